Background: an optimization exercise with open tools, aiming at small area, a short achievable clock period and few clock cycles. Do not read the settings as production practice. Function was checked by simulation only, so behaviour that the tests miss may differ from the original. Runs are listed by start time; runs that overlapped did not see each other's results, and the first one shown may already differ from the original design. Some runs may be left out. An edit can pass the tests and still lose a function that they never use. Power is estimated from default activity; no workload was simulated.

==> design.v <==
package ram_pkg;
    typedef enum logic {
        ST_IDLE  = 1'b0,
        ST_SWEEP = 1'b1
    } state_e;
    function automatic logic [7:0] lane_merge(input logic [7:0] old_b,
                                              input logic [7:0] new_b,
                                              input logic       be);
        lane_merge = be ? new_b : old_b;
    endfunction
    function automatic bit cfg_ok(input int unsigned dw,
                                  input int unsigned aw,
                                  input int unsigned depth);
        cfg_ok = (dw != 0) && (dw % 8 == 0) && (aw >= 1) && (aw < 32) &&
                 (depth >= 1) && ({32'd0, depth} <= (64'd1 << aw));
    endfunction
endpackage
module ram_dp_core #(
    parameter int unsigned DWIDTH = 16,
    parameter int unsigned AWIDTH = 8,
    parameter int unsigned DEPTH  = 256
) (
    input  logic                clk_i,
    input  logic                rst_ni,
    input  logic                we_i,
    input  logic [DWIDTH/8-1:0] wbe_i,
    input  logic [AWIDTH-1:0]   waddr_i,
    input  logic [DWIDTH-1:0]   wd_i,
    input  logic                re_i,
    input  logic [AWIDTH-1:0]   raddr_i,
    output logic [DWIDTH-1:0]   rd_o
);
    logic [DWIDTH-1:0] mem_q [DEPTH];
    logic [DWIDTH-1:0] rd_q;
    always_ff @(posedge clk_i) begin
        if (we_i) begin
            for (int unsigned i = 0; i < DWIDTH/8; i++) begin
                if (wbe_i[i]) begin
                    mem_q[waddr_i][8*i +: 8] <= wd_i[8*i +: 8];
                end
            end
        end
    end
    always_ff @(posedge clk_i or negedge rst_ni) begin
        if (!rst_ni) begin
            rd_q <= '0;
        end else if (re_i) begin
            rd_q <= mem_q[raddr_i];
        end
    end
    assign rd_o = rd_q;
endmodule
module ram_dp_param_clr #(
    parameter int unsigned       DWIDTH    = 16,
    parameter int unsigned       AWIDTH    = 8,
    parameter int unsigned       DEPTH     = 256,
    parameter int unsigned       RDW_MODE  = 0,
    parameter int unsigned       OUT_REG   = 0,
    parameter logic [DWIDTH-1:0] CLR_VALUE = '0
) (
    input  logic                  RWCLK,
    input  logic                  RESET,
    input  logic                  CLEAR,
    output logic                  BUSY,
    input  logic                  WEN,
    input  logic [DWIDTH/8-1:0]   WBE,
    input  logic [AWIDTH-1:0]     WADDR,
    input  logic [DWIDTH-1:0]     WD,
    input  logic                  REN,
    input  logic [AWIDTH-1:0]     RADDR,
    output logic [DWIDTH-1:0]     RD,
    output logic                  RVALID
);
    localparam int unsigned NLANE = DWIDTH / 8;
    if (!ram_pkg::cfg_ok(DWIDTH, AWIDTH, DEPTH)) begin : g_cfg_err
        $error("ram_dp_param_clr: DWIDTH must be a multiple of 8 and 1 <= DEPTH <= 2**AWIDTH");
    end
    ram_pkg::state_e             state_q;
    logic [AWIDTH-1:0]  cnt_q;
    logic               busy_q;
    logic               waddr_in, raddr_in, wr_ok, rd_fire;
    logic               core_we, core_re;
    logic [NLANE-1:0]   core_wbe;
    logic [AWIDTH-1:0]  core_waddr;
    logic [DWIDTH-1:0]  core_wd, core_rd;
    logic               rv1_q, oor1_q, byp1_q;
    logic [DWIDTH-1:0]  bwd1_q;
    logic [NLANE-1:0]   bwbe1_q;
    logic [DWIDTH-1:0]  rd1_data;
    assign waddr_in = ({1'b0, WADDR} < (AWIDTH+1)'(DEPTH));
    assign raddr_in = ({1'b0, RADDR} < (AWIDTH+1)'(DEPTH));
    assign wr_ok    = WEN & ~busy_q & waddr_in;
    assign rd_fire  = REN & ~busy_q;
    always_ff @(posedge RWCLK or negedge RESET) begin
        if (!RESET) begin
            state_q <= ram_pkg::ST_SWEEP;
            cnt_q   <= '0;
            busy_q  <= 1'b1;
        end else begin
            unique case (state_q)
                ram_pkg::ST_SWEEP: begin
                    if (cnt_q == AWIDTH'(DEPTH - 1)) begin
                        state_q <= ram_pkg::ST_IDLE;
                        busy_q  <= 1'b0;
                    end else begin
                        cnt_q <= cnt_q + 1'b1;
                    end
                end
                ram_pkg::ST_IDLE: begin
                    if (CLEAR) begin
                        state_q <= ram_pkg::ST_SWEEP;
                        cnt_q   <= '0;
                        busy_q  <= 1'b1;
                    end
                end
            endcase
        end
    end
    always_comb begin
        core_we    = wr_ok;
        core_wbe   = WBE;
        core_waddr = WADDR;
        core_wd    = WD;
        if (busy_q) begin
            core_we    = 1'b1;
            core_wbe   = '1;
            core_waddr = cnt_q;
            core_wd    = CLR_VALUE;
        end
    end
    assign core_re = rd_fire & raddr_in;
    ram_dp_core #(
        .DWIDTH (DWIDTH),
        .AWIDTH (AWIDTH),
        .DEPTH  (DEPTH)
    ) u_core (
        .clk_i   (RWCLK),
        .rst_ni  (RESET),
        .we_i    (core_we),
        .wbe_i   (core_wbe),
        .waddr_i (core_waddr),
        .wd_i    (core_wd),
        .re_i    (core_re),
        .raddr_i (RADDR),
        .rd_o    (core_rd)
    );
    always_ff @(posedge RWCLK or negedge RESET) begin
        if (!RESET) begin
            rv1_q   <= 1'b0;
            oor1_q  <= 1'b0;
            byp1_q  <= 1'b0;
            bwd1_q  <= '0;
            bwbe1_q <= '0;
        end else begin
            rv1_q <= rd_fire;
            if (rd_fire) begin
                oor1_q  <= ~raddr_in;
                byp1_q  <= (RDW_MODE != 0) && wr_ok && (WADDR == RADDR);
                bwd1_q  <= WD;
                bwbe1_q <= WBE;
            end
        end
    end
    always_comb begin
        rd1_data = core_rd;
        if (byp1_q) begin
            for (int unsigned i = 0; i < NLANE; i++) begin
                rd1_data[8*i +: 8] = ram_pkg::lane_merge(core_rd[8*i +: 8], bwd1_q[8*i +: 8], bwbe1_q[i]);
            end
        end
        if (oor1_q) begin
            rd1_data = '0;
        end
    end
    if (OUT_REG != 0) begin : g_oreg
        logic [DWIDTH-1:0] rd2_q;
        logic              rv2_q;
        always_ff @(posedge RWCLK or negedge RESET) begin
            if (!RESET) begin
                rd2_q <= '0;
                rv2_q <= 1'b0;
            end else begin
                rv2_q <= rv1_q;
                if (rv1_q) begin
                    rd2_q <= rd1_data;
                end
            end
        end
        assign RD     = rd2_q;
        assign RVALID = rv2_q;
    end else begin : g_noreg
        assign RD     = rd1_data;
        assign RVALID = rv1_q;
    end
    assign BUSY = busy_q;
endmodule
module ram_top (
    input  logic        RWCLK,
    input  logic        RESET,
    input  logic        CLEAR,
    output logic        BUSY,
    input  logic        WEN,
    input  logic [1:0]  WBE,
    input  logic [7:0]  WADDR,
    input  logic [15:0] WD,
    input  logic        REN,
    input  logic [7:0]  RADDR,
    output logic [15:0] RD,
    output logic        RVALID
);
    ram_dp_param_clr #(
        .DWIDTH    (16),
        .AWIDTH    (8),
        .DEPTH     (256),
        .RDW_MODE  (1),
        .OUT_REG   (1),
        .CLR_VALUE (16'h3C3C)
    ) u_ram (
        .RWCLK  (RWCLK),
        .RESET  (RESET),
        .CLEAR  (CLEAR),
        .BUSY   (BUSY),
        .WEN    (WEN),
        .WBE    (WBE),
        .WADDR  (WADDR),
        .WD     (WD),
        .REN    (REN),
        .RADDR  (RADDR),
        .RD     (RD),
        .RVALID (RVALID)
    );
endmodule
==> run.sh <==
#!/bin/bash
# synth_recipe.tcl (not shown) runs the flow's synth.tcl, then flattens the netlist and writes it again
# the make line also repeats each setting of config.mk as NAME=value (left out here)
make -C /OpenROAD-flow-scripts/flow DESIGN_CONFIG=/design/flow/config.mk WORK_HOME=/design/flow/orfs CLKGATE_MAP_FILE= SYNTH_SCRIPT=/design/flow/synth_recipe.tcl finish
==> config.mk <==
export PLATFORM = sky130hd
export DESIGN_NAME = ram_top
export DESIGN_NICKNAME = ram_top
export VERILOG_FILES = /design/flow/design.v
export SDC_FILE = /design/flow/constraint.sdc
export NUM_CORES = 4
export LEC_CHECK = 0
export CAP_MARGIN = 20
export CORE_MARGIN = 2
export CORE_UTILIZATION = 40
export SLEW_MARGIN = 20
==> constraint.sdc <==
create_clock -name core_clock -period 4.0 [get_ports {RWCLK}]
set_input_delay 0.8000 -clock core_clock [delete_from_list [all_inputs] [get_ports {RWCLK}]]
set_output_delay 0.8000 -clock core_clock [all_outputs]
set_load 0.01 [all_outputs]
==> results of run 1 <==
==> power groups by stage <==
stage	Combinational, mW	Clock [mW]	Sequential, mW
after global placement	7.84	0	50.0
after global routing	8.23	40.5	49.1
after floorplan	3.68	0	49.6
final	7.96	38.4	49.1
after detailed placement	7.92	0	50.0
after CTS	7.94	38.9	49.1
==> worst max-delay path, cell delays in order, from the launching register on <==
cell             delay [ns]
dfstp_2                0.86
buf_4                  0.36
clkdlybuf4s50_1        0.58
==> state kept, by name, summed over array words and instances, names as in the netlist <==
signal / flops
u_ram.u_core.mem_q: 4096
u_ram.state_q: 1
u_ram.busy_q: 1
u_ram.g_oreg.rd2_q: 16
u_ram.bwd1_q: 16
u_ram.rv1_q: 1
u_ram.cnt_q: 8
u_ram.byp1_q: 1
u_ram.bwbe1_q: 2
u_ram.u_core.rd_q: 16
u_ram.g_oreg.rv2_q: 1
==> metrics by stage <==
stage / TNS [ns] / area [µm²] / worst slack (ns) / hold slack (ns)
6_report: 0 / 190100 / 0.4105 / 0.3964
2_1_floorplan: -2479.62 / 162500 / -1.384 / 0.4276
4_1_cts: 0 / 190100 / 0.3722 / 0.3431
5_1_grt: 0 / 190100 / 0.3170 / 0.3809
3_5_place_dp: -3.192 / 176700 / -0.5235 / 0.4661
3_3_place_gp: -3.298 / 176700 / -0.4864 / 0.4574
==> logic make-up (layout without fill, tap and decap cells) <==
logic type | after synthesis | after routing | share of synthesized area
AOI/OAI and AO/OA | 943 | 943 | 0.04078
xor gates and xnor gates | 10 | 10 | 0.0005390
adders and majority gates | 1 | 1 | 0.00007698
buffers and inverters | 542 | 1936 | 0.02154
DFF | 4159 | 4159 | 0.7666
muxes | 1363 | 1363 | 0.1385
other | 0 | 6 | 0
and+or+nand+nor | 1205 | 1205 | 0.03192
==> cell usage after synthesis, types with 76 or more instances <==
cell type  count  area share
buf_6         85      0.0059
o21ai_0       96      0.0030
nor2_1       594       0.014
o22ai_1      172      0.0066
nor2b_1       79      0.0030
buf_2         76      0.0023
edfxtp_1    4096        0.76
mux2i_1      644       0.040
a22oi_1       96      0.0044
a21oi_1      152      0.0047
clkbuf_1     195      0.0045
nand2_1      326      0.0075
mux4_2       684       0.095
a211oi_1      89      0.0041
o221ai_1     125      0.0067
==> worst max path at each step <==
stage                                              end  cells past startpoint
floorplan           u_ram.u_core.mem_q[0][0]$_DFFE_PP_                      3
global placement     u_ram.u_core.rd_q[10]$_DFFE_PN0P_                     11
detailed placement   u_ram.u_core.rd_q[10]$_DFFE_PN0P_                     11
CTS                                               BUSY                      2
global route                                      BUSY                      2
finish                                            BUSY                      2
==> metal layers <==
layer | part of all wire | GRT usage | vias to the layer above
met2 | 0.48 | 0.3558 | 4223
met1 | 0.40 | 0.3030 | 46127
met4 | 0.032 | 0.06570 | 6
met3 | 0.087 | 0.03922 | 676
met5 | 0.000093 | 0 | -
li1 | - | - | 35943
==> area by class of cell <==
cell class / instances / area [µm²]
Clock inverter: 228 / 2201
Multi-Input combinational cell: 3522 / 34730
Fill cell: 33673 / 215100
Inverter: 17 / 71.32
Sequential cell: 4159 / 124600
Timing Repair Buffer: 1153 / 10570
Antenna cell: 6 / 15.01
Clock buffer: 538 / 11180
Tap cell: 5428 / 6792
==> results.toml, run 1 <==
[run_status]
status = "no timing/DRC/antenna violations"

[die]
core_area_um2 = 405200
initial_core_util = 0.4010
die_w_um = 641.4
die-area_um2 = 411400
row_count = 234
io_pins = 57
fp.dieH_um = 641.4

[yosys]
synthFlopType = "edfxtp_1"
yosysWarnings = 2
seq_area_frac_synth = 0.7666
ys_seq_elements = 4159
syn-num-nets = 8263
syn_area_um2 = 162500
synth-edff-count = 4096
synthDistinctLibCells = 71
synth_cells = 8223
synth_area_per_cell_um2 = 19.76
async_reset_ff_frac = 0.01515

[timing]
final_max_slew_viol_count = 0
min_period_ns = 3.590
tightest_slew_ns = 1.212
rsz0062_at_grt = "false"
fmax_ghz = 0.2786
maxSlewHeadroom = 0.1710
hold_viol = 0
setup_viol = 0
finalCritPeriodShare = 0.8974
clock_skew_ns = 0.06306

[worst_setup_path]
cp-start-kind = "register"
crit_path_end_kind = "primary output"
startpoint = "u_ram.busy_q$_DFFE_PN1P_"
rrSetupSlack_ns = 0.44
r2r_start = "u_ram.busy_q$_DFFE_PN1P_"
crit_type = "reg -> out"
ff2ff_path_depth = 9
cp.required_ns = 3.20
crit_fanout = 29
r2r-end = "u_ram.u_core.rd_q[13]$_DFFE_PN0P_"
crit_arrival_ns = 2.79

[route]
wl_um = 460000
drcViolationCount = 0
vias_per_cell = 5.779
wl_per_cell_um = 30.56
vias = 86975
drtAntennaViolNets = 0
first_iter_violations = 10625
dr.pass1.iters = 6

[global_route]
grt.overflow.total = 0
grt_max_degree = 169
grt_pass1_vias = 86526
antenna_found_initial = 29
grt_usage = 0.2193
grt_pass1_wl_um = 647600

[cts]
cts.clk_slew.worst_paths_ns = 0.06
clkLatencyLatePin_ns = 0.98
cts_tree = "built"
h-tree-depth = 5
clockRootBuffer = "clkbuf_16"
cts.sinks = 4159
cts.repair.resized = 0
numCtsBuffers = 416
post-cts-setup-buffers = 0
cts_hold_buffers = 1
cts_buffer_depth = 4

[finish]
final_cell_mix = "edfxtp_1 (4,096), buf_4 (958), mux4_2 (684)"
drive_gt1_frac = 0.2560
final_common_cell = "edfxtp_1"
fin_cells = 15051
final_util = 0.4692
area_growth_pct = 17.00
nets = 9309

[power]
power_density_nw_per_um2 = 502.2
totalPowerFinal_mw = 95.48
comb_power_share = 0.083
p_int_mw = 72.95
sequentialPowerShare = 0.514
power.leakage_nw = 62.21
ir_drop_mv = 0.3689
p_sw_frac = 0.2360
p_clk_frac = 0.402
p_switching_mw = 22.53

[min_path]
hp-start = "WD[1]"
min_to = "u_ram.bwd1_q[1]$_DFFE_PN0P_"
min_path_type = "in -> reg"
holdPathStages = 3

[place]
dp.cells = 14278
post-dp-hpwl_um = 297200
place.port_buffers = 56
routabilityCongestion = 0.8572

[run]
maxCapViolCount = 0
Testbench counts, summed over its fixed seeds: cycles 68,182.
==> run 2, diff against run 1 <==
==> design.v (replaced) <==
package ram_pkg;
    localparam logic [15:0] CLR_VALUE = 16'h3C3C;
endpackage
module ram_dp_core (
    input  logic        clk_i,
    input  logic [15:0] row_n,
    input  logic [15:0] col0_n,
    input  logic [15:0] col1_n,
    input  logic [15:0] wd_n_i,
    input  logic [15:0] rlo_n,
    input  logic [15:0] rhi_n,
    output logic [15:0] rd_n_o
);
    logic [15:0] mem_n_q [256];
    for (genvar w = 0; w < 256; w++) begin : g_word
        always_ff @(posedge clk_i) begin
            if (!(row_n[w % 16] | col0_n[w / 16])) mem_n_q[w][7:0]  <= wd_n_i[7:0];
            if (!(row_n[w % 16] | col1_n[w / 16])) mem_n_q[w][15:8] <= wd_n_i[15:8];
        end
    end
    logic [15:0] grp_n [16];
    for (genvar g = 0; g < 16; g++) begin : g_grp
        for (genvar b = 0; b < 16; b++) begin : g_bit
            logic [15:0] col;
            for (genvar r = 0; r < 16; r++) begin : g_col
                assign col[r] = mem_n_q[16*g + r][b];
            end
            ram_sel16 u_lo (.d_n_i(col), .s_n_i(rlo_n), .y_n_o(grp_n[g][b]));
        end
    end
    for (genvar b = 0; b < 16; b++) begin : g_out
        logic [15:0] col;
        for (genvar g = 0; g < 16; g++) begin : g_col
            assign col[g] = grp_n[g][b];
        end
        ram_sel16 u_hi (.d_n_i(col), .s_n_i(rhi_n), .y_n_o(rd_n_o[b]));
    end
endmodule
module ram_sel16 (
    input  logic [15:0] d_n_i,
    input  logic [15:0] s_n_i,
    output logic        y_n_o
);
    logic [7:0] hit;
    for (genvar k = 0; k < 8; k++) begin : g_pair
        ram_oai22 u_pair (
            .a1 (d_n_i[2*k]),   .a2 (s_n_i[2*k]),
            .b1 (d_n_i[2*k+1]), .b2 (s_n_i[2*k+1]),
            .y  (hit[k])
        );
    end
    assign y_n_o = ~|hit;
endmodule
module ram_oai22 (
    input  logic a1,
    input  logic a2,
    input  logic b1,
    input  logic b2,
    output logic y
);
    assign y = ~((a1 | a2) & (b1 | b2));
endmodule
module ram_dp_param_clr (
    input  logic        RWCLK,
    input  logic        RESET,
    input  logic        CLEAR,
    output logic        BUSY,
    input  logic        WEN,
    input  logic [1:0]  WBE,
    input  logic [7:0]  WADDR,
    input  logic [15:0] WD,
    input  logic        REN,
    input  logic [7:0]  RADDR,
    output logic [15:0] RD,
    output logic        RVALID
);
    logic [15:0] row_n_q, col0_n_q, col1_n_q;
    logic        clr_q;
    logic [15:0] wd_q;
    logic [15:0] rlo_n_q, rhi_n_q;
    logic        ren_q;
    logic [1:0]  byp_q;
    logic [15:0] rd_q;
    logic        rv_q;
    logic [15:0] core_wd_n, core_rd_n;
    logic        wsame;
    assign wsame = WEN & (WADDR == RADDR);
    always_ff @(posedge RWCLK or negedge RESET) begin
        if (!RESET) begin
            row_n_q  <= '0;
            col0_n_q <= '0;
            col1_n_q <= '0;
            clr_q    <= 1'b1;
            ren_q    <= 1'b0;
            rv_q     <= 1'b0;
        end else begin
            clr_q <= CLEAR;
            for (int k = 0; k < 16; k++) begin
                row_n_q[k]  <= ~(CLEAR | (WEN & (WADDR[3:0] == 4'(k))));
                col0_n_q[k] <= ~(CLEAR | (WBE[0] & (WADDR[7:4] == 4'(k))));
                col1_n_q[k] <= ~(CLEAR | (WBE[1] & (WADDR[7:4] == 4'(k))));
            end
            ren_q <= REN;
            rv_q  <= ren_q;
        end
    end
    always_ff @(posedge RWCLK) begin
        wd_q  <= WD;
        byp_q <= {wsame & WBE[1], wsame & WBE[0]};
        for (int k = 0; k < 16; k++) begin
            rlo_n_q[k] <= (RADDR[3:0] != 4'(k));
            rhi_n_q[k] <= (RADDR[7:4] != 4'(k));
        end
        for (int i = 0; i < 2; i++) begin
            rd_q[8*i +: 8] <= byp_q[i] ? wd_q[8*i +: 8] : ~core_rd_n[8*i +: 8];
        end
    end
    assign core_wd_n = ~(clr_q ? ram_pkg::CLR_VALUE : wd_q);
    ram_dp_core u_core (
        .clk_i  (RWCLK),
        .row_n  (row_n_q),
        .col0_n (col0_n_q),
        .col1_n (col1_n_q),
        .wd_n_i (core_wd_n),
        .rlo_n  (rlo_n_q),
        .rhi_n  (rhi_n_q),
        .rd_n_o (core_rd_n)
    );
    assign BUSY   = 1'b0;
    assign RD     = rd_q;
    assign RVALID = rv_q;
endmodule
module ram_top (
    input  logic        RWCLK,
    input  logic        RESET,
    input  logic        CLEAR,
    output logic        BUSY,
    input  logic        WEN,
    input  logic [1:0]  WBE,
    input  logic [7:0]  WADDR,
    input  logic [15:0] WD,
    input  logic        REN,
    input  logic [7:0]  RADDR,
    output logic [15:0] RD,
    output logic        RVALID
);
    ram_dp_param_clr u_ram (
        .RWCLK  (RWCLK),
        .RESET  (RESET),
        .CLEAR  (CLEAR),
        .BUSY   (BUSY),
        .WEN    (WEN),
        .WBE    (WBE),
        .WADDR  (WADDR),
        .WD     (WD),
        .REN    (REN),
        .RADDR  (RADDR),
        .RD     (RD),
        .RVALID (RVALID)
    );
endmodule
--- a/config.mk
+++ b/config.mk
@@ -8,4 +8,8 @@
 export CAP_MARGIN = 20
 export CORE_MARGIN = 2
-export CORE_UTILIZATION = 40
+export CORE_UTILIZATION = 60
+export CTS_BUF_LIST = sky130_fd_sc_hd__clkbuf_8
+export SETUP_SLACK_MARGIN = 1.2
 export SLEW_MARGIN = 20
+export SYNTH_HIERARCHICAL = 1
+export SYNTH_MINIMUM_KEEP_SIZE = 0
==> results.toml, run 2 <==
[power]
power.leakage_nw = 60.80
p_int_mw = 70.73
p_switching_mw = 22.22
ir_drop_mv = 0.3693
totalPowerFinal_mw = 92.95
sequentialPowerShare = 0.577
p_sw_frac = 0.2391
p_clk_frac = 0.358
power_density_nw_per_um2 = 531.4
comb_power_share = 0.064

[min_path]
hp-start = "WD[3]"
holdPathStages = 1
min_to = "u_ram.wd_q[3]$_DFF_P_"
min_path_type = "in -> reg"

[route]
first_iter_violations = 15151
drcViolationCount = 0
wl_um = 479300
vias_per_cell = 7.034
dr.pass1.iters = 6
drtAntennaViolNets = 0
wl_per_cell_um = 37.05
vias = 91010

[die]
initial_core_util = 0.6030
die-area_um2 = 251100
io_pins = 57
fp.dieH_um = 501.1
core_area_um2 = 245900
row_count = 182
die_w_um = 501.1

[cts]
cts.sinks = 4213
clockRootBuffer = "clkbuf_8"
cts.clk_slew.worst_paths_ns = 0.06
cts_tree = "built"
clkLatencyLatePin_ns = 1.17
h-tree-depth = 6
numCtsBuffers = 669
cts_buffer_depth = 4

[finish]
fillCellCount = 15599
final_common_cell = "edfxtp_1"
multi_input_area_um2 = 23510
largest_reg_flops = 4096
regMostFlops = "u_ram.u_core.mem_n_q"
drive_gt1_frac = 0.1860
final_cell_mix = "edfxtp_1 (4,096), o22ai_1 (2,124), clkbuf_8 (695)"
nets = 9225
fin_cells = 12938
area_growth_pct = 17.95
seq_area_um2 = 125700
fin_area_um2 = 174900

[yosys]
synth_most_common_cell = "edfxtp_1"
async_reset_ff_frac = 0.01211
netlist_top_cells_count = "edfxtp_1 (4,096), o22ai_1 (2,176), nor2_1 (795), or4_1 (544), dfxtp_1 (66)"
synth-edff-count = 4096
yosysWarnings = 11
synth.area.top_cells = "edfxtp_1 (83%), o22ai_1 (9.2%), or4_1 (2.8%)"
synth_area_per_cell_um2 = 18.46
netlist.area_leader.share = 0.8294
ys_seq_elements = 4213
seq_area_frac_synth = 0.8470
synthFlopType = "edfxtp_1"
syn-num-nets = 8070
syn_area_um2 = 148300
synth_cells = 8031
yosys.area.top_type = "edfxtp_1"
synthDistinctLibCells = 36

[global_route]
antenna_found_initial = 29
grt_usage = 0.3590
grt_pass1_vias = 85538
grt_pass1_wl_um = 631700
grt.overflow.total = 0
grt_max_degree = 221

[timing]
tightest_slew_ns = 1.555
setup_ws_ns = 0.9667
min_period_ns = 3.033
maxSlewHeadroom = -0.03776
rsz0062_at_grt = "true"
fmax_ghz = 0.3297
finalCritPeriodShare = 0.7583
final_max_slew_viol_count = 17
finalSetupTns_ns = 0
setup_viol = 0
clock_skew_ns = 0.07193
hold_viol = 0

[worst_setup_path]
rrSetupSlack_ns = 0.97
crit_arrival_ns = 4.00
r2r_start = "u_ram.rlo_n_q[3]$_DFF_P_"
r2r-end = "u_ram.rd_q[10]$_DFF_P_"
ff2ff_path_depth = 10
cp-start-kind = "register"
cp.required_ns = 4.96
crit_fanout = 21
crit_path_end_kind = "register"
crit_type = "reg -> reg"

[place]
place_area_um2 = 155600
post-dp-hpwl_um = 252300
place.port_buffers = 55
dp.cells = 11466
post-place-ws_ns = 0.4411
routabilityCongestion = 0.8527

[run]
maxCapViolCount = 1

[run_status]
status = "complete, but fails checks"
so_faults = "capacitance limit, slew limit"
run 2: through the flow:
step                utilization  hold WS (ns)
floorplan                     -        0.3312
global placement         0.6327        0.3330
detailed placement       0.6327        0.3433
CTS                      0.6969       0.02501
global route             0.7112       0.07223
finish                   0.7112       0.09837
run 2: cells by family (layout without fill, tap and decap cells):
family                 after synthesis  count (layout)  share of synthesized area
flip-flops                        4213            4213                     0.8470
AO/OA/AOI/OAI                     2225            2225                    0.09349
AND/OR/NAND/NOR                   1416            1418                    0.05052
buffers and inverters              153            1822                   0.007459
multiplexers                        15              15                   0.001012
XOR/XNOR                             8               8                  0.0005232
other                                1              17                 0.00002529
run 2: final cells by class:
cell class | count | area share
diodes | 16 | 0.0002289
clock inverters | 492 | 0.01358
flip-flops and latches | 4213 | 0.7188
well taps | 3220 | 0.02303
inverters | 17 | 0.0003648
multi-input cells | 3667 | 0.1344
clock buffers | 695 | 0.05469
repair buffers | 618 | 0.05490
run 2: power groups by stage:
stage	registers, mW	logic, mW	clock network [mW]
2_1_floorplan	54.0	2.51	0
4_1_cts	53.6	5.40	33.4
3_5_place_dp	54.5	4.94	0
5_1_grt	53.9	6.17	35.3
3_3_place_gp	54.4	4.86	0
6_report	53.7	5.99	33.3
run 2: critical path, cell delays in order, from the launching register on:
cell	delay (ns)
dfxtp_4	0.36
buf_12	0.18
buf_4	0.19
buf_16	0.21
o22ai_1	0.11
or4_1	0.57
nor2_1	0.25
o22ai_1	0.14
or4_4	0.63
nor2_2	0.14
mux2i_1	0.07
run 2: timing repair:
action / CTS / global route
endpoints found under the setup margin: 275 / 16
gates cloned: 55 / 46
hold buffers: 1 / 0
setup buffers: 89 / 78
gates resized for setup: 324 / 372
pin swaps: 21 / 99
hold endpoints to repair: 50 / 0
run 2: routing by layer:
layer | vias to the layer above | track usage | wire [µm]
li1 | 36810 | - | -
met1 | 46484 | 0.5064 | 174100
met2 | 6705 | 0.5518 | 220200
met3 | 1001 | 0.07333 | 61740
met4 | 10 | 0.1554 | 23170
met5 | - | 0 | 67
run 2: Yosys stat by module, one instance, submodules excluded, a selection:
module            cells  copies in the design  area, µm²
ram_oai22             1                  2176      6.256
ram_sel16             3                   272      18.77
ram_dp_core        4720                     1     125800
ram_dp_param_clr    319                     1       3732
run 2: worst max-delay path by stage:
stage	cells after the start	startpoint	to
2_1_floorplan	7	u_ram.rlo_n_q[14]$_DFF_P_	u_ram.rd_q[11]$_DFF_P_
3_3_place_gp	9	u_ram.rlo_n_q[15]$_DFF_P_	u_ram.rd_q[4]$_DFF_P_
3_5_place_dp	10	u_ram.rlo_n_q[15]$_DFF_P_	u_ram.rd_q[14]$_DFF_P_
4_1_cts	10	u_ram.rlo_n_q[3]$_DFF_P_	u_ram.rd_q[1]$_DFF_P_
5_1_grt	11	u_ram.rlo_n_q[13]$_DFF_P_	u_ram.rd_q[15]$_DFF_P_
6_report	10	u_ram.rlo_n_q[3]$_DFF_P_	u_ram.rd_q[10]$_DFF_P_
Testbench counts for the RTL of run 2, summed over its fixed seeds: cycles 33,366.
==> run 3, diff against run 2 <==
--- a/design.v
+++ b/design.v
@@ -9,5 +9,5 @@
     input  logic [15:0] wd_n_i,
     input  logic [15:0] rlo_n,
-    input  logic [15:0] rhi_n,
+    input  logic [15:0] rhi_i,
     output logic [15:0] rd_n_o
 );
@@ -19,5 +19,5 @@
         end
     end
-    logic [15:0] grp_n [16];
+    logic [15:0] grp [16];
     for (genvar g = 0; g < 16; g++) begin : g_grp
         for (genvar b = 0; b < 16; b++) begin : g_bit
@@ -26,5 +26,5 @@
                 assign col[r] = mem_n_q[16*g + r][b];
             end
-            ram_sel16 u_lo (.d_n_i(col), .s_n_i(rlo_n), .y_n_o(grp_n[g][b]));
+            ram_sel16n u_lo (.d_n_i(col), .s_n_i(rlo_n), .y_o(grp[g][b]));
         end
     end
@@ -32,15 +32,16 @@
         logic [15:0] col;
         for (genvar g = 0; g < 16; g++) begin : g_col
-            assign col[g] = grp_n[g][b];
-        end
-        ram_sel16 u_hi (.d_n_i(col), .s_n_i(rhi_n), .y_n_o(rd_n_o[b]));
-    end
-endmodule
-module ram_sel16 (
+            assign col[g] = grp[g][b];
+        end
+        ram_sel16p u_hi (.d_i(col), .s_i(rhi_i), .y_n_o(rd_n_o[b]));
+    end
+endmodule
+module ram_sel16n (
     input  logic [15:0] d_n_i,
     input  logic [15:0] s_n_i,
-    output logic        y_n_o
+    output logic        y_o
 );
     logic [7:0] hit;
+    logic [3:0] hit2_n;
     for (genvar k = 0; k < 8; k++) begin : g_pair
         ram_oai22 u_pair (
@@ -50,5 +51,28 @@
         );
     end
-    assign y_n_o = ~|hit;
+    for (genvar k = 0; k < 4; k++) begin : g_or
+        ram_nor2 u_or (.a(hit[2*k]), .b(hit[2*k+1]), .y(hit2_n[k]));
+    end
+    ram_nand4 u_out (.a(hit2_n[0]), .b(hit2_n[1]), .c(hit2_n[2]), .d(hit2_n[3]), .y(y_o));
+endmodule
+module ram_sel16p (
+    input  logic [15:0] d_i,
+    input  logic [15:0] s_i,
+    output logic        y_n_o
+);
+    logic [7:0] hit_n;
+    logic [1:0] hit4;
+    for (genvar k = 0; k < 8; k++) begin : g_pair
+        ram_aoi22 u_pair (
+            .a1 (d_i[2*k]),   .a2 (s_i[2*k]),
+            .b1 (d_i[2*k+1]), .b2 (s_i[2*k+1]),
+            .y  (hit_n[k])
+        );
+    end
+    for (genvar k = 0; k < 2; k++) begin : g_or
+        ram_nand4 u_or (.a(hit_n[4*k]), .b(hit_n[4*k+1]), .c(hit_n[4*k+2]), .d(hit_n[4*k+3]),
+                        .y(hit4[k]));
+    end
+    ram_nor2 u_out (.a(hit4[0]), .b(hit4[1]), .y(y_n_o));
 endmodule
 module ram_oai22 (
@@ -60,4 +84,29 @@
 );
     assign y = ~((a1 | a2) & (b1 | b2));
+endmodule
+module ram_aoi22 (
+    input  logic a1,
+    input  logic a2,
+    input  logic b1,
+    input  logic b2,
+    output logic y
+);
+    assign y = ~((a1 & a2) | (b1 & b2));
+endmodule
+module ram_nor2 (
+    input  logic a,
+    input  logic b,
+    output logic y
+);
+    assign y = ~(a | b);
+endmodule
+module ram_nand4 (
+    input  logic a,
+    input  logic b,
+    input  logic c,
+    input  logic d,
+    output logic y
+);
+    assign y = ~(a & b & c & d);
 endmodule
 module ram_dp_param_clr (
@@ -78,5 +127,5 @@
     logic        clr_q;
     logic [15:0] wd_q;
-    logic [15:0] rlo_n_q, rhi_n_q;
+    logic [15:0] rlo_n_q, rhi_q;
     logic        ren_q;
     logic [1:0]  byp_q;
@@ -110,5 +159,5 @@
         for (int k = 0; k < 16; k++) begin
             rlo_n_q[k] <= (RADDR[3:0] != 4'(k));
-            rhi_n_q[k] <= (RADDR[7:4] != 4'(k));
+            rhi_q[k]   <= (RADDR[7:4] == 4'(k));
         end
         for (int i = 0; i < 2; i++) begin
@@ -124,5 +173,5 @@
         .wd_n_i (core_wd_n),
         .rlo_n  (rlo_n_q),
-        .rhi_n  (rhi_n_q),
+        .rhi_i  (rhi_q),
         .rd_n_o (core_rd_n)
     );
--- a/config.mk
+++ b/config.mk
@@ -9,6 +9,8 @@
 export CORE_MARGIN = 2
 export CORE_UTILIZATION = 60
-export CTS_BUF_LIST = sky130_fd_sc_hd__clkbuf_8
-export SETUP_SLACK_MARGIN = 1.2
+export CTS_BUF_LIST = sky130_fd_sc_hd__clkbuf_8 sky130_fd_sc_hd__clkbuf_16
+export CTS_CLUSTER_DIAMETER = 60
+export CTS_CLUSTER_SIZE = 24
+export SETUP_SLACK_MARGIN = 1.4
 export SLEW_MARGIN = 20
 export SYNTH_HIERARCHICAL = 1
==> results.toml, run 3 <==
[timing]
maxSlewHeadroom = 0.2202
final_max_slew_viol_count = 0
timing.hold.ws_ns = 0.2836
rsz0062_at_grt = "true"
finalSetupTns_ns = 0
hold_viol = 0
tightest_slew_ns = 1.170
fmax_ghz = 0.3458
finalCritPeriodShare = 0.7229
setup_viol = 0
min_period_ns = 2.892
clock_skew_ns = 0.03457

[run_status]
status = "no timing/DRC/antenna violations"

[finish]
area_growth_pct = 13.47
final_common_cell = "edfxtp_1"
final_cell_mix = "edfxtp_1 (4,096), o22ai_1 (2,023), nor2_1 (1,479)"
drive_gt1_frac = 0.1271
seq_area_um2 = 125700
regMostFlops = "u_ram.u_core.mem_n_q"
nets = 9246
multi_input_area_um2 = 23630
fillCellCount = 16411
largest_reg_flops = 4096

[global_route]
grt_pass1_vias = 82980
grt.overflow.total = 0
grt_pass1_wl_um = 640600
grt_max_degree = 153
grt_usage = 0.3648
antenna_found_initial = 30

[worst_setup_path]
cp.required_ns = 4.77
crit_fanout = 8
crit_arrival_ns = 3.66
crit_path_end_kind = "register"
cp-start-kind = "register"
crit_type = "reg -> reg"

[yosys]
seq_area_frac_synth = 0.8392
synth_cells = 8543
syn_area_um2 = 149700
yosysWarnings = 11
yosys.area.top_type = "edfxtp_1"
netlist.area_leader.share = 0.8218
synthFlopType = "edfxtp_1"
synth_most_common_cell = "edfxtp_1"
synthDistinctLibCells = 34
synth-edff-count = 4096
netlist_top_cells_count = "edfxtp_1 (4,096), o22ai_1 (2,048), nor2_1 (1,570), nand4_1 (290), a22oi_2 (128)"
ys_seq_elements = 4213
synth.area.top_cells = "edfxtp_1 (82%), o22ai_1 (8.6%), nor2_1 (3.9%)"
synth_area_per_cell_um2 = 17.52
syn-num-nets = 8582
async_reset_ff_frac = 0.01211

[route]
vias = 90402
wl_um = 470200
drcViolationCount = 0
first_iter_violations = 14436
wl_per_cell_um = 36.90
vias_per_cell = 7.094
dr.pass1.iters = 6
drtAntennaViolNets = 0

[place]
place.port_buffers = 55
post-dp-hpwl_um = 252100
routabilityCongestion = 0.8536

[cts]
clockRootBuffer = "clkbuf_16"
cts.sinks = 4213
numCtsBuffers = 226
cts.clk_slew.worst_paths_ns = 0.09
cts_buffer_depth = 3
clkLatencyLatePin_ns = 0.93
h-tree-depth = 4
cts_tree = "built"

[die]
die-area_um2 = 253500
initial_core_util = 0.6025
io_pins = 57
row_count = 183
fp.dieH_um = 503.4
die_w_um = 503.4
core_area_um2 = 248400

[power]
power_density_nw_per_um2 = 507.2
ir_drop_mv = 0.5313
power.leakage_nw = 55.69

[min_path]
min_path_type = "in -> reg"

[run]
maxCapViolCount = 0
[run 3: area by class of cell]
| type | instances | share of cell area |
|---|---|---|
| antenna | 26 | 0.0003831 |
| clock buffer | 238 | 0.03454 |
| clock inverter | 171 | 0.01100 |
| inverter | 15 | 0.0003315 |
| multi-input combinational | 4184 | 0.1391 |
| sequential | 4213 | 0.7404 |
| tap | 3330 | 0.02453 |
| timing repair buffer | 567 | 0.04968 |
[run 3: final timing paths]
| kind | startpoint | end | slack [ns] | depth (start not counted) |
|---|---|---|---|---|
| setup / recovery | u_ram.rlo_n_q[11]$_DFF_P_ | u_ram.rd_q[14]$_DFF_P_ | 1.11 | 11 |
| hold / removal | CLEAR | u_ram.clr_q$_DFF_PN1_ | 0.28 | 1 |
| setup reg to reg | u_ram.rlo_n_q[11]$_DFF_P_ | u_ram.rd_q[14]$_DFF_P_ | 1.11 | 11 |
| hold reg to reg | u_ram.ren_q$_DFF_PN0_ | u_ram.rv_q$_DFF_PN0_ | 0.36 | 0 |
| max in group asynchronous | RESET | u_ram.row_n_q[14]$_DFF_PN0_ | 2.59 | 2 |
| min in group asynchronous | RESET | u_ram.col1_n_q[13]$_DFF_PN0_ | 0.67 | 2 |
[run 3: layer usage]
layer / vias up / share of wire / track usage
met2: 6065 / 0.46 / 0.5578
li1: 36592 / - / -
met4: 6 / 0.039 / 0.1214
met1: 46959 / 0.38 / 0.5332
met3: 780 / 0.13 / 0.07393
met5: - / 0.000074 / 0
[run 3: through the flow]
stage	area (µm²)	total power, mW	worst slack [ns]	std cells	utilization
after floorplan	149800	56.62	0.7827	8543	-
after global placement	156500	59.23	0.3820	12041	0.6299
after detailed placement	156500	59.45	0.3130	12042	0.6300
after CTS	168900	85.92	1.252	12675	0.6800
after global routing	169800	88.19	1.081	12737	0.6835
final	169800	86.14	1.108	12744	0.6836
[run 3: Yosys stat by module (local to each module, per instance), excerpt]
module / copies in the design / flops+latches / cells inside
ram_oai22: 2048 / 0 / 1
ram_nor2: 1040 / 0 / 1
ram_aoi22: 128 / 0 / 1
ram_dp_core: 1 / 4096 / 4720
ram_dp_param_clr: 1 / 117 / 319
ram_nand4: 288 / 0 / 1
[run 3: kinds of logic after synthesis]
kind of cell,count (synthesis),share of synthesized area
other,1,0.00002506
AOI/OAI and AO/OA,2227,0.09804
buffers and inverters,151,0.007281
and+or+nand+nor,1930,0.05405
xor gates and xnor gates,8,0.0005685
muxes,13,0.0008694
DFF,4213,0.8392
[run 3: critical path, stage by stage (launching register included)]
cell     delay, ns
dfxtp_4       0.47
buf_4         0.15
buf_6         0.09
buf_12        0.15
buf_16        0.17
o22ai_1       0.12
nor2_2        0.21
nand4_1       0.30
a22oi_2       0.25
nand4_1       0.39
nor2_1        0.29
mux2i_1       0.13
[run 3: repair_timing]
action / CTS / global route
gates cloned: 66 / 10
setup buffers: 157 / 33
setup endpoints to repair: 1654 / 57
pin swaps: 146 / 128
gates resized for setup: 281 / 88
hold buffers: 1 / 0
endpoints found under the hold margin: 2 / 0
[run 3: where the power goes]
part	switching (mW)	internal, mW
registers	1.36	52.2
logic	4.18	1.42
clock network	14.5	12.5
total	20.0	66.1
Testbench counts for the RTL of run 3, summed over its fixed seeds: cycles 33,366.
==> run 4, diff against run 3 <==
--- a/design.v
+++ b/design.v
@@ -20,4 +20,5 @@
     end
     logic [15:0] grp [16];
+    logic [15:0] grp_q [16];
     for (genvar g = 0; g < 16; g++) begin : g_grp
         for (genvar b = 0; b < 16; b++) begin : g_bit
@@ -29,8 +30,11 @@
         end
     end
+    always_ff @(posedge clk_i) begin
+        for (int g = 0; g < 16; g++) grp_q[g] <= grp[g];
+    end
     for (genvar b = 0; b < 16; b++) begin : g_out
         logic [15:0] col;
         for (genvar g = 0; g < 16; g++) begin : g_col
-            assign col[g] = grp[g][b];
+            assign col[g] = grp_q[g][b];
         end
         ram_sel16p u_hi (.d_i(col), .s_i(rhi_i), .y_n_o(rd_n_o[b]));
@@ -128,11 +132,15 @@
     logic [15:0] wd_q;
     logic [15:0] rlo_n_q, rhi_q;
-    logic        ren_q;
-    logic [1:0]  byp_q;
+    logic        ren_q, ren2_q;
+    logic [1:0]  byp2_q;
+    logic [15:0] rhi2_q, wd2_q;
     logic [15:0] rd_q;
     logic        rv_q;
+    logic        wen_q;
+    logic [1:0]  wbe_q;
+    logic [7:0]  waddr_q, raddr_q;
     logic [15:0] core_wd_n, core_rd_n;
     logic        wsame;
-    assign wsame = WEN & (WADDR == RADDR);
+    assign wsame = wen_q & (waddr_q == raddr_q);
     always_ff @(posedge RWCLK or negedge RESET) begin
         if (!RESET) begin
@@ -142,4 +150,5 @@
             clr_q    <= 1'b1;
             ren_q    <= 1'b0;
+            ren2_q   <= 1'b0;
             rv_q     <= 1'b0;
         end else begin
@@ -150,17 +159,24 @@
                 col1_n_q[k] <= ~(CLEAR | (WBE[1] & (WADDR[7:4] == 4'(k))));
             end
-            ren_q <= REN;
-            rv_q  <= ren_q;
+            ren_q  <= REN;
+            ren2_q <= ren_q;
+            rv_q   <= ren2_q;
         end
     end
     always_ff @(posedge RWCLK) begin
         wd_q  <= WD;
-        byp_q <= {wsame & WBE[1], wsame & WBE[0]};
+        wen_q   <= WEN;
+        wbe_q   <= WBE;
+        waddr_q <= WADDR;
+        raddr_q <= RADDR;
         for (int k = 0; k < 16; k++) begin
             rlo_n_q[k] <= (RADDR[3:0] != 4'(k));
             rhi_q[k]   <= (RADDR[7:4] == 4'(k));
         end
+        byp2_q <= {wsame & wbe_q[1], wsame & wbe_q[0]};
+        wd2_q  <= wd_q;
+        rhi2_q <= rhi_q;
         for (int i = 0; i < 2; i++) begin
-            rd_q[8*i +: 8] <= byp_q[i] ? wd_q[8*i +: 8] : ~core_rd_n[8*i +: 8];
+            rd_q[8*i +: 8] <= byp2_q[i] ? wd2_q[8*i +: 8] : ~core_rd_n[8*i +: 8];
         end
     end
@@ -173,5 +189,5 @@
         .wd_n_i (core_wd_n),
         .rlo_n  (rlo_n_q),
-        .rhi_i  (rhi_q),
+        .rhi_i  (rhi2_q),
         .rd_n_o (core_rd_n)
     );
--- a/config.mk
+++ b/config.mk
@@ -12,5 +12,5 @@
 export CTS_CLUSTER_DIAMETER = 60
 export CTS_CLUSTER_SIZE = 24
-export SETUP_SLACK_MARGIN = 1.4
+export SETUP_SLACK_MARGIN = 1.6
 export SLEW_MARGIN = 20
 export SYNTH_HIERARCHICAL = 1
==> results.toml, run 4 <==
[run_status]
status = "no timing/DRC/antenna violations"

[cts]
numCtsBuffers = 277
cts_tree = "built"
cts.clk_slew.worst_paths_ns = 0.09
cts_buffer_depth = 4
clockRootBuffer = "clkbuf_16"
h-tree-depth = 5
cts.sinks = 4521
clkLatencyLatePin_ns = 0.94

[worst_setup_path]
crit_path_end_kind = "register"
r2r_start = "u_ram.row_n_q[10]$_DFF_PN0_"
startpoint = "u_ram.row_n_q[10]$_DFF_PN0_"
crit_fanout = 26
max_stage_delay_ns = 0.87
crit_path_cell_trace = "buf_4, nor2_1"
cp-start-kind = "register"
crit_type = "reg -> reg"
crit_arrival_ns = 2.96
crit_buf_inv = 1
cp.required_ns = 4.54
path_delay_family = "flip-flops"
cp_slowest_cell = "dfrtp_4"

[timing]
fmax_ghz = 0.4136
setup_ws_ns = 1.582
finalSetupTns_ns = 0
min_period_ns = 2.418
final_max_slew_viol_count = 0
finalCritPeriodShare = 0.6045
hold_viol = 0
clock_skew_ns = 0.04511
rsz0062_at_grt = "true"
tightest_slew_ns = 1.128
setup_viol = 0
maxSlewHeadroom = 0.2478
timing.hold.ws_ns = 0.3035

[die]
row_count = 187
core_area_um2 = 258800
die_w_um = 513.4
io_pins = 57
fp.dieH_um = 513.4
initial_core_util = 0.6016
die-area_um2 = 263500

[global_route]
grt_pass1_vias = 82371
antenna_found_initial = 20
grt_max_degree = 257
grt_pass1_wl_um = 591100
grt_usage = 0.3146
grt.overflow.total = 0

[min_path]
hp-start = "WD[9]"
min_path_type = "in -> reg"

[yosys]
async_reset_ff_frac = 0.01150
synth_comb_area_leader = "compound AO/OA/AOI/OAI gates"
yosys.area.top_type = "edfxtp_1"
seq_area_frac_synth = 0.8465
synth_simple_gate_area_frac = 0.05246
synth_cells = 8843
netlist_top_cells_count = "edfxtp_1 (4,096), o22ai_1 (2,048), nor2_1 (1,567), dfxtp_1 (373), nand4_1 (290)"
syn-num-nets = 8882
synthFlopType = "edfxtp_1"
ys_seq_elements = 4521
synth_fa_ha_area_frac = 0
synthDistinctLibCells = 32
synth-compound-area-share = 0.09476
netlist.area_leader.share = 0.7901
yosys-mux-area-fraction = 0
synth_area_per_cell_um2 = 17.60
yosysWarnings = 13
synth.area.top_cells = "edfxtp_1 (79%), o22ai_1 (8.2%), dfxtp_1 (4.8%)"
synth_most_common_cell = "edfxtp_1"
synth-xor-area-share = 0.0004501
syn_area_um2 = 155700
synth-edff-count = 4096

[place]
post-place-ws_ns = 1.193
dp.cells = 12388
place.port_buffers = 55
routabilityCongestion = 0.8952
place_area_um2 = 162500
post-dp-hpwl_um = 247100

[finish]
drive_gt1_frac = 0.09113
nets = 9315
final_common_cell = "edfxtp_1"
fin_cells = 12897
reg.largest.list = "u_ram.u_core.mem_n_q x4096, u_ram.u_core.grp_q x256"
regMostFlops = "u_ram.u_core.mem_n_q"
final_util = 0.6637
final_cell_mix = "edfxtp_1 (4,096), o22ai_1 (2,048), nor2_1 (1,549)"
fin_area_um2 = 171700
area_growth_pct = 10.33
largest_reg_flops = 4096

[run]
maxCapViolCount = 0

[route]
wl_um = 420600
vias = 87127
wl_per_cell_um = 32.61
vias_per_cell = 6.756
drtAntennaViolNets = 0
dr.pass1.iters = 6
first_iter_violations = 11125
drcViolationCount = 0

[power]
totalPowerFinal_mw = 92.25
power.leakage_nw = 55.85
ir_drop_mv = 0.4920
power_density_nw_per_um2 = 537.1
-- run 4: modules after synthesis, one instance, submodules excluded, excerpt --
module            cell area (µm²)  cells inside
ram_dp_core                130900          4976
ram_nor2                    3.754             1
ram_dp_param_clr             4646           363
ram_aoi22                   12.51             1
ram_nand4                   6.256             1
ram_oai22                   6.256             1
-- run 4: final cells by class --
type,instances,area (µm²)
flip-flops and latches,4521,131900
fillers,17580,87030
multi-input cells,4202,23220
clock buffers,299,7313
well taps,3402,4257
repair buffers,272,3322
clock inverters,185,1703
diodes,14,35.03
inverters,2,7.507
-- run 4: metal layers --
| layer | track usage | vias up | share of wire |
|---|---|---|---|
| met1 | 0.4642 | 45247 | 0.41 |
| li1 | - | 37042 | - |
| met3 | 0.04459 | 610 | 0.086 |
| met2 | 0.4883 | 4226 | 0.47 |
| met4 | 0.1109 | 2 | 0.038 |
| met5 | 0 | - | 0.000021 |
-- run 4: cell families after synthesis --
group,Yosys count
XOR/XNOR,8
buffers and inverters,128
other,1
flip-flops,4521
AND/OR/NAND/NOR,1945
AO/OA/AOI/OAI,2240
-- run 4: power breakdown --
| part | switching [mW] | internal, mW | total, mW |
|---|---|---|---|
| Sequential | 1.72 | 55.7 | 57.4 |
| Combinational | 3.52 | 1.14 | 4.66 |
| Clock | 15.6 | 14.6 | 30.2 |
-- run 4: final timing paths --
| path | depth (start not counted) | endpoint | slack (ns) |
|---|---|---|---|
| worst max-delay path | 2 | u_ram.u_core.mem_n_q[154][2]$_DFFE_PN_ | 1.58 |
| worst min-delay path | 1 | u_ram.wd_q[9]$_DFF_P_ | 0.30 |
| worst max register to register | 2 | u_ram.u_core.mem_n_q[154][2]$_DFFE_PN_ | 1.58 |
| worst min register to register | 0 | u_ram.rhi2_q[4]$_DFF_P_ | 0.34 |
| max in group asynchronous | 2 | u_ram.col0_n_q[15]$_DFF_PN0_ | 2.97 |
| min in group asynchronous | 2 | u_ram.rv_q$_DFF_PN0_ | 0.43 |
-- run 4: what timing repair did --
action / 4_1_cts / 5_1_grt
hold endpoints to repair: 51 / 0
endpoints found under the setup margin: 1536 / 326
resized for setup: 31 / 11
setup buffers: 0 / 1
cloned: 8 / 0
hold buffers: 1 / 0
pin swaps: 0 / 0
Testbench counts for the RTL of run 4, summed over its fixed seeds: cycles 33,374.
==> run 5, diff against run 4 <==
==> flow/run.sh (new file) <==
#!/bin/bash
# Layout: the standard flow (standard.sh, unchanged synthesis), with
# two resizer options changed:
#  - port buffers are buf_4 instead of the flow's default choice (a slow
#    delay buffer), so input and output paths are not slowed by them;
#  - repair_timing may swap a cell for one of another footprint.
# The make output goes to standard.log; ORFS's own per-step logs stay under
# orfs/logs/.
set -euo pipefail
bash standard.sh MATCH_CELL_FOOTPRINT=0 \
    "BUFFER_PORTS_ARGS=-buffer_cell sky130_fd_sc_hd__buf_4" \
    finish > standard.log 2>&1
==> standard.sh (new file) <==
#!/bin/bash
# synth_recipe.tcl (not shown) runs the flow's synth.tcl, then flattens the netlist and writes it again
# the make line also repeats each setting of config.mk as NAME=value (left out here)
make -C /OpenROAD-flow-scripts/flow DESIGN_CONFIG=/design/flow/config.mk WORK_HOME=/design/flow/orfs CLKGATE_MAP_FILE= SYNTH_SCRIPT=/design/flow/synth_recipe.tcl "${@:-finish}"
removed: run.sh
==> results.toml, run 5 <==
[finish]
drive_gt1_frac = 0.09125
reg.largest.list = "u_ram.u_core.mem_n_q x4096, u_ram.u_core.grp_q x256"
fin_area_um2 = 171400
fin_cells = 12887
final_common_cell = "edfxtp_1"
final_cell_mix = "edfxtp_1 (4,096), o22ai_1 (2,048), nor2_1 (1,555)"
area_growth_pct = 10.14
fillCellCount = 17571
seq_area_um2 = 131900
largest_reg_flops = 4096
final_util = 0.6625
nets = 9313
regMostFlops = "u_ram.u_core.mem_n_q"
multi_input_area_um2 = 23170

[global_route]
grt.overflow.total = 0
grt_util_met1 = 0.4535
grt_pass1_wl_um = 579600
grt.busiest_layer = "met2"
grt_use_met2 = 0.4834
grt_usage = 0.3072
antenna_found_initial = 13
grt_pass1_vias = 82251
grtUsageMet3 = 0.04588
grt_max_degree = 229

[timing]
timing.hold.ws_ns = 0.1016
tightest_slew_ns = 1.172
clock_skew_ns = 0.06704
final_max_slew_viol_count = 0
fmax_ghz = 0.4098
rsz0062_at_grt = "true"
finalCritPeriodShare = 0.6100
finalSetupTns_ns = 0
hold_viol = 0
min_period_ns = 2.440
setup_viol = 0
maxSlewHeadroom = 0.2184
setup_ws_ns = 1.560

[route]
first_iter_violations = 11557
drcViolationCount = 0
vias = 86605
drtAntennaViolNets = 0
dr.pass1.iters = 6
vias_per_cell = 6.720
wl_per_cell_um = 32.02
wl_um = 412700

[place]
post-dp-hpwl_um = 240900
dp.cells = 12354
place_area_um2 = 162000
routabilityCongestion = 0.8760
place.port_buffers = 55
post-place-ws_ns = 1.223

[worst_setup_path]
endpoint = "u_ram.u_core.mem_n_q[176][12]$_DFFE_PN_"
crit_arrival_ns = 3.19
crit_path_end_kind = "register"
crit_type = "reg -> reg"
ff2ff_path_depth = 3
r2r-end = "u_ram.u_core.mem_n_q[176][12]$_DFFE_PN_"
rrSetupSlack_ns = 1.56
crit_fanout = 24
cp-start-kind = "register"
startpoint = "u_ram.clr_q$_DFF_PN1_"
cp.required_ns = 4.75
r2r_start = "u_ram.clr_q$_DFF_PN1_"

[yosys]
async_reset_ff_frac = 0.01150
yosys.area.top_type = "edfxtp_1"
synth-edff-count = 4096
netlist.area_leader.share = 0.7901
yosysWarnings = 13
synth_cells = 8843
netlist_top_cells_count = "edfxtp_1 (4,096), o22ai_1 (2,048), nor2_1 (1,567), dfxtp_1 (373), nand4_1 (290)"
seq_area_frac_synth = 0.8465
syn-num-nets = 8882
synthFlopType = "edfxtp_1"
syn_area_um2 = 155700
synth_area_per_cell_um2 = 17.60
synth_most_common_cell = "edfxtp_1"
ys_seq_elements = 4521
synth.area.top_cells = "edfxtp_1 (79%), o22ai_1 (8.2%), dfxtp_1 (4.8%)"
synthDistinctLibCells = 32

[run]
maxCapViolCount = 0

[cts]
clkLatencyLatePin_ns = 0.98
cts_buffer_depth = 4
h-tree-depth = 5
clockRootBuffer = "clkbuf_16"
cts.clk_slew.worst_paths_ns = 0.09
cts_tree = "built"
cts.sinks = 4521
numCtsBuffers = 277

[power]
power.leakage_nw = 55.79
totalPowerFinal_mw = 92.03
power_density_nw_per_um2 = 536.8
ir_drop_mv = 0.5034

[die]
initial_core_util = 0.6016
die_w_um = 513.4
fp.dieH_um = 513.4
die-area_um2 = 263500
core_area_um2 = 258800
io_pins = 57
row_count = 187

[run_status]
status = "no timing/DRC/antenna violations"

[min_path]
holdPathStages = 1
min_path_type = "in -> reg"
hp-start = "WADDR[6]"
[run 5: cell counts after synthesis]
Identical to the previous run, type by type.
[run 5: repair_timing]
item,CTS,global route
endpoints found under the hold margin,84,0
hold buffers,34,0
resized for setup,7,4
pin swaps,1,1
setup buffers,0,3
endpoints found under the setup margin,2150,1208
cloned,2,3
[run 5: routing by layer]
layer / vias up / wire (µm)
li1: 37036 / -
met5: - / 0
met2: 3983 / 194800
met3: 545 / 35910
met4: 0 / 12720
met1: 45041 / 169200
[run 5: cells by family (layout without fill, tap and decap cells)]
family | after synthesis | count (layout) | share of synthesized area
AOI/OAI and AO/OA | 2240 | 2240 | 0.09476
xor gates and xnor gates | 8 | 8 | 0.0004501
buffers and inverters | 128 | 759 | 0.005851
DFF | 4521 | 4521 | 0.8465
other | 1 | 7 | 0.00002409
and+or+nand+nor | 1945 | 1950 | 0.05246
[run 5: cell type report]
| class | instances | share of cell area |
|---|---|---|
| multi-input cells | 4199 | 0.1351 |
| repair buffers | 273 | 0.01839 |
| inverters | 2 | 0.00004379 |
| well taps | 3402 | 0.02483 |
| clock inverters | 195 | 0.01033 |
| diodes | 6 | 0.00008757 |
| flip-flops and latches | 4521 | 0.7693 |
| clock buffers | 289 | 0.04192 |
[run 5: worst min-delay path by stage]
stage,endpoint,slack [ns]
2_1_floorplan,u_ram.rhi2_q[0]$_DFF_P_,0.31
3_3_place_gp,u_ram.rhi2_q[1]$_DFF_P_,0.31
3_5_place_dp,u_ram.rhi2_q[8]$_DFF_P_,0.31
4_1_cts,u_ram.waddr_q[6]$_DFF_P_,0.03
5_1_grt,u_ram.waddr_q[7]$_DFF_P_,0.04
6_report,u_ram.waddr_q[6]$_DFF_P_,0.10
[run 5: worst max-delay path, cell delays in order, from the launching register on]
cell,delay [ns]
dfstp_4,0.64
buf_12,0.26
nor2_4,0.89
buf_4,0.39
[run 5: power by group]
part / internal [mW] / switching [mW]
combinational: 1.13 / 3.43
sequential: 55.7 / 1.77
clock: 14.3 / 15.7
[run 5: modules after synthesis, one instance, submodules excluded, excerpt]
module / times used / flip-flops and latches / area [µm²]
ram_dp_core: 1 / 4352 / 130900
ram_dp_param_clr: 1 / 169 / 4646
ram_aoi22: 128 / 0 / 12.51
ram_nand4: 288 / 0 / 6.256
ram_oai22: 2048 / 0 / 6.256
ram_nor2: 1040 / 0 / 3.754
==> run 6, diff against run 5 <==
--- a/design.v
+++ b/design.v
@@ -129,6 +129,5 @@
 );
     logic [15:0] row_n_q, col0_n_q, col1_n_q;
-    logic        clr_q;
-    logic [15:0] wd_q;
+    logic [15:0] wd_q, wd_n_q;
     logic [15:0] rlo_n_q, rhi_q;
     logic        ren_q, ren2_q;
@@ -140,5 +139,5 @@
     logic [1:0]  wbe_q;
     logic [7:0]  waddr_q, raddr_q;
-    logic [15:0] core_wd_n, core_rd_n;
+    logic [15:0] core_rd_n;
     logic        wsame;
     assign wsame = wen_q & (waddr_q == raddr_q);
@@ -148,10 +147,10 @@
             col0_n_q <= '0;
             col1_n_q <= '0;
-            clr_q    <= 1'b1;
+            wd_n_q   <= ~ram_pkg::CLR_VALUE;
             ren_q    <= 1'b0;
             ren2_q   <= 1'b0;
             rv_q     <= 1'b0;
         end else begin
-            clr_q <= CLEAR;
+            wd_n_q <= ~(CLEAR ? ram_pkg::CLR_VALUE : WD);
             for (int k = 0; k < 16; k++) begin
                 row_n_q[k]  <= ~(CLEAR | (WEN & (WADDR[3:0] == 4'(k))));
@@ -165,5 +164,5 @@
     end
     always_ff @(posedge RWCLK) begin
-        wd_q  <= WD;
+        wd_q   <= WD;
         wen_q   <= WEN;
         wbe_q   <= WBE;
@@ -181,5 +180,4 @@
         end
     end
-    assign core_wd_n = ~(clr_q ? ram_pkg::CLR_VALUE : wd_q);
     ram_dp_core u_core (
         .clk_i  (RWCLK),
@@ -187,5 +185,5 @@
         .col0_n (col0_n_q),
         .col1_n (col1_n_q),
-        .wd_n_i (core_wd_n),
+        .wd_n_i (wd_n_q),
         .rlo_n  (rlo_n_q),
         .rhi_i  (rhi2_q),
==> run.sh (new file) <==
#!/bin/bash
# synth_recipe.tcl (not shown) runs the flow's synth.tcl, then flattens the netlist and writes it again
# the make line also repeats each setting of config.mk as NAME=value (left out here)
make -C /OpenROAD-flow-scripts/flow DESIGN_CONFIG=/design/flow/config.mk WORK_HOME=/design/flow/orfs CLKGATE_MAP_FILE= SYNTH_SCRIPT=/design/flow/synth_recipe.tcl finish
--- a/config.mk
+++ b/config.mk
@@ -12,5 +12,5 @@
 export CTS_CLUSTER_DIAMETER = 60
 export CTS_CLUSTER_SIZE = 24
-export SETUP_SLACK_MARGIN = 1.6
+export SETUP_SLACK_MARGIN = 1.9
 export SLEW_MARGIN = 20
 export SYNTH_HIERARCHICAL = 1
removed: flow/run.sh
removed: standard.sh
==> results.toml, run 6 <==
[run_status]
status = "no timing/DRC/antenna violations"

[yosys]
syn_area_um2 = 156000
synth_cells = 8858
ys_seq_elements = 4536
synth-edff-count = 4096
synth_most_common_cell = "edfxtp_1"
yosysWarnings = 13
syn-num-nets = 8897
netlist_top_cells_count = "edfxtp_1 (4,096), o22ai_1 (2,048), nor2_1 (1,566), dfxtp_1 (373), nand4_1 (289)"
synth_area_per_cell_um2 = 17.61
synthFlopType = "edfxtp_1"
seq_area_frac_synth = 0.8470
async_reset_ff_frac = 0.01477
yosys.area.top_type = "edfxtp_1"
synthDistinctLibCells = 33
netlist.area_leader.share = 0.7883
synth.area.top_cells = "edfxtp_1 (79%), o22ai_1 (8.2%), dfxtp_1 (4.8%)"

[timing]
finalCritPeriodShare = 0.5733
min_period_ns = 2.293
rsz0062_at_grt = "true"
fmax_ghz = 0.4361
setup_viol = 0
hold_viol = 0
maxSlewHeadroom = 0.1541
final_max_slew_viol_count = 0
clock_skew_ns = 0.05235
finalSetupTns_ns = 0
tightest_slew_ns = 1.269

[cts]
numCtsBuffers = 274
cts_buffer_depth = 4
clkLatencyLatePin_ns = 0.98
cts_tree = "built"
cts.clk_slew.worst_paths_ns = 0.09
h-tree-depth = 5
cts.sinks = 4536
clockRootBuffer = "clkbuf_16"

[finish]
fillCellCount = 17486
drive_gt1_frac = 0.1165
fin_area_um2 = 173100
area_growth_pct = 10.94
largest_reg_flops = 4096
regMostFlops = "u_ram.u_core.mem_n_q"
nets = 9341
reg.largest.list = "u_ram.u_core.mem_n_q x4096, u_ram.u_core.grp_q x256"
final_cell_mix = "edfxtp_1 (4,096), o22ai_1 (2,048), nor2_1 (1,355)"
final_common_cell = "edfxtp_1"

[worst_setup_path]
crit_arrival_ns = 1.49
path_delay_family = "flip-flops"
cp_slowest_cell = "dfxtp_4"
cp.required_ns = 3.20
max_stage_delay_ns = 0.40
crit_cells = 1
crit_path_cell_trace = "buf_6"
ff2ff_path_depth = 4
crit_type = "reg -> out"
crit_fanout = 1
crit_buf_inv = 1
crit_path_end_kind = "primary output"
cp-start-kind = "register"

[place]
post-dp-hpwl_um = 256200
place_area_um2 = 162600
routabilityCongestion = 0.8645
place.port_buffers = 55

[route]
first_iter_violations = 12552
vias_per_cell = 6.842
drcViolationCount = 0
wl_per_cell_um = 34.25
wl_um = 442200
dr.pass1.iters = 6
drtAntennaViolNets = 0
vias = 88356

[power]
power_density_nw_per_um2 = 538.3
power.leakage_nw = 56.07
totalPowerFinal_mw = 93.18
ir_drop_mv = 0.5196

[run]
maxCapViolCount = 0

[die]
initial_core_util = 0.6024
io_pins = 57
core_area_um2 = 259000
die-area_um2 = 264100
fp.dieH_um = 513.9
row_count = 187
die_w_um = 513.9

[global_route]
grt_pass1_vias = 83092
grt_max_degree = 141
grt_usage = 0.3265
grt_pass1_wl_um = 611300
grt.overflow.total = 0
antenna_found_initial = 20

[min_path]
min_path_type = "in -> reg"
holdPathStages = 1
==> run 6: changes by cell type in the layout (fill, tap and decap cells not counted), sizes merged, moves of 5 or more <==
cell and delta:
dfstp +7, inv -5, dlygate4sd3 -33, a21oi +6, bufinv +7, clkinvlp -5, dfrtp +8, clkbuf +8
buf +17, clkinv -11, clkdlybuf4s50 +36
==> run 6: kinds of logic after synthesis <==
group / after synthesis / synth area share
xor+xnor: 5 / 0.0002807
simple gates: 1947 / 0.05240
other cells: 1 / 0.00002403
compound gates: 2242 / 0.09459
buf+inv: 127 / 0.005734
flops: 4536 / 0.8470
==> run 6: per-module statistics from Yosys (local to each module, per instance), excerpt <==
module | copies in the design | flops+latches | cells inside
ram_nand4 | 288 | 0 | 1
ram_oai22 | 2048 | 0 | 1
ram_nor2 | 1040 | 0 | 1
ram_dp_param_clr | 1 | 184 | 378
ram_dp_core | 1 | 4352 | 4976
ram_aoi22 | 128 | 0 | 1
==> run 6: repair_timing <==
action                                  4_1_cts  5_1_grt
endpoints found under the setup margin     1263      785
hold buffers                                  1        0
hold endpoints to repair                     37        0
resized for setup                           263       87
pin swaps                                     9        0
setup buffers                                27       15
==> run 6: metrics by stage <==
stage               utilization  hold WS, ns  std cells  setup slack [ns]
floorplan                     -       0.3096       8858             1.362
global placement         0.6277       0.3117      12384             1.017
detailed placement       0.6277       0.3128      12385             1.196
CTS                      0.6662       0.1975      12891             1.654
global route             0.6683       0.2416      12911             1.687
finish                   0.6683       0.2651      12913             1.707
==> run 6: report_power, final <==
group | leakage (nW) | switching [mW] | internal [mW] | total [mW]
combinational | 8.86 | 3.56 | 1.21 | 4.77
clock | 4.59 | 15.7 | 14.8 | 30.5
sequential | 42.6 | 2.02 | 55.9 | 57.9
total | 56.1 | 21.3 | 71.9 | 93.2
==> run 6: layer usage <==
metal / routed length [µm] / global-route usage
met2: 207500 / 0.5060
met3: 46510 / 0.05862
met5: 105 / 0
met4: 13610 / 0.09998
met1: 174500 / 0.4801
==> run 6: layout make-up <==
cell class / count / area, µm² / share of cell area
repair buffers: 293 / 3805 / 0.02198
flip-flops and latches: 4536 / 132400 / 0.7648
inverters: 2 / 7.507 / 0.00004337
diodes: 7 / 17.52 / 0.0001012
multi-input cells: 4195 / 23570 / 0.1362
well taps: 3402 / 4257 / 0.02459
clock buffers: 297 / 7286 / 0.04209
clock inverters: 181 / 1764 / 0.01019
==> run 6: path summary, 6_finish.rpt <==
kind | startpoint | end | slack [ns]
worst min-delay path | REN | u_ram.ren_q$_DFF_PN0_ | 0.27
max in group asynchronous | RESET | u_ram.wd_n_q[7]$_DFF_PN1_ | 2.64
worst max-delay path | u_ram.rd_q[14]$_DFF_P_ | RD[14] | 1.71
worst min register to register | u_ram.wd_q[2]$_DFF_P_ | u_ram.wd2_q[2]$_DFF_P_ | 0.33
min in group asynchronous | RESET | u_ram.wd_n_q[5]$_DFF_PN0_ | 0.48
worst max register to register | u_ram.rhi2_q[11]$_DFF_P_ | u_ram.rd_q[4]$_DFF_P_ | 1.78
Testbench counts for the RTL of run 6, summed over its fixed seeds: cycles 33,374.
==> run 7, diff against run 6 <==
==> flow/run.sh (new file) <==
#!/bin/bash
# Layout: the standard flow (standard.sh, unchanged synthesis), with
# two resizer options changed:
#  - port buffers are buf_4 instead of the flow's default choice (a slow
#    delay buffer), so input and output paths are not slowed by them;
#  - repair_timing may swap a cell for one of another footprint.
# The make output goes to standard.log; ORFS's own per-step logs stay under
# orfs/logs/.
set -euo pipefail
bash standard.sh MATCH_CELL_FOOTPRINT=0 \
    "BUFFER_PORTS_ARGS=-buffer_cell sky130_fd_sc_hd__buf_4" \
    finish > standard.log 2>&1
==> standard.sh (new file) <==
#!/bin/bash
# synth_recipe.tcl (not shown) runs the flow's synth.tcl, then flattens the netlist and writes it again
# the make line also repeats each setting of config.mk as NAME=value (left out here)
make -C /OpenROAD-flow-scripts/flow DESIGN_CONFIG=/design/flow/config.mk WORK_HOME=/design/flow/orfs CLKGATE_MAP_FILE= SYNTH_SCRIPT=/design/flow/synth_recipe.tcl "${@:-finish}"
removed: run.sh
==> results.toml, run 7 <==
[worst_setup_path]
max_stage_delay_ns = 0.41
cp.required_ns = 3.20
crit_arrival_ns = 1.46
crit_path_end_kind = "primary output"
cp_slowest_cell = "dfxtp_4"
crit_path_cell_trace = "buf_6"
crit_buf_inv = 1
crit_fanout = 1
rrSetupSlack_ns = 1.79
cp-start-kind = "register"
path_delay_family = "flip-flops"
crit_type = "reg -> out"

[route]
wl_um = 448000
first_iter_violations = 12285
vias_per_cell = 6.889
dr_wl_met2_um = 209100
vias = 89230
wl_per_cell_um = 34.58
drcViolationCount = 0
m1WireLength_um = 180100
dr.pass1.iters = 6
wl_met3_um = 44750
drtAntennaViolNets = 0
top_layer_used = "met5"

[place]
post-dp-hpwl_um = 261200
post-place-ws_ns = 1.409
place.port_buffers = 55
routabilityCongestion = 0.8548

[yosys]
synth_cells = 8858
netlist.area_leader.share = 0.7883
yosysWarnings = 13
synthFlopType = "edfxtp_1"
synth.area.top_cells = "edfxtp_1 (79%), o22ai_1 (8.2%), dfxtp_1 (4.8%)"
synthDistinctLibCells = 33
synth_most_common_cell = "edfxtp_1"
synth_area_per_cell_um2 = 17.61
syn_area_um2 = 156000
ys_seq_elements = 4536
async_reset_ff_frac = 0.01477
netlist_top_cells_count = "edfxtp_1 (4,096), o22ai_1 (2,048), nor2_1 (1,566), dfxtp_1 (373), nand4_1 (289)"
synth-edff-count = 4096
syn-num-nets = 8897
yosys.area.top_type = "edfxtp_1"
seq_area_frac_synth = 0.8470

[min_path]
min_path_type = "in -> reg"

[run_status]
status = "no timing/DRC/antenna violations"

[timing]
tightest_slew_ns = 1.246
clock_skew_ns = 0.04094
timing.hold.ws_ns = 0.04873
maxSlewHeadroom = 0.1693
fmax_ghz = 0.4431
hold_viol = 0
rsz0062_at_grt = "true"
setup_viol = 0
finalCritPeriodShare = 0.5642
finalSetupTns_ns = 0
min_period_ns = 2.257
setup_ws_ns = 1.743
final_max_slew_viol_count = 0

[power]
totalPowerFinal_mw = 91.59
power_density_nw_per_um2 = 530.5
power.leakage_nw = 56.07
ir_drop_mv = 0.5236

[die]
fp.dieH_um = 513.9
die-area_um2 = 264100
die_w_um = 513.9
initial_core_util = 0.6024
io_pins = 57
row_count = 187
core_area_um2 = 259000

[cts]
cts_buffer_depth = 4
cts.clk_slew.worst_paths_ns = 0.09
cts.sinks = 4536
clkLatencyLatePin_ns = 0.95
numCtsBuffers = 247
cts_tree = "built"
clockRootBuffer = "clkbuf_16"
h-tree-depth = 4

[global_route]
grt.overflow.total = 0
grt_max_degree = 177
grt_usage = 0.3308
grt_pass1_vias = 82673
grt_pass1_wl_um = 617200
antenna_found_initial = 21

[finish]
largest_reg_flops = 4096
final_cell_mix = "edfxtp_1 (4,096), o22ai_1 (2,048), nor2_1 (1,408)"
area_growth_pct = 10.65
nets = 9366
fillCellCount = 17457
regMostFlops = "u_ram.u_core.mem_n_q"
drive_gt1_frac = 0.1135
final_common_cell = "edfxtp_1"
reg.largest.list = "u_ram.u_core.mem_n_q x4096, u_ram.u_core.grp_q x256"

[run]
maxCapViolCount = 0
[run 7: cell count changes in the layout (fill, tap and decap cells not counted), sizes merged]
cell / previous run / this run
buf: 256 / 317
bufinv: 18 / 20
clkbuf: 297 / 275
clkdlybuf4s50: 36 / 0
clkinv: 60 / 43
clkinvlp: 12 / 11
diode: 7 / 15
dlygate4sd3: 1 / 25
inv: 93 / 114
[run 7: through the flow]
| stage | util | cell area (µm²) | std cells |
|---|---|---|---|
| 4_1_cts | 0.6643 | 172100 | 12911 |
| 5_1_grt | 0.6665 | 172600 | 12945 |
| 6_report | 0.6666 | 172700 | 12953 |
| 3_3_place_gp | 0.6274 | 162500 | 12401 |
| 3_5_place_dp | 0.6274 | 162500 | 12401 |
| 2_1_floorplan | - | 156100 | 8858 |
[run 7: per-layer routing]
layer,GRT usage,vias to the layer above
met4,0.08957,18
met3,0.04787,633
li1,-,37105
met5,0,-
met1,0.4991,46451
met2,0.5135,5023
[run 7: final timing paths]
check,from,endpoint,cells past startpoint
setup / recovery,u_ram.rd_q[4]$_DFF_P_,RD[4],1
hold / removal,WADDR[7],u_ram.waddr_q[7]$_DFF_P_,1
setup reg to reg,u_ram.rhi2_q[10]$_DFF_P_,u_ram.rd_q[1]$_DFF_P_,4
hold reg to reg,u_ram.rhi_q[11]$_DFF_P_,u_ram.rhi2_q[11]$_DFF_P_,0
max in group asynchronous,RESET,u_ram.col0_n_q[14]$_DFF_PN0_,3
min in group asynchronous,RESET,u_ram.wd_n_q[5]$_DFF_PN0_,2
[run 7: power by group]
group / internal [mW] / switching [mW]
combinational: 1.22 / 3.64
clock: 13.6 / 15.3
sequential: 55.9 / 1.94
total: 70.7 / 20.9
[run 7: Yosys stat by module (local to each module, per instance), a selection]
| module | copies in the design | area (µm²) | cells |
|---|---|---|---|
| ram_dp_param_clr | 1 | 5002 | 378 |
| ram_nor2 | 1040 | 3.754 | 1 |
| ram_dp_core | 1 | 130900 | 4976 |
| ram_aoi22 | 128 | 12.51 | 1 |
| ram_oai22 | 2048 | 6.256 | 1 |
| ram_nand4 | 288 | 6.256 | 1 |
[run 7: logic make-up after synthesis]
logic type,after synthesis,synth area share
DFF,4536,0.8470
AOI/OAI and AO/OA,2242,0.09459
and+or+nand+nor,1947,0.05240
buffers and inverters,127,0.005734
xor gates and xnor gates,5,0.0002807
other,1,0.00002403
[run 7: final cells by class]
| cell class | instances | area [µm²] | area share |
|---|---|---|---|
| antenna | 15 | 37.54 | 0.0002174 |
| clock buffer | 272 | 6671 | 0.03864 |
| clock inverter | 186 | 1703 | 0.009863 |
| inverter | 2 | 7.507 | 0.00004348 |
| multi-input combinational | 4195 | 23410 | 0.1356 |
| sequential | 4536 | 132400 | 0.7668 |
| tap | 3402 | 4257 | 0.02465 |
| timing repair buffer | 345 | 4170 | 0.02415 |
[run 7: timing repair]
item,in CTS,in global routing
setup buffers,25,26
resized for setup,182,42
hold buffers,25,0
hold endpoints to repair,70,0
endpoints found under the setup margin,1288,443
pin swaps,8,0
cloned,2,1
==> run 8, diff against run 7 <==
==> run.sh (new file) <==
#!/bin/bash
# synth_recipe.tcl (not shown) runs the flow's synth.tcl, then flattens the netlist and writes it again
# the make line also repeats each setting of config.mk as NAME=value (left out here)
make -C /OpenROAD-flow-scripts/flow DESIGN_CONFIG=/design/flow/config.mk WORK_HOME=/design/flow/orfs CLKGATE_MAP_FILE= SYNTH_SCRIPT=/design/flow/synth_recipe.tcl finish
--- a/config.mk
+++ b/config.mk
@@ -9,7 +9,7 @@
 export CORE_MARGIN = 2
 export CORE_UTILIZATION = 60
-export CTS_BUF_LIST = sky130_fd_sc_hd__clkbuf_8 sky130_fd_sc_hd__clkbuf_16
-export CTS_CLUSTER_DIAMETER = 60
-export CTS_CLUSTER_SIZE = 24
+export CTS_BUF_LIST = sky130_fd_sc_hd__clkbuf_16
+export CTS_CLUSTER_DIAMETER = 80
+export CTS_CLUSTER_SIZE = 32
 export SETUP_SLACK_MARGIN = 1.9
 export SLEW_MARGIN = 20
removed: flow/run.sh
removed: standard.sh
==> results.toml, run 8 <==
[global_route]
grt_pass1_wl_um = 604800
antenna_found_initial = 20
grt.busiest_layer = "met2"
grt.overflow.total = 0
grt_util_met1 = 0.4798
grt_use_met2 = 0.5024
grtUsageMet3 = 0.05095
grt_pass1_vias = 81745
grt_max_degree = 141
grt_usage = 0.3230

[worst_setup_path]
rrSetupSlack_ns = 1.78
cp.required_ns = 4.71
crit_path_end_kind = "register"
crit_type = "reg -> reg"
cp-start-kind = "register"
crit_arrival_ns = 2.93
crit_fanout = 16

[run]
maxCapViolCount = 0

[yosys]
synth_fa_ha_area_frac = 0
synth.area.top_cells = "edfxtp_1 (79%), o22ai_1 (8.2%), dfxtp_1 (4.8%)"
seq_area_frac_synth = 0.8470
synth_area_per_cell_um2 = 17.61
synthDistinctLibCells = 33
synth_cells = 8858
synth_comb_area_leader = "compound AO/OA/AOI/OAI gates"
netlist_top_cells_count = "edfxtp_1 (4,096), o22ai_1 (2,048), nor2_1 (1,566), dfxtp_1 (373), nand4_1 (289)"
synth-xor-area-share = 0.0002807
synth-compound-area-share = 0.09459
syn-num-nets = 8897
yosys.area.top_type = "edfxtp_1"
syn_area_um2 = 156000
async_reset_ff_frac = 0.01477
synthFlopType = "edfxtp_1"
synth_most_common_cell = "edfxtp_1"
netlist.area_leader.share = 0.7883
synth_simple_gate_area_frac = 0.05240
yosysWarnings = 13
ys_seq_elements = 4536
yosys-mux-area-fraction = 0
synth-edff-count = 4096

[finish]
fin_cells = 12747
nets = 9227
drive_gt1_frac = 0.09790
largest_reg_flops = 4096
final_cell_mix = "edfxtp_1 (4,096), o22ai_1 (2,048), nor2_1 (1,357)"
fillCellCount = 17837
reg.largest.list = "u_ram.u_core.mem_n_q x4096, u_ram.u_core.grp_q x256"
final_common_cell = "edfxtp_1"
area_growth_pct = 8.566
regMostFlops = "u_ram.u_core.mem_n_q"

[timing]
finalCritPeriodShare = 0.5552
min_period_ns = 2.221
tightest_slew_ns = 1.242
clock_skew_ns = 0.03255
final_max_slew_viol_count = 0
maxSlewHeadroom = 0.1722
timing.hold.ws_ns = 0.3400
finalSetupTns_ns = 0
hold_viol = 0
rsz0062_at_grt = "true"
fmax_ghz = 0.4503
setup_viol = 0

[die]
row_count = 187
initial_core_util = 0.6024
core_area_um2 = 259000
die_w_um = 513.9
io_pins = 57
fp.dieH_um = 513.9
die-area_um2 = 264100

[cts]
clockRootBuffer = "clkbuf_16"
clkLatencyLatePin_ns = 0.88
cts.sinks = 4536
cts_tree = "built"
h-tree-depth = 4
cts_buffer_depth = 3
cts.clk_slew.worst_paths_ns = 0.11
numCtsBuffers = 172

[route]
vias_per_cell = 6.881
wl_um = 436300
vias = 87714
dr.pass1.iters = 6
wl_per_cell_um = 34.23
first_iter_violations = 12433
drcViolationCount = 0
drtAntennaViolNets = 0

[place]
place.port_buffers = 55
dp.cells = 12385
routabilityCongestion = 0.8645
post-dp-hpwl_um = 256200

[power]
power.leakage_nw = 54.36
p_clk_frac = 0.268
p_switching_mw = 19.62
power_density_nw_per_um2 = 505.3
comb_power_share = 0.055
sequentialPowerShare = 0.676
ir_drop_mv = 0.5738
p_int_mw = 65.98
p_sw_frac = 0.2292

[min_path]
min_path_type = "reg -> reg"

[run_status]
status = "no timing/DRC/antenna violations"
[run 8: changes by cell type in the layout (fill, tap and decap cells not counted), moves of 8 or more]
cell	previous run	this run
clkbuf_16	263	183
buf_4	189	117
nor2_1	1408	1357
nor2_2	164	213
clkdlybuf4s50_1	0	36
dlygate4sd3_1	25	1
bufinv_16	20	4
clkinv_4	18	3
inv_6	29	14
clkbuf_8	12	0
clkinvlp_4	11	3
[run 8: power groups by stage]
stage	clock network [mW]	logic [mW]	registers [mW]
floorplan	0	2.11	58.3
global placement	0	4.35	58.8
detailed placement	0	4.45	59.0
CTS	23.2	4.60	57.9
global route	24.6	4.97	58.2
finish	23.0	4.72	57.9
[run 8: kinds of logic (layout without fill, tap and decap cells)]
family | after synthesis | count (layout)
other cells | 1 | 10
compound gates | 2242 | 2242
buf+inv | 127 | 605
simple gates | 1947 | 1947
xor+xnor | 5 | 5
flops | 4536 | 4536
[run 8: worst max-delay path, cell delays in order, from the launching register on]
cell	delay [ns]
dfxtp_2	0.52
a22oi_2	0.30
nand4_1	0.59
nor2_4	0.45
o21ai_1	0.17
[run 8: per-stage QoR]
step / util / power, mW / setup slack (ns) / instance area [µm²]
final: 0.6540 / 85.60 / 1.779 / 169400
after CTS: 0.6523 / 85.64 / 1.716 / 169000
after detailed placement: 0.6277 / 63.42 / 1.196 / 162600
after global placement: 0.6277 / 63.19 / 1.017 / 162600
after floorplan: - / 60.41 / 1.362 / 156100
after global routing: 0.6540 / 87.77 / 1.752 / 169400
[run 8: repair_timing]
item | 4_1_cts | 5_1_grt
resized for setup | 258 | 86
hold buffers | 1 | 0
setup buffers | 21 | 9
cloned | 0 | 0
endpoints found under the hold margin | 13 | 0
setup endpoints to repair | 1172 | 772
pin swaps | 10 | 0
[run 8: worst paths after layout]
path                                     startpoint  cells after the start                         to
max                        u_ram.rhi2_q[11]$_DFF_P_                      4      u_ram.rd_q[4]$_DFF_P_
min                           u_ram.wd_q[2]$_DFF_P_                      0     u_ram.wd2_q[2]$_DFF_P_
max reg2reg                u_ram.rhi2_q[11]$_DFF_P_                      4      u_ram.rd_q[4]$_DFF_P_
min reg2reg                   u_ram.wd_q[2]$_DFF_P_                      0     u_ram.wd2_q[2]$_DFF_P_
max in group asynchronous                     RESET                      3  u_ram.wd_n_q[7]$_DFF_PN1_
min in group asynchronous                     RESET                      2  u_ram.wd_n_q[5]$_DFF_PN0_
[run 8: metal layers]
| metal | up-vias | routed length [µm] | share of wire |
|---|---|---|---|
| li1 | 36720 | - | - |
| met1 | 45730 | 174800 | 0.40 |
| met2 | 4708 | 205700 | 0.47 |
| met3 | 552 | 42400 | 0.097 |
| met4 | 4 | 13450 | 0.031 |
| met5 | - | 27 | 0.000062 |
[run 8: area by class of cell]
cell class	instances	area, µm²	area share
flip-flops and latches	4536	132400	0.7816
clock inverters	139	957.2	0.005651
well taps	3402	4257	0.02513
multi-input cells	4195	23550	0.1390
diodes	9	22.52	0.0001330
inverters	2	7.507	0.00004432
clock buffers	183	4579	0.02703
repair buffers	281	3622	0.02138
[run 8: per-module statistics from Yosys, one instance, submodules excluded, a selection]
| module | cells inside | area, µm² | copies in the design | flip-flops and latches |
|---|---|---|---|---|
| ram_aoi22 | 1 | 12.51 | 128 | 0 |
| ram_nor2 | 1 | 3.754 | 1040 | 0 |
| ram_dp_param_clr | 378 | 5002 | 1 | 184 |
| ram_nand4 | 1 | 6.256 | 288 | 0 |
| ram_dp_core | 4976 | 130900 | 1 | 4352 |
| ram_oai22 | 1 | 6.256 | 2048 | 0 |
==> run 9, diff against run 8 <==
==> flow/run.sh (new file) <==
#!/bin/bash
# Layout: the standard flow (standard.sh, unchanged synthesis), with
# two resizer options changed:
#  - port buffers are buf_4 instead of the flow's default choice (a slow
#    delay buffer), so input and output paths are not slowed by them;
#  - repair_timing may swap a cell for one of another footprint.
# The make output goes to standard.log; ORFS's own per-step logs stay under
# orfs/logs/.
set -euo pipefail
bash standard.sh MATCH_CELL_FOOTPRINT=0 \
    "BUFFER_PORTS_ARGS=-buffer_cell sky130_fd_sc_hd__buf_4" \
    finish > standard.log 2>&1
==> standard.sh (new file) <==
#!/bin/bash
# synth_recipe.tcl (not shown) runs the flow's synth.tcl, then flattens the netlist and writes it again
# the make line also repeats each setting of config.mk as NAME=value (left out here)
make -C /OpenROAD-flow-scripts/flow DESIGN_CONFIG=/design/flow/config.mk WORK_HOME=/design/flow/orfs CLKGATE_MAP_FILE= SYNTH_SCRIPT=/design/flow/synth_recipe.tcl "${@:-finish}"
--- a/config.mk
+++ b/config.mk
@@ -8,8 +8,8 @@
 export CAP_MARGIN = 20
 export CORE_MARGIN = 2
-export CORE_UTILIZATION = 60
-export CTS_BUF_LIST = sky130_fd_sc_hd__clkbuf_16
-export CTS_CLUSTER_DIAMETER = 80
-export CTS_CLUSTER_SIZE = 32
+export CORE_UTILIZATION = 70
+export CTS_BUF_LIST = sky130_fd_sc_hd__clkbuf_8 sky130_fd_sc_hd__clkbuf_16
+export CTS_CLUSTER_DIAMETER = 60
+export CTS_CLUSTER_SIZE = 24
 export SETUP_SLACK_MARGIN = 1.9
 export SLEW_MARGIN = 20
removed: run.sh
==> results.toml, run 9 <==
[finish]
drive_gt1_frac = 0.09623
final_cell_mix = "edfxtp_1 (4,096), o22ai_1 (2,048), nor2_1 (1,430)"
area_growth_pct = 8.873
regMostFlops = "u_ram.u_core.mem_n_q"
final_common_cell = "edfxtp_1"
largest_reg_flops = 4096
nets = 9266
reg.largest.list = "u_ram.u_core.mem_n_q x4096, u_ram.u_core.grp_q x256"

[place]
post-place-ws_ns = 1.707
place.port_buffers = 55
routabilityCongestion = 0.9281
post-dp-hpwl_um = 245800

[die]
core_area_um2 = 221900
fp.dieH_um = 476.1
die-area_um2 = 226700
die_w_um = 476.1
row_count = 173
io_pins = 57
initial_core_util = 0.7032

[worst_setup_path]
cp.required_ns = 3.20
crit_path_end_kind = "primary output"
crit_path_cell_trace = "buf_6"
crit_arrival_ns = 1.48
cp_slowest_cell = "dfxtp_4"
path_delay_family = "flip-flops"
crit_buf_inv = 1
crit_fanout = 1
cp-start-kind = "register"
max_stage_delay_ns = 0.44
crit_type = "reg -> out"

[timing]
setup_viol = 0
rsz0062_at_grt = "true"
tightest_slew_ns = 1.210
maxSlewHeadroom = 0.1931
min_period_ns = 2.278
clock_skew_ns = 0.02769
setup_ws_ns = 1.722
finalCritPeriodShare = 0.5696
final_max_slew_viol_count = 0
hold_viol = 0
fmax_ghz = 0.4389
finalSetupTns_ns = 0

[yosys]
async_reset_ff_frac = 0.01477
synth-edff-count = 4096
yosysWarnings = 13
synth_cells = 8858
synthFlopType = "edfxtp_1"
synth_comb_area_leader = "compound AO/OA/AOI/OAI gates"
synth_simple_gate_area_frac = 0.05240
netlist_top_cells_count = "edfxtp_1 (4,096), o22ai_1 (2,048), nor2_1 (1,566), dfxtp_1 (373), nand4_1 (289)"
yosys.area.top_type = "edfxtp_1"
synth_fa_ha_area_frac = 0
ys_seq_elements = 4536
synth-compound-area-share = 0.09459
synthDistinctLibCells = 33
yosys-mux-area-fraction = 0
seq_area_frac_synth = 0.8470
syn-num-nets = 8897
synth_most_common_cell = "edfxtp_1"
synth.area.top_cells = "edfxtp_1 (79%), o22ai_1 (8.2%), dfxtp_1 (4.8%)"
netlist.area_leader.share = 0.7883
synth-xor-area-share = 0.0002807
syn_area_um2 = 156000
synth_area_per_cell_um2 = 17.61

[power]
power_density_nw_per_um2 = 518.0
ir_drop_mv = 0.5546
power.leakage_nw = 55.20
totalPowerFinal_mw = 87.99

[route]
vias = 88590
vias_per_cell = 7.140
drtAntennaViolNets = 0
first_iter_violations = 13279
wl_um = 418300
wl_per_cell_um = 33.71
dr.pass1.iters = 6
drcViolationCount = 0

[cts]
cts.clk_slew.worst_paths_ns = 0.09
h-tree-depth = 4
cts_buffer_depth = 3
clkLatencyLatePin_ns = 0.93
cts_tree = "built"
clockRootBuffer = "clkbuf_16"
numCtsBuffers = 220
cts.sinks = 4536

[global_route]
grt.overflow.total = 0
grt_usage = 0.3602
grt_max_degree = 155
antenna_found_initial = 16
grt_util_met1 = 0.5093
grt_pass1_wl_um = 585700
grtUsageMet3 = 0.05902
grt_use_met2 = 0.5640
grt.busiest_layer = "met2"
grt_pass1_vias = 83565

[run_status]
status = "no timing/DRC/antenna violations"

[run]
maxCapViolCount = 0

[min_path]
min_path_type = "in -> reg"
-- run 9: cell type report --
class / count / area (µm²)
Sequential cell: 4536 / 132400
Fill cell: 12407 / 52000
Multi-Input combinational cell: 4195 / 23330
Clock buffer: 255 / 6122
Tap cell: 2975 / 3722
Timing Repair Buffer: 272 / 3390
Clock inverter: 165 / 902.1
Antenna cell: 7 / 17.52
Inverter: 2 / 7.507
-- run 9: worst paths after layout --
| check | start | to | slack (ns) | cells after the start |
|---|---|---|---|---|
| setup / recovery | u_ram.rd_q[1]$_DFF_P_ | RD[1] | 1.72 | 1 |
| hold / removal | WD[0] | u_ram.wd_q[0]$_DFF_P_ | 0.04 | 1 |
| setup reg to reg | u_ram.row_n_q[1]$_DFF_PN0_ | u_ram.u_core.mem_n_q[177][10]$_DFFE_PN_ | 1.78 | 2 |
| hold reg to reg | u_ram.wd_q[7]$_DFF_P_ | u_ram.wd2_q[7]$_DFF_P_ | 0.32 | 0 |
| max in group asynchronous | RESET | u_ram.wd_n_q[7]$_DFF_PN1_ | 2.63 | 3 |
| min in group asynchronous | RESET | u_ram.col0_n_q[7]$_DFF_PN0_ | 0.52 | 2 |
-- run 9: modules after synthesis (local to each module, per instance), a selection --
module | copies in the design | cells inside | flops+latches | cell area, µm²
ram_aoi22 | 128 | 1 | 0 | 12.51
ram_nand4 | 288 | 1 | 0 | 6.256
ram_dp_param_clr | 1 | 378 | 184 | 5002
ram_dp_core | 1 | 4976 | 4352 | 130900
ram_oai22 | 2048 | 1 | 0 | 6.256
ram_nor2 | 1040 | 1 | 0 | 3.754
-- run 9: kinds of logic after synthesis --
group                     after synthesis
buffers and inverters                 127
xor gates and xnor gates                5
and+or+nand+nor                      1947
other                                   1
AOI/OAI and AO/OA                    2242
DFF                                  4536
-- run 9: stage by stage --
step	hold WS [ns]	area, µm²	cells	util
final	0.04384	169900	12407	0.7656
after CTS	0.001641	169300	12378	0.7633
after floorplan	0.3096	156100	8858	-
after global placement	0.3101	161600	11925	0.7282
after detailed placement	0.3120	161600	11926	0.7283
after global routing	0.01750	169900	12405	0.7656
-- run 9: repair_timing --
action / CTS / global route
setup buffers: 10 / 22
hold buffers: 22 / 0
setup endpoints to repair: 790 / 579
endpoints found under the hold margin: 58 / 0
pin swaps: 3 / 3
gates resized for setup: 122 / 57
-- run 9: worst reg2reg max path, stage by stage, from the launching register on --
cell and delay [ns]:
dfrtp_4 0.82, buf_4 0.43, nor2_1 0.61
-- run 9: report_power, final --
| part | internal, mW | switching [mW] | leakage, nW |
|---|---|---|---|
| clock network | 11.3 | 14.3 | 3.87 |
| logic | 1.17 | 3.32 | 8.70 |
| registers | 55.9 | 2.07 | 42.6 |
| total | 68.3 | 19.7 | 55.2 |
-- run 9: routing by layer --
metal	vias to the layer above	wire, µm
li1	36835	-
met4	6	22360
met3	806	47690
met2	6012	199100
met1	44931	149100
met5	-	46
==> run 10, diff against run 9 <==
--- a/config.mk
+++ b/config.mk
@@ -9,7 +9,7 @@
 export CORE_MARGIN = 2
 export CORE_UTILIZATION = 70
-export CTS_BUF_LIST = sky130_fd_sc_hd__clkbuf_8 sky130_fd_sc_hd__clkbuf_16
-export CTS_CLUSTER_DIAMETER = 60
-export CTS_CLUSTER_SIZE = 24
+export CTS_BUF_LIST = sky130_fd_sc_hd__clkbuf_16
+export CTS_CLUSTER_DIAMETER = 80
+export CTS_CLUSTER_SIZE = 32
 export SETUP_SLACK_MARGIN = 1.9
 export SLEW_MARGIN = 20
==> results.toml, run 10 <==
[yosys]
synth_cells = 8858
synth_most_common_cell = "edfxtp_1"
ys_seq_elements = 4536
synth.area.top_cells = "edfxtp_1 (79%), o22ai_1 (8.2%), dfxtp_1 (4.8%)"
synthFlopType = "edfxtp_1"
syn-num-nets = 8897
yosys.area.top_type = "edfxtp_1"
synth_area_per_cell_um2 = 17.61
synth-edff-count = 4096
async_reset_ff_frac = 0.01477
netlist.area_leader.share = 0.7883
syn_area_um2 = 156000
synthDistinctLibCells = 33
netlist_top_cells_count = "edfxtp_1 (4,096), o22ai_1 (2,048), nor2_1 (1,566), dfxtp_1 (373), nand4_1 (289)"
yosysWarnings = 13
seq_area_frac_synth = 0.8470

[cts]
clockRootBuffer = "clkbuf_16"
clkLatencyLatePin_ns = 0.88
h-tree-depth = 4
cts.sinks = 4536
numCtsBuffers = 163
cts_buffer_depth = 3
cts.clk_slew.worst_paths_ns = 0.11
cts_tree = "built"

[global_route]
antenna_found_initial = 16
grt_pass1_vias = 82564
grt_pass1_wl_um = 582000
grt_max_degree = 155
grt_usage = 0.3578
grt.overflow.total = 0

[die]
initial_core_util = 0.7032
row_count = 173
core_area_um2 = 221900
fp.dieH_um = 476.1
io_pins = 57
die_w_um = 476.1
die-area_um2 = 226700

[worst_setup_path]
startpoint = "u_ram.rd_q[1]$_DFF_P_"
crit_path_cell_trace = "buf_6"
max_stage_delay_ns = 0.43
crit_fanout = 1
path_delay_family = "flip-flops"
crit_arrival_ns = 1.41
crit_buf_inv = 1
cp-start-kind = "register"
r2r_start = "u_ram.row_n_q[4]$_DFF_PN0_"
crit_type = "reg -> out"
cp_slowest_cell = "dfxtp_4"
crit_path_end_kind = "primary output"
cp.required_ns = 3.20

[timing]
min_period_ns = 2.211
setup_ws_ns = 1.789
setup_viol = 0
maxSlewHeadroom = 0.1517
final_max_slew_viol_count = 0
tightest_slew_ns = 1.272
finalSetupTns_ns = 0
fmax_ghz = 0.4523
rsz0062_at_grt = "true"
timing.hold.ws_ns = 0.04705
hold_viol = 0
clock_skew_ns = 0.03346
finalCritPeriodShare = 0.5527

[run]
maxCapViolCount = 0

[route]
first_iter_violations = 13149
wl_um = 417500
drtAntennaViolNets = 0
drcViolationCount = 0
vias_per_cell = 7.206
dr.pass1.iters = 6
wl_per_cell_um = 34.01
vias = 88463

[finish]
drive_gt1_frac = 0.08940
final_common_cell = "edfxtp_1"
final_util = 0.7564
area_growth_pct = 7.556
nets = 9196
largest_reg_flops = 4096
final_cell_mix = "edfxtp_1 (4,096), o22ai_1 (2,048), nor2_1 (1,398)"
fin_cells = 12277
regMostFlops = "u_ram.u_core.mem_n_q"
fin_area_um2 = 167800
reg.largest.list = "u_ram.u_core.mem_n_q x4096, u_ram.u_core.grp_q x256"

[place]
post-place-ws_ns = 1.707
post-dp-hpwl_um = 245800
routabilityCongestion = 0.9281
place_area_um2 = 161600
dp.cells = 11926
place.port_buffers = 55

[power]
power.leakage_nw = 54.10
power_density_nw_per_um2 = 500.7
ir_drop_mv = 0.5142
totalPowerFinal_mw = 84.02

[run_status]
status = "no timing/DRC/antenna violations"

[min_path]
hp-start = "WD[15]"
min_path_type = "in -> reg"
[run 10: changes by cell type in the layout (fill, tap and decap cells not counted), moves of 3 or more]
cell,before,now
inv_8,1,4
inv_6,20,3
inv_4,3,0
inv_1,117,105
nor2_2,146,177
clkinv_4,8,1
dlygate4sd3_1,22,11
clkbuf_16,233,174
clkbuf_8,23,0
nor2_1,1430,1398
[run 10: worst paths after layout]
path                                                          to  slack, ns  cells after the start
setup / recovery                                           RD[1]       1.79                      1
hold / removal                            u_ram.wd_q[15]$_DFF_P_       0.05                      1
setup reg to reg           u_ram.u_core.mem_n_q[4][13]$_DFFE_PN_       1.84                      1
hold reg to reg                           u_ram.wd2_q[7]$_DFF_P_       0.33                      0
max in group asynchronous              u_ram.wd_n_q[7]$_DFF_PN1_       2.60                      3
min in group asynchronous             u_ram.wd_n_q[10]$_DFF_PN0_       0.56                      2
[run 10: report_power, final]
| group | leakage [nW] | switching, mW | internal (mW) |
|---|---|---|---|
| Combinational | 8.65 | 3.33 | 1.17 |
| Clock | 2.82 | 13.4 | 8.21 |
| Sequential | 42.6 | 2.06 | 55.9 |
[run 10: modules after synthesis, one instance, submodules excluded, a selection]
module	copies in the design	flip-flops and latches
ram_dp_core	1	4352
ram_oai22	2048	0
ram_aoi22	128	0
ram_nor2	1040	0
ram_dp_param_clr	1	184
ram_nand4	288	0
[run 10: cell families after synthesis]
| group | synth area share |
|---|---|
| AO/OA/AOI/OAI | 0.09459 |
| XOR/XNOR | 0.0002807 |
| buffers and inverters | 0.005734 |
| flip-flops | 0.8470 |
| other | 0.00002403 |
| AND/OR/NAND/NOR | 0.05240 |
[run 10: area by class of cell]
cell class | count | area, µm²
antenna | 7 | 17.52
clock buffer | 174 | 4354
clock inverter | 129 | 635.6
fill | 12680 | 54050
inverter | 2 | 7.507
multi-input combinational | 4195 | 23410
sequential | 4536 | 132400
tap | 2975 | 3722
timing repair buffer | 259 | 3283
[run 10: layer usage]
layer	track usage	vias to the layer above	share of wire
li1	-	36611	-
met3	0.05308	848	0.11
met2	0.5663	5792	0.48
met4	0.1526	8	0.055
met5	0	-	0.00012
met1	0.5098	45204	0.36
[run 10: repair_timing]
action / 4_1_cts / 5_1_grt
hold endpoints to repair: 37 / 0
setup buffers: 10 / 20
resized for setup: 124 / 88
hold buffers: 11 / 0
endpoints found under the setup margin: 848 / 943
pin swaps: 2 / 5
==> run 11, diff against run 10 <==
==> run.sh (new file) <==
#!/bin/bash
# synth_recipe.tcl (not shown) runs the flow's synth.tcl, then flattens the netlist and writes it again
# the make line also repeats each setting of config.mk as NAME=value (left out here)
make -C /OpenROAD-flow-scripts/flow DESIGN_CONFIG=/design/flow/config.mk WORK_HOME=/design/flow/orfs CLKGATE_MAP_FILE= SYNTH_SCRIPT=/design/flow/synth_recipe.tcl finish
removed: flow/run.sh
removed: standard.sh
==> results.toml, run 11 <==
[cts]
cts_buffer_depth = 3
cts.sinks = 4536
cts_tree = "built"
clkLatencyLatePin_ns = 0.89
h-tree-depth = 4
clockRootBuffer = "clkbuf_16"
numCtsBuffers = 165
cts.clk_slew.worst_paths_ns = 0.11

[die]
io_pins = 57
die-area_um2 = 226700
core_area_um2 = 221900
initial_core_util = 0.7032
row_count = 173
fp.dieH_um = 476.1
die_w_um = 476.1

[timing]
rsz0062_at_grt = "true"
min_period_ns = 2.289
hold_viol = 0
final_max_slew_viol_count = 0
finalCritPeriodShare = 0.5724
maxSlewHeadroom = 0.1422
finalSetupTns_ns = 0
setup_viol = 0
clock_skew_ns = 0.03880
fmax_ghz = 0.4368
tightest_slew_ns = 1.287

[finish]
reg.largest.list = "u_ram.u_core.mem_n_q x4096, u_ram.u_core.grp_q x256"
drive_gt1_frac = 0.09094
final_common_cell = "edfxtp_1"
area_growth_pct = 7.775
largest_reg_flops = 4096
regMostFlops = "u_ram.u_core.mem_n_q"
fin_cells = 12320
nets = 9213
final_cell_mix = "edfxtp_1 (4,096), o22ai_1 (2,048), nor2_1 (1,375)"

[power]
totalPowerFinal_mw = 84.01
ir_drop_mv = 0.6437
power_density_nw_per_um2 = 499.6
power.leakage_nw = 54.10

[yosys]
synth-edff-count = 4096
seq_area_frac_synth = 0.8470
yosysWarnings = 13
synth_cells = 8858
yosys.area.top_type = "edfxtp_1"
synth.area.top_cells = "edfxtp_1 (79%), o22ai_1 (8.2%), dfxtp_1 (4.8%)"
synth_area_per_cell_um2 = 17.61
synthFlopType = "edfxtp_1"
syn-num-nets = 8897
synth_most_common_cell = "edfxtp_1"
netlist.area_leader.share = 0.7883
synthDistinctLibCells = 33
syn_area_um2 = 156000
async_reset_ff_frac = 0.01477
ys_seq_elements = 4536
netlist_top_cells_count = "edfxtp_1 (4,096), o22ai_1 (2,048), nor2_1 (1,566), dfxtp_1 (373), nand4_1 (289)"

[route]
vias_per_cell = 7.150
drcViolationCount = 0
dr.pass1.iters = 7
first_iter_violations = 13193
drtAntennaViolNets = 0
wl_per_cell_um = 33.80
vias = 88090
wl_um = 416500

[worst_setup_path]
cp.required_ns = 3.20
crit_fanout = 1
rrSetupSlack_ns = 1.84
r2r-end = "u_ram.u_core.mem_n_q[24][2]$_DFFE_PN_"
crit_arrival_ns = 1.49
path_delay_family = "flip-flops"
crit_path_cell_trace = "buf_6"
crit_path_end_kind = "primary output"
ff2ff_path_depth = 2
r2r_start = "u_ram.row_n_q[8]$_DFF_PN0_"
max_stage_delay_ns = 0.48
cp_slowest_cell = "dfxtp_4"
crit_buf_inv = 1
cp-start-kind = "register"
crit_type = "reg -> out"

[global_route]
grt_max_degree = 139
grtUsageMet3 = 0.05654
grt_pass1_vias = 82599
grt_util_met1 = 0.5006
grt_pass1_wl_um = 582200
antenna_found_initial = 19
grt_usage = 0.3604
grt_use_met2 = 0.5688
grt.overflow.total = 0
grt.busiest_layer = "met2"

[min_path]
holdPathStages = 0
min_to = "u_ram.wd2_q[7]$_DFF_P_"
hp-start = "u_ram.wd_q[7]$_DFF_P_"
min_path_type = "reg -> reg"

[place]
place.port_buffers = 55
routabilityCongestion = 0.8966
dp.cells = 11945
post-dp-hpwl_um = 244700

[run_status]
status = "no timing/DRC/antenna violations"

[run]
maxCapViolCount = 0
## run 11: cell counts after synthesis
No cell type changed its count.
## run 11: worst max-delay path by stage
stage | startpoint | to | depth (start not counted)
2_1_floorplan | u_ram.wd_n_q[14]$_DFF_PN1_ | u_ram.u_core.mem_n_q[0][14]$_DFFE_PN_ | 0
3_3_place_gp | u_ram.rhi2_q[8]$_DFF_P_ | u_ram.rd_q[1]$_DFF_P_ | 4
3_5_place_dp | RADDR[4] | u_ram.rhi_q[2]$_DFF_P_ | 4
4_1_cts | u_ram.rd_q[3]$_DFF_P_ | RD[3] | 1
5_1_grt | u_ram.rd_q[3]$_DFF_P_ | RD[3] | 1
6_report | u_ram.rd_q[3]$_DFF_P_ | RD[3] | 1
## run 11: through the flow
step	setup WS, ns	utilization	area (µm²)	hold WS (ns)
after floorplan	1.362	-	156100	0.3096
after global placement	1.237	0.7295	161900	0.3107
after detailed placement	1.459	0.7295	161900	0.3121
after CTS	1.662	0.7554	167600	0.2930
after global routing	1.700	0.7578	168100	0.3273
final	1.711	0.7579	168200	0.3356
## run 11: final cells by class
cell class	instances	area, µm²
diodes	31	77.57
fillers	12883	53710
inverters	2	7.507
repair buffers	274	3493
clock buffers	169	4229
clock inverters	138	773.2
multi-input cells	4195	23470
flip-flops and latches	4536	132400
well taps	2975	3722
## run 11: kinds of logic (layout without fill, tap and decap cells)
group	count (synthesis)	after routing	synth area share
AND/OR/NAND/NOR	1947	1947	0.05240
flip-flops	4536	4536	0.8470
buffers and inverters	127	583	0.005734
XOR/XNOR	5	5	0.0002807
other	1	32	0.00002403
AO/OA/AOI/OAI	2242	2242	0.09459
## run 11: power breakdown
group,internal (mW),switching [mW]
sequential,55.9,2.09
clock,8.09,13.5
combinational,1.18,3.32
## run 11: routing by layer
metal / vias to the layer above / share of wire
li1: 36711 / -
met4: 6 / 0.052
met1: 45113 / 0.35
met2: 5519 / 0.48
met3: 741 / 0.11
met5: - / 0.000074
## run 11: timing repair
| item | CTS | global route |
|---|---|---|
| endpoints found under the setup margin | 1204 | 675 |
| endpoints found under the hold margin | 34 | 0 |
| setup buffers | 17 | 19 |
| hold buffers | 1 | 0 |
| resized for setup | 244 | 68 |
## run 11: per-module statistics from Yosys, one instance, submodules excluded, a selection
module | flip-flops and latches | cells inside | times used
ram_nand4 | 0 | 1 | 288
ram_aoi22 | 0 | 1 | 128
ram_dp_core | 4352 | 4976 | 1
ram_nor2 | 0 | 1 | 1040
ram_dp_param_clr | 184 | 378 | 1
ram_oai22 | 0 | 1 | 2048
==> run 12, diff against run 11 <==
==> flow/run.sh (new file) <==
#!/bin/bash
# Layout: the standard flow (standard.sh, unchanged synthesis), with
# two resizer options changed:
#  - port buffers are buf_4 instead of the flow's default choice (a slow
#    delay buffer), so input and output paths are not slowed by them;
#  - repair_timing may swap a cell for one of another footprint.
# The make output goes to standard.log; ORFS's own per-step logs stay under
# orfs/logs/.
set -euo pipefail
bash standard.sh MATCH_CELL_FOOTPRINT=0 \
    "BUFFER_PORTS_ARGS=-buffer_cell sky130_fd_sc_hd__buf_4" \
    finish > standard.log 2>&1
==> standard.sh (new file) <==
#!/bin/bash
# synth_recipe.tcl (not shown) runs the flow's synth.tcl, then flattens the netlist and writes it again
# the make line also repeats each setting of config.mk as NAME=value (left out here)
make -C /OpenROAD-flow-scripts/flow DESIGN_CONFIG=/design/flow/config.mk WORK_HOME=/design/flow/orfs CLKGATE_MAP_FILE= SYNTH_SCRIPT=/design/flow/synth_recipe.tcl "${@:-finish}"
--- a/config.mk
+++ b/config.mk
@@ -8,8 +8,8 @@
 export CAP_MARGIN = 20
 export CORE_MARGIN = 2
-export CORE_UTILIZATION = 70
+export CORE_UTILIZATION = 75
 export CTS_BUF_LIST = sky130_fd_sc_hd__clkbuf_16
-export CTS_CLUSTER_DIAMETER = 80
-export CTS_CLUSTER_SIZE = 32
+export CTS_CLUSTER_DIAMETER = 70
+export CTS_CLUSTER_SIZE = 28
 export SETUP_SLACK_MARGIN = 1.9
 export SLEW_MARGIN = 20
removed: run.sh
==> results.toml, run 12 <==
[place]
routabilityCongestion = 0.9042
post-place-ws_ns = 1.594
place.port_buffers = 55
place_area_um2 = 161600
post-dp-hpwl_um = 245500

[worst_setup_path]
cp.required_ns = 3.20
crit_fanout = 1
crit_path_end_kind = "primary output"
path_delay_family = "flip-flops"
crit_arrival_ns = 1.48
cp-start-kind = "register"
crit_path_cell_trace = "buf_6"
crit_type = "reg -> out"
cp_slowest_cell = "dfrtp_1"
max_stage_delay_ns = 0.44
crit_buf_inv = 1

[yosys]
synthDistinctLibCells = 33
netlist.area_leader.share = 0.7883
synth_cells = 8858
netlist_top_cells_count = "edfxtp_1 (4,096), o22ai_1 (2,048), nor2_1 (1,566), dfxtp_1 (373), nand4_1 (289)"
synth_most_common_cell = "edfxtp_1"
synthFlopType = "edfxtp_1"
syn_area_um2 = 156000
async_reset_ff_frac = 0.01477
synth_area_per_cell_um2 = 17.61
yosysWarnings = 13
seq_area_frac_synth = 0.8470
synth.area.top_cells = "edfxtp_1 (79%), o22ai_1 (8.2%), dfxtp_1 (4.8%)"
syn-num-nets = 8897
ys_seq_elements = 4536
synth-edff-count = 4096
yosys.area.top_type = "edfxtp_1"

[cts]
cts_buffer_depth = 3
clockRootBuffer = "clkbuf_16"
cts.sinks = 4536
cts.clk_slew.worst_paths_ns = 0.11
cts_tree = "built"
clkLatencyLatePin_ns = 0.91
h-tree-depth = 4
numCtsBuffers = 190

[die]
die_w_um = 460.1
die-area_um2 = 211700
fp.dieH_um = 460.1
io_pins = 57
initial_core_util = 0.7543
core_area_um2 = 206900
row_count = 167

[power]
totalPowerFinal_mw = 86.16
ir_drop_mv = 0.5623
power.leakage_nw = 54.69
power_density_nw_per_um2 = 510.6

[finish]
fin_area_um2 = 168700
final_cell_mix = "edfxtp_1 (4,096), o22ai_1 (2,048), nor2_1 (1,422)"
regMostFlops = "u_ram.u_core.mem_n_q"
area_growth_pct = 8.145
final_common_cell = "edfxtp_1"
drive_gt1_frac = 0.09432
reg.largest.list = "u_ram.u_core.mem_n_q x4096, u_ram.u_core.grp_q x256"
nets = 9255
largest_reg_flops = 4096

[global_route]
grt_pass1_wl_um = 584900
antenna_found_initial = 14
grt_usage = 0.3917
grt.overflow.total = 0
grt_max_degree = 159
grt_pass1_vias = 84126

[timing]
rsz0062_at_grt = "true"
hold_viol = 0
clock_skew_ns = 0.03682
timing.hold.ws_ns = 0.05675
tightest_slew_ns = 1.351
setup_ws_ns = 1.719
finalCritPeriodShare = 0.5702
maxSlewHeadroom = 0.09937
fmax_ghz = 0.4384
setup_viol = 0
finalSetupTns_ns = 0
final_max_slew_viol_count = 0
min_period_ns = 2.281

[route]
vias_per_cell = 7.441
first_iter_violations = 15614
dr.pass1.iters = 7
drtAntennaViolNets = 0
drcViolationCount = 0
wl_um = 416100
vias = 90053
wl_per_cell_um = 34.38

[run_status]
status = "no timing/DRC/antenna violations"

[run]
maxCapViolCount = 0

[min_path]
min_path_type = "in -> reg"
[run 12: final timing paths]
kind	startpoint	end	slack, ns	depth (start not counted)
worst max-delay path	u_ram.rv_q$_DFF_PN0_	RVALID	1.72	1
worst max register to register	u_ram.rhi2_q[2]$_DFF_P_	u_ram.rd_q[2]$_DFF_P_	1.81	5
worst min-delay path	WD[3]	u_ram.wd_q[3]$_DFF_P_	0.06	1
max in group asynchronous	RESET	u_ram.wd_n_q[9]$_DFF_PN1_	3.00	2
min in group asynchronous	RESET	u_ram.col0_n_q[12]$_DFF_PN0_	0.10	1
worst min register to register	u_ram.rhi_q[6]$_DFF_P_	u_ram.rhi2_q[6]$_DFF_P_	0.33	0
[run 12: Yosys stat by module (local to each module, per instance), a selection]
module | cell area, µm² | flip-flops and latches
ram_dp_core | 130900 | 4352
ram_aoi22 | 12.51 | 0
ram_oai22 | 6.256 | 0
ram_dp_param_clr | 5002 | 184
ram_nor2 | 3.754 | 0
ram_nand4 | 6.256 | 0
[run 12: metrics by stage]
stage	utilization	std cells
final	0.8157	12103
after global routing	0.8156	12098
after CTS	0.8138	12079
after detailed placement	0.7811	11686
after global placement	0.7808	11684
after floorplan	-	8858
[run 12: report_power, final]
part	switching (mW)	internal, mW
Combinational	3.38	1.18
Clock	13.8	9.77
Sequential	2.10	55.9
Total	19.3	66.8
[run 12: area by class of cell]
type	count	area (µm²)
fillers	10219	38130
flip-flops and latches	4536	132400
diodes	16	40.04
clock inverters	153	869.6
multi-input cells	4195	23360
clock buffers	206	5155
well taps	2704	3383
repair buffers	291	3537
inverters	2	7.507
[run 12: cells by family after synthesis]
kind of cell / count (synthesis) / synth area share
XOR/XNOR: 5 / 0.0002807
AND/OR/NAND/NOR: 1947 / 0.05240
AO/OA/AOI/OAI: 2242 / 0.09459
other: 1 / 0.00002403
buffers and inverters: 127 / 0.005734
flip-flops: 4536 / 0.8470
[run 12: timing repair]
action                                  4_1_cts  5_1_grt
setup buffers                                12        8
gates resized for setup                     115       79
endpoints found under the hold margin        30        0
hold buffers                                 22        0
gates cloned                                  0        0
pin swaps                                     4        9
endpoints found under the setup margin      844      654
[run 12: layer usage]
layer,routed length (µm),global-route usage
met2,188800,0.5783
met1,144700,0.5748
met5,31,0
met3,63510,0.09872
met4,19100,0.1602

-- what the ideal ports hide --
The flow's constraints put no driver on any port. The routed layouts listed below were extracted and timed again, unchanged, in two steps. Step 1, drivers: a clkbuf_16 drives RWCLK and a buf_2 each remaining input, both assumed. Step 2, shift: input delay + t, output delay - t, t = (earliest + latest rising clock arrival at the registers) / 2. This alone moves slack from input paths to output paths. Three values: ideal ports, drivers, drivers and shift; two values: the first two.
run	shift t [ns]	setup slack, ns	hold WS [ns]	clock arrival spread, ns	worst slew at a driven data input, ns
run 1	1.058	0.410 / 0.308 / -0.570	0.396 / 0.318 / 0.479	0.079 / 0.079	0.09
run 2	1.221	0.967 / 0.967 / 0.909	0.098 / 0.032 / 0.331	0.078 / 0.078	0.27
run 3	1.012	1.108 / 1.108 / 0.369	0.284 / 0.211 / 0.357	0.046 / 0.046	0.31
run 4	1.020	1.582 / 1.567 / 1.322	0.304 / 0.224 / 0.339	0.053 / 0.053	0.16
run 5	1.046	1.560 / 1.560 / 1.088	0.102 / 0.032 / 0.333	0.071 / 0.071	0.17
run 6	1.052	1.707 / 1.607 / 1.536	0.265 / 0.233 / 0.334	0.057 / 0.058	0.23
run 7	1.034	1.743 / 1.643 / 1.127	0.049 / 0.002 / 0.326	0.059 / 0.059	0.22
run 8	0.964	1.779 / 1.696 / 1.524	0.340 / 0.321 / 0.340	0.041 / 0.042	0.24
run 9	1.021	1.722 / 1.615 / 1.435	0.044 / -0.036 / 0.325	0.038 / 0.038	0.19
run 10	0.956	1.789 / 1.694 / 1.721	0.047 / 0.004 / 0.332	0.044 / 0.044	0.16
run 11	0.968	1.711 / 1.618 / 1.398	0.336 / 0.292 / 0.336	0.047 / 0.047	0.17
run 12	0.990	1.719 / 1.621 / 1.256	0.057 / -0.007 / 0.332	0.039 / 0.039	0.15
Met with ideal ports but missed after step 2: setup timing in run 1. For run 1, which loses most, drivers alone change the setup slack by -0.102 ns; drivers and shift together by -0.980 ns. The worst setup slack also covers recovery checks on asynchronous resets.
